This design comes from an exercise in tuning for small area, a short achievable clock period and few clock cycles per item on the open sky130 flow, not from production work.
Function was checked by simulation only, so behaviour that the tests miss may differ from the original.
The runs stand in the order in which they began. Some may have run side by side, so a run need not build on the results above it, and the first need not be the original design.
Not every run is shown, and edits may drop behaviour that the tests do not exercise.
Power is estimated from default activity; no workload was simulated.

`design/flow/design.v`:
```
`timescale 1ns / 1ps
`default_nettype none
package kfct_pkg;
  localparam int ENTRIES     = 64;
  localparam int COUNT_WIDTH = 16;
  localparam int KEY_WIDTH   = 32;
  localparam int IDX_W       = (ENTRIES > 1) ? $clog2(ENTRIES) : 1;
  localparam int OP_W        = 3;
  localparam int IN_KEY_W    = 32;
  localparam int RES_W       = 17;
  typedef enum logic [OP_W-1:0] {
    OP_INC    = 3'd0,
    OP_DEC    = 3'd1,
    OP_EJECT  = 3'd2,
    OP_CLEAR  = 3'd3,
    OP_SEARCH = 3'd4,
    OP_MAX    = 3'd5
  } kfct_op_t;
  typedef enum logic [2:0] {
    ST_IDLE,
    ST_SCAN,
    ST_DRAIN,
    ST_UPDATE,
    ST_RESP
  } kfct_state_t;
  typedef struct packed {
    logic load;       
    logic scan_rd;    
    logic commit;     
    logic out_load;   
  } kfct_cmd_t;
  typedef struct packed {
    logic scan_last;  
    logic out_free;   
  } kfct_sts_t;
endpackage
`default_nettype wire
`timescale 1ns / 1ps
`default_nettype none
module kfct_ctrl (
  input  wire logic               clk,
  input  wire logic               rst_n,
  input  wire logic               in_valid,
  output logic                    in_ready,
  input  wire kfct_pkg::kfct_sts_t sts,
  output kfct_pkg::kfct_cmd_t     cmd
);
  kfct_pkg::kfct_state_t state_r, state_nxt;
  always_ff @(posedge clk) begin
    if (!rst_n) begin
      state_r <= kfct_pkg::ST_IDLE;
    end else begin
      state_r <= state_nxt;
    end
  end
  always_comb begin
    state_nxt = state_r;
    unique case (state_r)
      kfct_pkg::ST_IDLE:   if (in_valid) state_nxt = kfct_pkg::ST_SCAN;
      kfct_pkg::ST_SCAN:   if (sts.scan_last) state_nxt = kfct_pkg::ST_DRAIN;
      kfct_pkg::ST_DRAIN:  state_nxt = kfct_pkg::ST_UPDATE;
      kfct_pkg::ST_UPDATE: state_nxt = kfct_pkg::ST_RESP;
      kfct_pkg::ST_RESP:   if (sts.out_free) state_nxt = kfct_pkg::ST_IDLE;
      default:   state_nxt = kfct_pkg::ST_IDLE;
    endcase
  end
  always_comb begin
    cmd      = '0;
    in_ready = 1'b0;
    unique case (state_r)
      kfct_pkg::ST_IDLE: begin
        in_ready = 1'b1;
        cmd.load = in_valid;
      end
      kfct_pkg::ST_SCAN:   cmd.scan_rd  = 1'b1;
      kfct_pkg::ST_DRAIN:  cmd          = '0;
      kfct_pkg::ST_UPDATE: cmd.commit   = 1'b1;
      kfct_pkg::ST_RESP:   cmd.out_load = sts.out_free;
      default:   cmd          = '0;
    endcase
  end
endmodule
`default_nettype wire
`timescale 1ns / 1ps
`default_nettype none
module kfct_dp (
  input  wire logic                               clk,
  input  wire logic                               rst_n,
  input  wire logic [kfct_pkg::OP_W-1:0]          in_op,
  input  wire logic [kfct_pkg::IN_KEY_W-1:0]      in_key,
  input  wire kfct_pkg::kfct_cmd_t                cmd,
  output kfct_pkg::kfct_sts_t                     sts,
  output logic                                    out_valid,
  input  wire logic                               out_ready,
  output logic signed [kfct_pkg::RES_W-1:0]       out_count,
  output logic                                    out_found,
  output logic                                    out_status
);
  localparam logic [kfct_pkg::COUNT_WIDTH-1:0] CNT_MAX  = '1;
  localparam logic [kfct_pkg::RES_W-1:0]       RES_NONE = '1;
  logic [kfct_pkg::KEY_WIDTH-1:0]   key_mem [kfct_pkg::ENTRIES];
  logic [kfct_pkg::COUNT_WIDTH-1:0] cnt_mem [kfct_pkg::ENTRIES];
  logic [kfct_pkg::ENTRIES-1:0]     valid_r, valid_nxt;
  logic [kfct_pkg::OP_W-1:0]      op_r;
  logic [kfct_pkg::KEY_WIDTH-1:0] key_r;
  logic [kfct_pkg::IDX_W-1:0]       scan_idx_r;
  logic                   rd_vld_r;
  logic [kfct_pkg::IDX_W-1:0]       rd_idx_r;
  logic [kfct_pkg::KEY_WIDTH-1:0]   key_rd_r;
  logic [kfct_pkg::COUNT_WIDTH-1:0] cnt_rd_r;
  logic                   hit_r, free_r, any_r;
  logic [kfct_pkg::IDX_W-1:0]       hit_idx_r, free_idx_r;
  logic [kfct_pkg::COUNT_WIDTH-1:0] hit_cnt_r, max_r;
  logic [kfct_pkg::RES_W-1:0] res_cnt_r, res_cnt_nxt;
  logic             res_found_r, res_found_nxt;
  logic             res_status_r, res_status_nxt;
  logic             out_valid_r;
  logic [kfct_pkg::RES_W-1:0] out_cnt_r;
  logic             out_found_r, out_status_r;
  logic                   cnt_we, key_we;
  logic [kfct_pkg::IDX_W-1:0]       wr_idx;
  logic [kfct_pkg::COUNT_WIDTH-1:0] cnt_wdata;
  function automatic logic [kfct_pkg::RES_W-1:0] to_res(input logic [kfct_pkg::COUNT_WIDTH-1:0] c);
    to_res = '0;
    to_res[kfct_pkg::COUNT_WIDTH-1:0] = c;
  endfunction
  assign sts.scan_last = (scan_idx_r == kfct_pkg::IDX_W'(kfct_pkg::ENTRIES - 1));
  assign sts.out_free  = !out_valid_r || out_ready;
  always_ff @(posedge clk) begin
    if (cmd.load) begin
      op_r  <= in_op;
      key_r <= in_key[kfct_pkg::KEY_WIDTH-1:0];
    end
  end
  always_ff @(posedge clk) begin
    if (!rst_n) begin
      scan_idx_r <= '0;
      rd_vld_r   <= 1'b0;
    end else begin
      rd_vld_r <= cmd.scan_rd;
      if (cmd.load) begin
        scan_idx_r <= '0;
      end else if (cmd.scan_rd) begin
        scan_idx_r <= scan_idx_r + 1'b1;
      end
    end
  end
  always_ff @(posedge clk) begin
    rd_idx_r <= scan_idx_r;
    key_rd_r <= key_mem[scan_idx_r];
    cnt_rd_r <= cnt_mem[scan_idx_r];
  end
  always_ff @(posedge clk) begin
    if (!rst_n || cmd.load) begin
      hit_r      <= 1'b0;
      free_r     <= 1'b0;
      any_r      <= 1'b0;
      hit_idx_r  <= '0;
      free_idx_r <= '0;
      hit_cnt_r  <= '0;
      max_r      <= '0;
    end else if (rd_vld_r) begin
      if (valid_r[rd_idx_r]) begin
        any_r <= 1'b1;
        if (!any_r || cnt_rd_r > max_r) begin
          max_r <= cnt_rd_r;
        end
        if (!hit_r && key_rd_r == key_r) begin
          hit_r     <= 1'b1;
          hit_idx_r <= rd_idx_r;
          hit_cnt_r <= cnt_rd_r;
        end
      end else if (!free_r) begin
        free_r     <= 1'b1;
        free_idx_r <= rd_idx_r;
      end
    end
  end
  always_comb begin
    valid_nxt      = valid_r;
    cnt_we         = 1'b0;
    key_we         = 1'b0;
    wr_idx         = hit_idx_r;
    cnt_wdata      = '0;
    res_cnt_nxt    = RES_NONE;
    res_found_nxt  = 1'b0;
    res_status_nxt = 1'b0;
    if (cmd.scan_rd && op_r == kfct_pkg::OP_CLEAR) begin
      cnt_we = 1'b1;
      wr_idx = scan_idx_r;
    end else if (cmd.commit) begin
      unique case (op_r)
        kfct_pkg::OP_INC: begin
          if (hit_r) begin
            cnt_we        = 1'b1;
            cnt_wdata     = (hit_cnt_r == CNT_MAX) ? hit_cnt_r : hit_cnt_r + 1'b1;
            res_cnt_nxt   = to_res(cnt_wdata);
            res_found_nxt = 1'b1;
          end else if (free_r) begin
            cnt_we              = 1'b1;
            key_we              = 1'b1;
            wr_idx              = free_idx_r;
            cnt_wdata           = kfct_pkg::COUNT_WIDTH'(1);
            valid_nxt[free_idx_r] = 1'b1;
            res_cnt_nxt         = to_res(cnt_wdata);
          end else begin
            res_status_nxt = 1'b1;
          end
        end
        kfct_pkg::OP_DEC: begin
          if (hit_r) begin
            cnt_we        = 1'b1;
            cnt_wdata     = (hit_cnt_r == '0) ? hit_cnt_r : hit_cnt_r - 1'b1;
            res_cnt_nxt   = to_res(cnt_wdata);
            res_found_nxt = 1'b1;
          end
        end
        kfct_pkg::OP_EJECT: begin
          if (hit_r) begin
            valid_nxt[hit_idx_r] = 1'b0;
            res_cnt_nxt          = to_res(hit_cnt_r);
            res_found_nxt        = 1'b1;
          end
        end
        kfct_pkg::OP_CLEAR: begin
          res_cnt_nxt = any_r ? '0 : RES_NONE;
        end
        kfct_pkg::OP_SEARCH: begin
          if (hit_r) begin
            res_cnt_nxt   = to_res(hit_cnt_r);
            res_found_nxt = 1'b1;
          end
        end
        kfct_pkg::OP_MAX: begin
          res_cnt_nxt = any_r ? to_res(max_r) : RES_NONE;
        end
        default: begin
          res_cnt_nxt = RES_NONE;
        end
      endcase
    end
  end
  always_ff @(posedge clk) begin
    if (cnt_we) begin
      cnt_mem[wr_idx] <= cnt_wdata;
    end
    if (key_we) begin
      key_mem[wr_idx] <= key_r;
    end
  end
  always_ff @(posedge clk) begin
    if (!rst_n) begin
      valid_r <= '0;
    end else begin
      valid_r <= valid_nxt;
    end
  end
  always_ff @(posedge clk) begin
    if (cmd.commit) begin
      res_cnt_r    <= res_cnt_nxt;
      res_found_r  <= res_found_nxt;
      res_status_r <= res_status_nxt;
    end
    if (cmd.out_load) begin
      out_cnt_r    <= res_cnt_r;
      out_found_r  <= res_found_r;
      out_status_r <= res_status_r;
    end
  end
  always_ff @(posedge clk) begin
    if (!rst_n) begin
      out_valid_r <= 1'b0;
    end else if (cmd.out_load) begin
      out_valid_r <= 1'b1;
    end else if (out_ready) begin
      out_valid_r <= 1'b0;
    end
  end
  assign out_valid  = out_valid_r;
  assign out_count  = $signed(out_cnt_r);
  assign out_found  = out_found_r;
  assign out_status = out_status_r;
endmodule
`default_nettype wire
`timescale 1ns / 1ps
`default_nettype none
module key_frequency_count_table (
  input  wire logic               clk,
  input  wire logic               rst_n,
  input  wire logic               in_valid,
  output logic                    in_ready,
  input  wire logic [2:0]         in_op,
  input  wire logic [31:0]        in_key,
  output logic                    out_valid,
  input  wire logic               out_ready,
  output logic signed [16:0]      out_count,
  output logic                    out_found,
  output logic                    out_status
);
  kfct_pkg::kfct_cmd_t cmd;
  kfct_pkg::kfct_sts_t sts;
  kfct_ctrl u_ctrl (
    .clk      (clk),
    .rst_n    (rst_n),
    .in_valid (in_valid),
    .in_ready (in_ready),
    .sts      (sts),
    .cmd      (cmd)
  );
  kfct_dp u_dp (
    .clk        (clk),
    .rst_n      (rst_n),
    .in_op      (in_op),
    .in_key     (in_key),
    .cmd        (cmd),
    .sts        (sts),
    .out_valid  (out_valid),
    .out_ready  (out_ready),
    .out_count  (out_count),
    .out_found  (out_found),
    .out_status (out_status)
  );
endmodule
`default_nettype wire
```
`design/flow/run.sh`:
```
#!/bin/bash
# synth_recipe.tcl (not shown) runs the flow's synth.tcl, then flattens the netlist and writes it again
# the make line also repeats each setting of config.mk as NAME=value (left out here)
make -C /OpenROAD-flow-scripts/flow DESIGN_CONFIG=/design/flow/config.mk WORK_HOME=/design/flow/orfs CLKGATE_MAP_FILE= SYNTH_SCRIPT=/design/flow/synth_recipe.tcl finish
```
`design/flow/config.mk`:
```
export PLATFORM = sky130hd
export DESIGN_NAME = key_frequency_count_table
export DESIGN_NICKNAME = key_frequency_count_table
export VERILOG_FILES = /design/flow/design.v
export SDC_FILE = /design/flow/constraint.sdc
export NUM_CORES = 4
export LEC_CHECK = 0
export CAP_MARGIN = 20
export CORE_MARGIN = 2
export CORE_UTILIZATION = 40
export SLEW_MARGIN = 20
```
`design/flow/constraint.sdc`:
```
create_clock -name core_clock -period 6.0 [get_ports {clk}]
set_input_delay 1.2000 -clock core_clock [delete_from_list [all_inputs] [get_ports {clk}]]
set_output_delay 1.2000 -clock core_clock [all_outputs]
set_load 0.01 [all_outputs]
```
==> summary.md, run 1 <==
| Metric | Value |
|---|---|
| Post-CTS setup buffer count | `0` |
| TritonCTS clock tree | `done` |
| Kind of critical path | `register to register` |
| Layout area overhead | `14.7%` |
| Crit path capture type | `register` |
| Hold Crit Class | `register to register` |
| Leak | `approximately 44 nW` |
| Setup_tns | `0 ps` |
| Worst slew margin | `27.1%` |
| Total power | `48.7 mW` |
| Maximum clock path buffer count | `4` |
| Hold_buf cts | `0` |
| 1st-iter DRT viols | `7730` |
| Synth Register Bits | `3321` |
| Hpwl dp | `192000 um` |
| DRC violations left | `0` |
| Vias per cell | `about 5.7` |
| Slew of the pin with the lowest slew margin | `1090 ps` |
| WP data required | `6590 ps` |
| Internal power | `~38 mW` |
| Maximum vdd drop | `0.000271 V` |
| RSZ-0062 raised after global routing | `false` |
| Seq pwr share | `52.3%` |
| Drt pass-1 iters | `6` |
| Final cycle utilization of the critical path | `79.7%` |
| Post-synthesis cell count | `5871` |
| Status | `timing/DRC/antenna clean` |
| First-pass GRT wire length | `456000 um` |
| Comb pwr share | `4.6%` |
| Leading area contributor after synthesis | `edfxtp_1` |
| Die ar. | `0.326 mm2` |
| Routed wire length | `318000 um` |
| CTS Sinks | `3321` |
| Final Max Tran Viols | `0` |
| Yosys top cell area share | `73.4%` |
| Syn_nets | `5938` |
| Clk Tree Root Cell | `clkbuf_16` |
| CP Launch Type | `register` |
| Sw Ratio | `21.2%` |
| Sequential area share after synthesis | `76.1%` |
| Placed cells | `around 10000` |
| Post-synth top cells | `edfxtp_1 (3145), mux4_2 (956), nand2_1 (208)` |
| Critical Path AT | `~5400 ps` |
| Final #Nets | `6281` |
| Clock transition at path regs | `around 60 ps` |
| Die W | `between 500 and 600 um` |
| Warnings, synthesis | `2` |
| Endpoints failing hold | `0` |
| Critical path fanouts, max | `20` |
| Initial Util | `40.1%` |
| Vias | `just over 60000` |
| Layout cell share with drive strength beyond 1 | `27.9%` |
| Syn_area_per_cell | `21.9 um2` |
| Crit path time final | `about 4800 ps` |
| Num CTS Buffers | `347` |
| Post-synth EDFFs | `3145` |
| GP Congestion | `around 0.86` |
| Ys async rst share | `0%` |
| Worst Hold Slack | `416 ps` |
| Cts repair resizes | `0` |
| Fmax | `209 MHz` |
| Per-cell routed wire length | `around 29 um` |
| Cell with the most instances after synthesis | `edfxtp_1` |
| Yosys cell types | `66` |
| Clock power share | `43.0%` |
| Initial antenna violation count | `23` |
| Ys flop type | `edfxtp_1` |
| Port bufs | `59` |
| Setup violations, final | `0` |
| Clock Latency Late Sink | `~940 ps` |
| Gr usage total | `19.3%` |
| Max_cap viols | `0` |
| Top area cells in the synthesized netlist | `edfxtp_1 (73%), mux4_2 (17%), dfxtp_1 (2.7%), mux2i_1 (1.2%), nand2_1 (0.61%)` |
| Grt ovf | `0` |
| Die height | `571 um` |
| Power per cell area | `about 330 mW/mm2` |
| IO Count | `60` |
| Post-Layout Cell Count | `around 11000` |
| Layout Skew | `98.4 ps` |
| Area of the core | `0.321 mm2` |
| Synthesized area | `0.129 mm2` |
| Final ANT Viol Nets | `0` |
| # rows | `208` |
| Vias in the first global route | `61422` |
| NetSw | `10.3 mW` |
| Pin count of the biggest net entering global routing | `142` |
| H-tree levels | `5` |
critical path, cell delays in order, from the launching register on:
cell and delay [ps]:
edfxtp_1 580, nor3_1 400, and4_1 270, buf_4 240, mux2i_1 120, o21ai_0 390, and2_1 270, nand3_1 740
buf_4 520, nor2_4 570, buf_4 360
cell usage in the layout, fill, tap and decap left out, drive strengths merged, types with 57 or more instances in the layout:
| cell | synthesis | layout |
|---|---|---|
| a211oi | 57 | 57 |
| a21oi | 65 | 65 |
| a21boi | 66 | 66 |
| o21ai | 95 | 95 |
| nor2 | 189 | 189 |
| clkdlybuf4s50 | 0 | 58 |
| mux2i | 151 | 151 |
| clkinv | 0 | 146 |
| dfxtp | 176 | 176 |
| clkbuf | 207 | 440 |
| nand2 | 208 | 208 |
| edfxtp | 3145 | 3145 |
| mux4 | 956 | 956 |
| buf | 119 | 262 |
cells by family after synthesis:
group | synth area share [%]
AO/OA/AOI/OAI | 1.89
XOR/XNOR | 0.470
adder cells (fa/ha/maj) | 0.280
buffers and inverters | 1.10
flip-flops | 76.1
multiplexers | 17.9
AND/OR/NAND/NOR | 2.20
layer usage:
layer	share of wire (%)	track usage [%]	wire, um
met5	0	0	0
met4	2.5	4.73	7920
met3	7.8	3.21	24600
met2	47	29.9	148000
met1	43	28.7	137000
power by group through the flow:
stage / clock [mW] / combinational [mW] / sequential (mW)
finish: 21.0 / 2.26 / 25.5
global route: 22.2 / 2.41 / 25.5
CTS: 21.3 / 2.30 / 25.5
detailed placement: 0 / 2.30 / 26.0
global placement: 0 / 2.27 / 26.0
floorplan: 0 / 1.29 / 26.1
sequential cells by signal (all words and copies together) (netlist names), 3 cells and up:
register         flops
u_dp.key_rd_r       32
u_dp.hit_cnt_r      16
u_dp.scan_idx_r      6
u_dp.out_cnt_r      17
u_dp.key_mem      2048
u_dp.key_r          32
u_dp.free_idx_r      6
u_dp.hit_idx_r       6
u_dp.op_r            3
u_dp.rd_idx_r        6
u_dp.res_cnt_r      17
u_dp.cnt_rd_r       16
u_dp.valid_r        64
u_dp.cnt_mem      1024
u_ctrl.state_r       3
u_dp.max_r          16
through the flow:
stage | setup slack (ps) | cell area [um2] | util (%)
after floorplan | 155 | 129000 | -
after global placement | 1270 | 136000 | 42.5
after detailed placement | 1370 | 136000 | 42.5
after CTS | 1330 | 147000 | 46.0
after global routing | 980 | 148000 | 46.0
final | 1220 | 148000 | 46.0
worst paths after layout:
| check | startpoint | end | slack, ps | cells after the start |
|---|---|---|---|---|
| setup reg to reg | u_dp.op_r[1] | u_dp.key_mem[7][15] | 1220 | 10 |
| setup / recovery | u_dp.op_r[1] | u_dp.key_mem[7][15] | 1220 | 10 |
| hold / removal | u_dp.res_cnt_r[4] | u_dp.out_cnt_r[4] | 420 | 0 |
| hold reg to reg | u_dp.res_cnt_r[4] | u_dp.out_cnt_r[4] | 420 | 0 |
final cells by class:
| cell class | instances | area (um2) |
|---|---|---|
| clock inverters | 193 | 1780 |
| clock buffers | 440 | 9290 |
| flip-flops and latches | 3321 | 98000 |
| repair buffers | 320 | 3120 |
| well taps | 4305 | 5390 |
| fillers | 26513 | 173000 |
| diodes | 7 | 17.5 |
| multi-input cells | 2191 | 29900 |
| inverters | 33 | 124 |
Testbench counts, summed over its fixed seeds: cycles 1,088,008, items 16,000.
==> run 2: changes to the inputs <==
==> design/flow/design.v (replaced) <==
`timescale 1ns / 1ps
`default_nettype none
package kfct_pkg;
  localparam int ENTRIES     = 64;
  localparam int COUNT_WIDTH = 16;
  localparam int KEY_WIDTH   = 32;
  localparam int IDX_W       = (ENTRIES > 1) ? $clog2(ENTRIES) : 1;
  localparam int OP_W        = 3;
  localparam int IN_KEY_W    = 32;
  localparam int RES_W       = 17;
  typedef enum logic [OP_W-1:0] {
    OP_INC    = 3'd0,
    OP_DEC    = 3'd1,
    OP_EJECT  = 3'd2,
    OP_CLEAR  = 3'd3,
    OP_SEARCH = 3'd4,
    OP_MAX    = 3'd5
  } kfct_op_t;
  typedef enum logic [2:0] {
    ST_IDLE,
    ST_SCAN,
    ST_DRAIN,
    ST_UPDATE,
    ST_RESP
  } kfct_state_t;
  typedef struct packed {
    logic load;       
    logic scan_rd;    
    logic commit;     
    logic out_load;   
  } kfct_cmd_t;
  typedef struct packed {
    logic scan_last;  
    logic out_free;   
  } kfct_sts_t;
endpackage
`default_nettype wire
`timescale 1ns / 1ps
`default_nettype none
module key_frequency_count_table (
  input  wire logic               clk,
  input  wire logic               rst_n,
  input  wire logic               in_valid,
  output logic                    in_ready,
  input  wire logic [2:0]         in_op,
  input  wire logic [31:0]        in_key,
  output logic                    out_valid,
  input  wire logic               out_ready,
  output logic signed [16:0]      out_count,
  output logic                    out_found,
  output logic                    out_status
);
  localparam int N  = kfct_pkg::ENTRIES;
  localparam int KW = kfct_pkg::KEY_WIDTH;
  localparam int CW = kfct_pkg::COUNT_WIDTH;
  localparam int RW = kfct_pkg::RES_W;
  localparam int QD = 5;                  
  localparam int D  = QD + 1;             
  localparam logic [RW-1:0] NONE = '1;
  logic [KW-1:0] key_mem [N];
  logic [CW-1:0] cnt_mem [N];
  logic [N-1:0]  valid_r;
  logic       in_rdy_r;
  logic [2:0] outst_r;                    
  logic       blk_r;                      
  logic       big_r;                      
  logic       out_valid_r;
  logic       scan_last;
  wire acc = in_valid & in_rdy_r;
  wire pop = out_valid_r & out_ready;
  logic [2:0] outst_nxt;
  logic       blk_nxt;
  always_comb begin
    outst_nxt = outst_r + {2'b0, acc} - {2'b0, pop};
    blk_nxt   = blk_r ? !scan_last : (acc && in_op == kfct_pkg::OP_MAX && big_r);
  end
  always_ff @(posedge clk) begin
    if (!rst_n) begin
      outst_r  <= '0;
      blk_r    <= 1'b0;
      in_rdy_r <= 1'b1;
    end else begin
      outst_r  <= outst_nxt;
      blk_r    <= blk_nxt;
      in_rdy_r <= (outst_nxt < 3'(D)) && !blk_nxt;
    end
  end
  assign in_ready = in_rdy_r;
  logic          a_v, a_slow;
  logic [2:0]    a_op;
  logic [KW-1:0] a_key;
  always_ff @(posedge clk) begin
    a_op  <= in_op;
    a_key <= in_key;
    a_v   <= rst_n && acc;
    a_slow <= (in_op == kfct_pkg::OP_MAX) && big_r;
  end
  logic          b_v, b_slow, b_eqp;
  logic [2:0]    b_op;
  logic [KW-1:0] b_key;
  logic [N-1:0]  b_match;
  logic [N-1:0]  ins_oh;                  
  logic [N-1:0]  cmp;
  logic          eqkc;
  logic          hold;                    
  logic          scan_r;
  always_comb begin
    for (int j = 0; j < N; j++) cmp[j] = (key_mem[j] == a_key);
    eqkc = (a_key == b_key);
  end
  always_ff @(posedge clk) begin
    if (!rst_n) begin
      b_v    <= 1'b0;
      scan_r <= 1'b0;
    end else begin
      b_v    <= hold ? b_v : a_v;
      scan_r <= hold;
    end
  end
  always_ff @(posedge clk) begin
    b_key <= a_key;
    b_eqp <= eqkc;
    if (!hold) begin
      b_op   <= a_op;
      b_slow <= a_slow;
    end
    for (int j = 0; j < N; j++) begin
      if (hold) b_match[j] <= scan_r ? ((j == 0) ? 1'b0 : b_match[j-1]) : (j == 0);
      else      b_match[j] <= ins_oh[j] ? eqkc : cmp[j];
    end
  end
  logic          c_v, c_slow, c_hit, c_ins, c_any, c_wcnt, c_clrp, c_wpv;
  logic          c_a3, c_a2;
  logic [2:0]    c_op;
  logic [CW-1:0] c_cnt;
  logic [3:0]    c_wp;
  logic [N-1:0]  c_oh;
  logic [N-1:0]  hit_oh, free_oh, wr_oh, we_oh;
  logic          hit, full, ins, b_inc, b_dec, b_ej, b_max;
  logic [CW-1:0] c_rd;
  logic [N-1:0]  pre;                     
  logic [CW-1:0] w;                       
  logic [N-1:0]  al0, al1, al2;
  logic          an3, an2;
  assign hit_oh = b_match & valid_r;
  assign hit    = |hit_oh;
  assign full   = &valid_r;
  assign b_inc  = (b_op == kfct_pkg::OP_INC);
  assign b_dec  = (b_op == kfct_pkg::OP_DEC);
  assign b_ej   = (b_op == kfct_pkg::OP_EJECT);
  assign b_max  = (b_op == kfct_pkg::OP_MAX);
  assign ins    = b_v && b_inc && !hit && !full;
  always_comb begin
    logic [N-1:0] p;
    p = ~valid_r;
    for (int s = 1; s < N; s = s * 2) p = p | (p << s);
    pre     = p << 1;
    free_oh = ~valid_r & ~pre;
  end
  assign ins_oh = ins ? free_oh : '0;
  assign wr_oh  = ((b_inc || b_dec) ? hit_oh : '0) | ins_oh;
  always_comb begin
    c_rd = '0;
    for (int j = 0; j < N; j++) c_rd = c_rd | (hit_oh[j] ? cnt_mem[j] : '0);
  end
  assign we_oh = c_wcnt ? c_oh : '0;
  always_comb begin
    al0 = valid_r & ~we_oh;
    an3 = 1'b0;
    for (int j = 0; j < N; j++) an3 = an3 | (al0[j] & cnt_mem[j][3]);
    for (int j = 0; j < N; j++) al1[j] = al0[j] & (cnt_mem[j][3] | !an3);
    an2 = 1'b0;
    for (int j = 0; j < N; j++) an2 = an2 | (al1[j] & cnt_mem[j][2]);
    for (int j = 0; j < N; j++) al2[j] = al1[j] & (cnt_mem[j][2] | !an2);
  end
  wire c2_clr = c_v && c_op == kfct_pkg::OP_CLEAR;
  wire fwd    = b_eqp && c_wcnt;
  always_ff @(posedge clk) begin
    if (!rst_n) begin
      c_v    <= 1'b0;
      c_wcnt <= 1'b0;
    end else begin
      c_v    <= b_v && !hold;
      c_wcnt <= b_v && !hold && (((b_inc || b_dec) && hit) || ins);
    end
  end
  always_ff @(posedge clk) begin
    c_op   <= b_op;
    c_slow <= b_slow;
    c_hit  <= hit;
    c_ins  <= ins;
    c_any  <= |valid_r;
    c_cnt  <= c2_clr ? '0 : (fwd ? w : c_rd);
    c_oh   <= b_max ? al2 : wr_oh;
    c_a3   <= an3;
    c_a2   <= an2;
    c_clrp <= c2_clr;
    c_wpv  <= c_wcnt;
    c_wp   <= w[3:0];
  end
  always_ff @(posedge clk) begin
    for (int j = 0; j < N; j++) begin
      if (ins_oh[j]) key_mem[j] <= b_key;
    end
  end
  always_ff @(posedge clk) begin
    if (!rst_n) begin
      valid_r <= '0;
    end else begin
      for (int j = 0; j < N; j++) begin
        if (ins_oh[j]) valid_r[j] <= 1'b1;
        else if (b_v && b_ej && hit_oh[j]) valid_r[j] <= 1'b0;
      end
    end
  end
  assign scan_last = scan_r && b_match[N-1];
  assign hold      = b_v && b_slow && !scan_last;
  logic [CW-1:0] sacc;
  always_ff @(posedge clk) begin
    if (scan_r) sacc <= b_match[0] ? '0 : ((c_cnt > sacc) ? c_cnt : sacc);
  end
  logic [CW-1:0] w_inc, w_dec;
  logic [N-1:0]  al3;
  logic          an1, an0;
  logic [3:0]    eng, mx4;
  logic [CW-1:0] smax;
  logic [RW-1:0] r_cnt;
  logic          r_found, r_status;
  assign w_inc = (c_cnt == '1) ? c_cnt : c_cnt + 1'b1;
  assign w_dec = (c_cnt == '0) ? c_cnt : c_cnt - 1'b1;
  assign w     = (c_op == kfct_pkg::OP_INC) ? w_inc : w_dec;
  always_ff @(posedge clk) begin
    for (int j = 0; j < N; j++) begin
      if (c2_clr) cnt_mem[j] <= '0;
      else if (we_oh[j]) cnt_mem[j] <= w;
    end
  end
  always_ff @(posedge clk) begin
    if (!rst_n) big_r <= 1'b0;
    else if (c2_clr) big_r <= 1'b0;
    else if (c_wcnt && (w[CW-1:4] != '0 || w[3:2] == 2'b11)) big_r <= 1'b1;
  end
  always_comb begin
    an1 = 1'b0;
    for (int j = 0; j < N; j++) an1 = an1 | (c_oh[j] & cnt_mem[j][1]);
    for (int j = 0; j < N; j++) al3[j] = c_oh[j] & (cnt_mem[j][1] | !an1);
    an0 = 1'b0;
    for (int j = 0; j < N; j++) an0 = an0 | (al3[j] & cnt_mem[j][0]);
    eng = {c_a3, c_a2, an1, an0};
    mx4 = c_clrp ? 4'd0 : ((c_wpv && c_wp > eng) ? c_wp : eng);
    smax = (c_cnt > sacc) ? c_cnt : sacc;
  end
  always_comb begin
    r_cnt    = NONE;
    r_found  = 1'b0;
    r_status = 1'b0;
    unique case (c_op)
      kfct_pkg::OP_INC: begin
        if (c_hit || c_ins) r_cnt = {1'b0, w};
        else r_status = 1'b1;
        r_found = c_hit;
      end
      kfct_pkg::OP_DEC: begin
        if (c_hit) r_cnt = {1'b0, w};
        r_found = c_hit;
      end
      kfct_pkg::OP_EJECT, kfct_pkg::OP_SEARCH: begin
        if (c_hit) r_cnt = {1'b0, c_cnt};
        r_found = c_hit;
      end
      kfct_pkg::OP_CLEAR: begin
        if (c_any) r_cnt = '0;
      end
      kfct_pkg::OP_MAX: begin
        if (c_any) r_cnt = c_slow ? {1'b0, smax} : {13'b0, mx4};
      end
      default: ;
    endcase
  end
  logic [RW+1:0] q_mem [QD];
  logic [2:0]    q_wp, q_rp, q_n;
  logic [RW+1:0] o_r;
  wire  [RW+1:0] r_pk   = {r_cnt, r_found, r_status};
  wire           o_free = !out_valid_r || out_ready;
  wire           q_ne   = (q_n != '0);
  wire           q_push = c_v && (!o_free || q_ne);
  wire           q_pop  = o_free && q_ne;
  always_ff @(posedge clk) begin
    if (!rst_n) begin
      out_valid_r <= 1'b0;
      q_wp        <= '0;
      q_rp        <= '0;
      q_n         <= '0;
    end else begin
      if (o_free) out_valid_r <= q_ne || c_v;
      if (q_push) q_wp <= (q_wp == 3'(QD - 1)) ? '0 : q_wp + 1'b1;
      if (q_pop)  q_rp <= (q_rp == 3'(QD - 1)) ? '0 : q_rp + 1'b1;
      q_n <= q_n + {2'b0, q_push} - {2'b0, q_pop};
    end
  end
  always_ff @(posedge clk) begin
    if (q_push) q_mem[q_wp] <= r_pk;
    if (o_free) o_r <= q_ne ? q_mem[q_rp] : r_pk;
  end
  assign out_valid  = out_valid_r;
  assign out_count  = $signed(o_r[RW+1:2]);
  assign out_found  = o_r[1];
  assign out_status = o_r[0];
endmodule
`default_nettype wire
==> run 2 against run 1 <==
Sequential power increased by 3%; clock power increased by about 10%; combinational power rose by 17%; via count increased by 90%; power rose by 6.9%; utilization is 0.21 points lower; critical path depth up 1; clock skew decreased by 9.2 ps; maximum frequency decreased by 5.8%; critical endpoint is now key_mem[39][5]; largest cell class unchanged.
==> summary.md, run 2 <==
| Metric | Value |
|---|---|
| Status | `timing/DRC/antenna clean` |
| RSZ-0062 raised after global routing | `false` |
| Biggest regs | `key_mem x2048, cnt_mem x1024, q_mem x95` |
| Synth Register Bits | `3522 (+6.1%)` |
| Top area cells in the synthesized netlist | `edfxtp_1 (44%), dfxtp_1 (18%), xor2_1 (7.5%), xnor2_1 (4.8%), a21oi_1 (3.4%)` |
| Compound-Gate Fraction of Synth Area | `9.20% (+7.3 points)` |
| Simple-Gate Fraction of Synth Area | `13.0% (+11 points)` |
| # rows | `224 (+7.7%)` |
| Fmax | `197 MHz (-5.8%)` |
| Worst Hold Slack | `401 ps (-15.2 ps)` |
| Drt pass-1 iters | `13 (+7)` |
| Critical path fanouts, max | `32 (+60%)` |
| Clock Latency Late Sink | `1020 ps (+80 ps)` |
| Routed wire length | `713000 um (+120%)` |
| Post-synthesis cell count | `12931 (+120%)` |
| Largest family of logic cells by synthesized area | `simple AND/OR/NAND/NOR gates` |
| GP Congestion | `1.12 (+30%)` |
| Syn_nets | `13002 (+120%)` |
| Clk Tree Root Cell | `clkbuf_16` |
| Setup violations, final | `0 (unchanged)` |
| DRC violations left | `0 (unchanged)` |
| Vias per cell | `6.40 (+12%)` |
| Leading area contributor after synthesis | `edfxtp_1` |
| CP Launch Type | `register` |
| Die ar. | `0.378 mm2 (+16%)` |
| Vias | `117147 (+90%)` |
| Cell repeated most along the worst path | `buf_4` |
| Register Area | `0.0926 mm2 (-5.5%)` |
| Hold_buf cts | `0 (unchanged)` |
| Warnings, synthesis | `3 (+1)` |
| Multi-input combinational cell area | `0.0535 mm2 (+79%)` |
| Slowest stage cell, crit path | `or4_2` |
| Initial Util | `40.1% (about the same)` |
| Yosys cell types | `82 (+24%)` |
| Critical Path AT | `5740 ps (+360 ps)` |
| Placed inst area | `0.158 mm2 (+16%)` |
| Crit path largest cell delay | `710 ps (-30 ps)` |
| Ys async rst share | `0% (unchanged)` |
| Final cycle utilization of the critical path | `84.6% (+4.9 points)` |
| Yosys top cell area share | `43.9% (-29 points)` |
| TritonCTS clock tree | `done` |
| Leak | `56.9 nW (+28%)` |
| Clock transition at path regs | `60 ps (about the same)` |
| Die height | `615 um (+7.6%)` |
| Worst slew margin | `6.61% (-20 points)` |
| FILL cells | `34068 (+28%)` |
| WP data required | `6660 ps (+70 ps)` |
| Maximum vdd drop | `0.000281 V (+3.7%)` |
| Xor/xnor share of the synthesized area | `12.3% (+12 points)` |
| Ys flop type | `edfxtp_1` |
| Power per cell area | `306 mW/mm2 (-7.3%)` |
| Final #Nets | `13059 (+110%)` |
| Most common cell after layout, fill and taps aside | `edfxtp_1` |
| Maximum clock path buffer count | `4 (unchanged)` |
| Synthesized area | `0.149 mm2 (+16%)` |
| Post-synthesis mux area share | `0.557% (-17 points)` |
| Setup_tns | `0 ps (unchanged)` |
| Port bufs | `59 (unchanged)` |
| CTS Sinks | `3522 (+6.1%)` |
| Cell with the most instances after synthesis | `edfxtp_1` |
| Hpwl dp | `445000 um (+130%)` |
| Gr usage total | `36.5% (+17 points)` |
| Endpoints failing hold | `0 (unchanged)` |
| Cts repair resizes | `0 (unchanged)` |
| Max_cap viols | `0 (unchanged)` |
| Fin util | `45.8% (-0.21 points)` |
| Layout cell share with drive strength beyond 1 | `10.2% (-18 points)` |
| Post-synthesis adder-cell area fraction | `0.285% (+0.0051 points)` |
| Cell area after layout | `0.170 mm2 (+15%)` |
| Slew of the pin with the lowest slew margin | `1400 ps (+313 ps)` |
| Pin count of the biggest net entering global routing | `206 (+45%)` |
| Kind of critical path | `register to register` |
| Hold Crit Class | `register to register` |
| Post-synth EDFFs | `2182 (-31%)` |
| First-pass GRT wire length | `946000 um (+110%)` |
| Max reg flops | `2048 (unchanged)` |
| Layout area overhead | `14.2%` |
| Syn_area_per_cell | `11.5 um2 (-47%)` |
| Die W | `615 um (+7.6%)` |
| 1st-iter DRT viols | `21445 (+180%)` |
| H-tree levels | `5 (unchanged)` |
| Crit path capture type | `register` |
| Vias in the first global route | `106032 (+73%)` |
| Initial antenna violation count | `95 (+310%)` |
| Sequential area share after synthesis | `61.9% (-14 points)` |
| Most frequent cells in the layout | `edfxtp_1 (2182), nand2_1 (1300), xor2_1 (1280)` |
| IO Count | `60 (unchanged)` |
| Post-synth top cells | `edfxtp_1 (2182), dfxtp_1 (1340), nand2_1 (1301)` |
| Per-cell routed wire length | `38.9 um (+32%)` |
| Area of the core | `0.372 mm2 (+16%)` |
| Largest Register | `key_mem` |
| Post-CTS setup buffer count | `0 (unchanged)` |
| Cells along the critical path | `and2_1, nor4_1, nand4_1, nor4_4, buf_4, inv_2, or4_2, nor3_1, nand2_1, nor3b_2, buf_4` |
| Final ANT Viol Nets | `0 (unchanged)` |
| Num CTS Buffers | `369 (+6.3%)` |
| Grt ovf | `0 (unchanged)` |
| Layout Skew | `89.2 ps (-9.23 ps)` |
| Crit path time final | `5080 ps (+294 ps)` |
| Final Max Tran Viols | `0 (unchanged)` |
run 2: cell count changes after synthesis, moves of 222 or more:
cell / before / now
a21oi_1: 65 / 1005
a221oi_1: 9 / 233
a22oi_1: 20 / 242
clkbuf_1: 207 / 742
dfxtp_1: 176 / 1340
edfxtp_1: 3145 / 2182
mux4_2: 956 / 19
nand2_1: 208 / 1301
nand3_1: 51 / 361
nand4_1: 17 / 446
nor2_1: 189 / 1114
nor4_1: 7 / 481
xnor2_1: 50 / 819
xor2_1: 19 / 1284
run 2: worst paths after layout:
path | from | endpoint | slack (ps) | depth (start not counted)
min | a_op[2] | b_op[2] | 400 | 0
min reg2reg | a_op[2] | b_op[2] | 400 | 0
max | valid_r[27] | key_mem[39][5] | 920 | 11
max reg2reg | valid_r[27] | key_mem[39][5] | 920 | 11
run 2: layout make-up:
| type | count | area share [%] |
|---|---|---|
| sequential | 3522 | 54.4 |
| multi-input combinational | 8352 | 31.4 |
| clock buffer | 479 | 5.86 |
| tap | 4972 | 3.65 |
| timing repair buffer | 659 | 3.30 |
| clock inverter | 204 | 1.18 |
| inverter | 84 | 0.185 |
| antenna | 43 | 0.0632 |
run 2: stage by stage:
step	power, mW	std cells	worst slack, ps
global placement	29.4	17584	1140
detailed placement	29.4	17584	1110
global route	53.1	18273	890
CTS	52.1	18267	1060
floorplan	27.9	12931	145
finish	52.1	18315	922
run 2: per-layer routing:
metal / GRT usage (%) / wire length [um]
met3: 9.74 / 89800
met4: 27.1 / 63800
met2: 53.6 / 302000
met1: 46.3 / 257000
met5: 0 / 225
run 2: worst max-delay path: cells and delay by family, from the launching register on:
kind	cells	cell delay, ps
buffers and inverters	3	820
flip-flops	1	500
AND/OR/NAND/NOR	8	3390
run 2: power by group:
part	internal, mW	switching [mW]	total [mW]
clock network	13.1	10.1	23.2
registers	25.8	0.408	26.2
logic	0.901	1.73	2.64
run 2: logic make-up (layout without fill, tap and decap cells):
group | Yosys count | in the layout
flip-flops | 3522 | 3522
buffers and inverters | 1057 | 1426
XOR/XNOR | 2103 | 2103
AND/OR/NAND/NOR | 4103 | 4103
adder cells (fa/ha/maj) | 33 | 33
AO/OA/AOI/OAI | 2054 | 2054
multiplexers | 59 | 59
other | 0 | 43
Testbench counts for the RTL of run 2, summed over its fixed seeds: cycles 16,032, items 16,000.
==> run 3: changes to the inputs <==
--- a/design/flow/design.v
+++ b/design/flow/design.v
@@ -55,5 +55,5 @@
   localparam int CW = kfct_pkg::COUNT_WIDTH;
   localparam int RW = kfct_pkg::RES_W;
-  localparam int QD = 5;                  
+  localparam int QD = 4;                  
   localparam int D  = QD + 1;             
   localparam logic [RW-1:0] NONE = '1;
@@ -91,7 +91,7 @@
   logic [KW-1:0] a_key;
   always_ff @(posedge clk) begin
-    a_op  <= in_op;
-    a_key <= in_key;
-    a_v   <= rst_n && acc;
+    a_op   <= in_op;
+    a_key  <= in_key;
+    a_v    <= rst_n && acc;
     a_slow <= (in_op == kfct_pkg::OP_MAX) && big_r;
   end
@@ -101,4 +101,5 @@
   logic [N-1:0]  b_match;
   logic [N-1:0]  ins_oh;                  
+  logic [N-1:0]  c_insw;                  
   logic [N-1:0]  cmp;
   logic          eqkc;
@@ -127,12 +128,12 @@
     for (int j = 0; j < N; j++) begin
       if (hold) b_match[j] <= scan_r ? ((j == 0) ? 1'b0 : b_match[j-1]) : (j == 0);
-      else      b_match[j] <= ins_oh[j] ? eqkc : cmp[j];
+      else      b_match[j] <= cmp[j];
     end
   end
   logic          c_v, c_slow, c_hit, c_ins, c_any, c_wcnt, c_clrp, c_wpv;
+  logic [3:0]    c_wp;
   logic          c_a3, c_a2;
   logic [2:0]    c_op;
   logic [CW-1:0] c_cnt;
-  logic [3:0]    c_wp;
   logic [N-1:0]  c_oh;
   logic [N-1:0]  hit_oh, free_oh, wr_oh, we_oh;
@@ -141,7 +142,8 @@
   logic [N-1:0]  pre;                     
   logic [CW-1:0] w;                       
-  logic [N-1:0]  al0, al1, al2;
-  logic          an3, an2;
-  assign hit_oh = b_match & valid_r;
+  logic [N-1:0]  al0, al2;
+  logic          an3, an2, x11, x01;
+  assign c_insw = c_ins ? c_oh : '0;
+  assign hit_oh = ((b_match & ~c_insw) | (b_eqp ? c_insw : '0)) & valid_r;
   assign hit    = |hit_oh;
   assign full   = &valid_r;
@@ -168,9 +170,14 @@
     al0 = valid_r & ~we_oh;
     an3 = 1'b0;
-    for (int j = 0; j < N; j++) an3 = an3 | (al0[j] & cnt_mem[j][3]);
-    for (int j = 0; j < N; j++) al1[j] = al0[j] & (cnt_mem[j][3] | !an3);
-    an2 = 1'b0;
-    for (int j = 0; j < N; j++) an2 = an2 | (al1[j] & cnt_mem[j][2]);
-    for (int j = 0; j < N; j++) al2[j] = al1[j] & (cnt_mem[j][2] | !an2);
+    x11 = 1'b0;
+    x01 = 1'b0;
+    for (int j = 0; j < N; j++) begin
+      an3 = an3 | (al0[j] & cnt_mem[j][3]);
+      x11 = x11 | (al0[j] & cnt_mem[j][3] & cnt_mem[j][2]);
+      x01 = x01 | (al0[j] & cnt_mem[j][2]);
+    end
+    an2 = an3 ? x11 : x01;
+    for (int j = 0; j < N; j++)
+      al2[j] = al0[j] & (cnt_mem[j][3] == an3) & (cnt_mem[j][2] == an2);
   end
   wire c2_clr = c_v && c_op == kfct_pkg::OP_CLEAR;
@@ -195,11 +202,11 @@
     c_a3   <= an3;
     c_a2   <= an2;
-    c_clrp <= c2_clr;
     c_wpv  <= c_wcnt;
     c_wp   <= w[3:0];
+    c_clrp <= c2_clr;
   end
   always_ff @(posedge clk) begin
     for (int j = 0; j < N; j++) begin
-      if (ins_oh[j]) key_mem[j] <= b_key;
+      if (free_oh[j]) key_mem[j] <= b_key;
     end
   end
@@ -215,5 +222,10 @@
   end
   assign scan_last = scan_r && b_match[N-1];
-  assign hold      = b_v && b_slow && !scan_last;
+  logic hold_r;
+  always_ff @(posedge clk) begin
+    if (!rst_n) hold_r <= 1'b0;
+    else        hold_r <= hold ? !(scan_r && b_match[N-2]) : (a_v && a_slow);
+  end
+  assign hold = hold_r;
   logic [CW-1:0] sacc;
   always_ff @(posedge clk) begin
@@ -221,6 +233,5 @@
   end
   logic [CW-1:0] w_inc, w_dec;
-  logic [N-1:0]  al3;
-  logic          an1, an0;
+  logic          an1, x1a, x1b, an0;
   logic [3:0]    eng, mx4;
   logic [CW-1:0] smax;
@@ -230,8 +241,8 @@
   assign w_dec = (c_cnt == '0) ? c_cnt : c_cnt - 1'b1;
   assign w     = (c_op == kfct_pkg::OP_INC) ? w_inc : w_dec;
+  wire [CW-1:0] cnt_wd = c2_clr ? '0 : w;
   always_ff @(posedge clk) begin
     for (int j = 0; j < N; j++) begin
-      if (c2_clr) cnt_mem[j] <= '0;
-      else if (we_oh[j]) cnt_mem[j] <= w;
+      if (c2_clr || we_oh[j]) cnt_mem[j] <= cnt_wd;
     end
   end
@@ -243,8 +254,12 @@
   always_comb begin
     an1 = 1'b0;
-    for (int j = 0; j < N; j++) an1 = an1 | (c_oh[j] & cnt_mem[j][1]);
-    for (int j = 0; j < N; j++) al3[j] = c_oh[j] & (cnt_mem[j][1] | !an1);
-    an0 = 1'b0;
-    for (int j = 0; j < N; j++) an0 = an0 | (al3[j] & cnt_mem[j][0]);
+    x1a = 1'b0;
+    x1b = 1'b0;
+    for (int j = 0; j < N; j++) begin
+      an1 = an1 | (c_oh[j] & cnt_mem[j][1]);
+      x1a = x1a | (c_oh[j] & cnt_mem[j][1] & cnt_mem[j][0]);
+      x1b = x1b | (c_oh[j] & cnt_mem[j][0]);
+    end
+    an0 = an1 ? x1a : x1b;
     eng = {c_a3, c_a2, an1, an0};
     mx4 = c_clrp ? 4'd0 : ((c_wpv && c_wp > eng) ? c_wp : eng);
--- a/design/flow/config.mk
+++ b/design/flow/config.mk
@@ -8,4 +8,9 @@
 export CAP_MARGIN = 20
 export CORE_MARGIN = 2
-export CORE_UTILIZATION = 40
+export CORE_UTILIZATION = 50
+export CTS_CLUSTER_DIAMETER = 100
+export CTS_CLUSTER_SIZE = 25
+export PLACE_DENSITY = 0.6
+export SETUP_SLACK_MARGIN = 2.1
 export SLEW_MARGIN = 20
+export TNS_END_PERCENT = 5
==> run 3 against run 2 <==
Sequential cell count is 19 lower; critical path type unchanged; critical endpoint is now c_cnt[7]; sequential share of layout area is 9.0 points higher; register-to-register slack better by 940 ps; still clean on timing, DRC and antenna; utilization is 10 points higher; via count is 16% lower; design area is 5.2% lower.
==> summary.md, run 3 <==
| Metric | Value |
|---|---|
| Syn_nets | `9674 (-26%)` |
| Grt ovf | `0 (unchanged)` |
| Clock power share | `32.3% (-12 points)` |
| Yosys top cell area share | `66.2% (+22 points)` |
| Endpoints failing hold | `0 (unchanged)` |
| Power per cell area | `271 mW/mm2 (-11%)` |
| Comb pwr share | `5.7% (+0.6 points)` |
| Sw Ratio | `23.5% (-0.065 points)` |
| Initial antenna violation count | `106 (+12%)` |
| DRC violations left | `0 (unchanged)` |
| Maximum vdd drop | `0.000368 V (+31%)` |
| Register Area | `0.102 mm2 (+10%)` |
| Initial Util | `50.2% (+10 points)` |
| Cells along the critical path | `buf_12, buf_4, buf_12, a21boi_0, o21a_1, buf_4, buf_4, a222oi_1, nand4_1, o31ai_2, a21oi_1` |
| Synthesized area | `0.145 mm2 (-3.0%)` |
| Clk Tree Root Cell | `clkbuf_16` |
| Synth Register Bits | `3503 (-0.54%)` |
| CTS Sinks | `3503 (-0.54%)` |
| Warnings, synthesis | `3 (unchanged)` |
| Crit path capture type | `register` |
| Post-synthesis cell count | `9602 (-26%)` |
| First-pass GRT wire length | `870000 um (-8.0%)` |
| Crit path largest cell delay | `1080 ps (+370 ps)` |
| Fin util | `56.1% (+10 points)` |
| Internal power | `33.5 mW (-16%)` |
| Leak | `53.5 nW (-5.9%)` |
| Drt pass-1 iters | `8 (-5)` |
| Hpwl dp | `419000 um (-5.8%)` |
| Ys async rst share | `0% (unchanged)` |
| Hold path start | `b_slow` |
| Sequential area share after synthesis | `70.5% (+8.6 points)` |
| R2r worst-path depth | `11 (unchanged)` |
| Max_cap viols | `0 (unchanged)` |
| Slowest stage cell, crit path | `o31ai_2` |
| Vias in the first global route | `90815 (-14%)` |
| Max reg flops | `2048 (unchanged)` |
| Crit path time final | `4140 ps (-937 ps)` |
| Die height | `542 um (-12%)` |
| Final ANT Viol Nets | `0 (unchanged)` |
| Syn_area_per_cell | `15.1 um2 (+31%)` |
| Clock transition at path regs | `100 ps (+40 ps)` |
| Clock Latency Late Sink | `950 ps (-70 ps)` |
| Area of the core | `0.288 mm2 (-23%)` |
| Kind of critical path | `register to register` |
| Vias | `98335 (-16%)` |
| IO Count | `60 (unchanged)` |
| Num CTS Buffers | `175 (-53%)` |
| # rows | `197 (-12%)` |
| Crit path buffers/inverters | `5 (+2)` |
| Layout area overhead | `11.7%` |
| Hold Crit Class | `register to register` |
| Worst slew margin | `15.9% (+9.3 points)` |
| Gr usage total | `45.0% (+8.5 points)` |
| H-tree levels | `4 (-1)` |
| RSZ-0062 raised after global routing | `true` |
| Top area cells in the synthesized netlist | `edfxtp_1 (66%), xor2_1 (6.7%), xnor2_1 (5.9%), dfxtp_1 (4.4%), a22oi_1 (2.6%)` |
| Critical Path AT | `4860 ps (-880 ps)` |
| Total power | `43.8 mW (-16%)` |
| Slew of the pin with the lowest slew margin | `1260 ps (-139 ps)` |
| Multi-input combinational cell area | `0.0421 mm2 (-21%)` |
| 1st-iter DRT viols | `18176 (-15%)` |
| Hold Crit Depth | `0 (unchanged)` |
| Layout cell share with drive strength beyond 1 | `13.2% (+3.0 points)` |
| Layout Skew | `82.7 ps (-6.50 ps)` |
| Largest Register | `key_mem` |
| Cell area after layout | `0.161 mm2 (-5.2%)` |
| Setup_tns | `0 ps (unchanged)` |
| Setup slack, reg-to-reg | `1860 ps (+940 ps)` |
| Maximum clock path buffer count | `4 (unchanged)` |
| Launch point of the worst reg-to-reg path | `c_ins` |
| Status | `timing/DRC/antenna clean` |
| Most frequent cells in the layout | `edfxtp_1 (3187), xor2_1 (1101), xnor2_1 (979)` |
| Biggest regs | `key_mem x2048, cnt_mem x1024, q_mem x76` |
| Ys flop type | `edfxtp_1` |
| TritonCTS clock tree | `done` |
| GP Congestion | `1.12 (about the same)` |
| Port bufs | `59 (unchanged)` |
| Pin count of the biggest net entering global routing | `65 (-68%)` |
| Critical path fanouts, max | `10 (-69%)` |
| Routed wire length | `672000 um (-5.8%)` |
| Most common cell after layout, fill and taps aside | `edfxtp_1` |
| Per-cell routed wire length | `48.2 um (+24%)` |
| Placed cells | `13467 (-23%)` |
| Placed inst area | `0.154 mm2 (-2.8%)` |
| Cell with the most instances after synthesis | `edfxtp_1` |
| Vias per cell | `7.06 (+10%)` |
| WP data required | `6720 ps (+60 ps)` |
| Seq pwr share | `62.0% (+12 points)` |
| Leading area contributor after synthesis | `edfxtp_1` |
| Final Max Tran Viols | `0 (unchanged)` |
| Post-synth top cells | `edfxtp_1 (3187), xor2_1 (1103), xnor2_1 (981)` |
| Final #Nets | `10040 (-23%)` |
| CP Launch Type | `register` |
| Cell repeated most along the worst path | `buf_4` |
| FILL cells | `22697 (-33%)` |
| Die ar. | `0.294 mm2 (-22%)` |
| Post-Layout Cell Count | `13925 (-24%)` |
| Fmax | `242 MHz (+23%)` |
| Yosys cell types | `70 (-15%)` |
| Hold-critical path endpoint | `c_slow` |
| Setup violations, final | `0 (unchanged)` |
| Hold_buf cts | `0 (unchanged)` |
| Final cycle utilization of the critical path | `69.0% (-16 points)` |
| Reg2reg end | `c_cnt[7]` |
| NetSw | `10.3 mW (-16%)` |
| Die W | `542 um (-12%)` |
| Family with the most delay on the worst path | `compound AO/OA/AOI/OAI gates` |
| Post-synth EDFFs | `3187 (+46%)` |
-- run 3: cell count changes in the layout (fill, tap and decap cells not counted), moves of 128 or more --
| cell | previous run | this run |
|---|---|---|
| a211oi_1 | 159 | 6 |
| a21oi_1 | 1004 | 98 |
| a221oi_1 | 230 | 102 |
| a22oi_1 | 242 | 487 |
| and2_1 | 150 | 14 |
| clkbuf_16 | 374 | 186 |
| dfxtp_1 | 1275 | 227 |
| edfxtp_1 | 2182 | 3187 |
| nand2_1 | 1300 | 371 |
| nor2_1 | 1087 | 81 |
| xnor2_1 | 812 | 979 |
| xor2_1 | 1280 | 1101 |
-- run 3: timing repair --
action                                  in CTS  in global routing
gates cloned                                 8                  4
gates resized for setup                    118                112
setup buffers                               43                 40
endpoints found under the setup margin     777                710
pin swaps                                   37                 26
-- run 3: worst max path at each step --
stage | startpoint | slack [ps] | endpoint | cells past startpoint
6_report | c_ins | 1860 | c_cnt[7] | 11
5_1_grt | cnt_mem[31][0] | 1810 | o_r[5] | 16
4_1_cts | c_cnt[1] | 1860 | o_r[14] | 9
3_5_place_dp | cnt_mem[31][1] | 900 | o_r[5] | 15
3_3_place_gp | c_ins | 480 | c_oh[62] | 9
2_1_floorplan | valid_r[1] | 1160 | key_mem[49][0] | 7
-- run 3: metrics by stage --
step / hold WS, ps / setup WS (ps)
final: 370 / 1860
after global routing: 379 / 1810
after CTS: 368 / 1860
after detailed placement: 332 / 904
after global placement: 337 / 480
after floorplan: 323 / 1160
-- run 3: cell type report --
class	instances	share of cell area [%]
Antenna cell	53	0.0821
Clock buffer	265	3.01
Clock inverter	35	0.323
Inverter	90	0.218
Multi-Input combinational cell	5508	26.1
Sequential cell	3503	63.4
Tap cell	3781	2.93
Timing Repair Buffer	689	4.01
Timing Repair inverter	1	0.00387
-- run 3: per-layer routing --
metal	share of wire, %	track usage, %
met5	0.069	0
met4	8.8	31.8
met3	12	12.0
met2	44	67.4
met1	35	57.0
-- run 3: kinds of logic after synthesis --
group | after synthesis | synth area share [%]
AO/OA/AOI/OAI | 1337 | 7.00
XOR/XNOR | 2084 | 12.6
adder cells (fa/ha/maj) | 33 | 0.296
buffers and inverters | 594 | 1.57
flip-flops | 3503 | 70.5
multiplexers | 55 | 0.561
AND/OR/NAND/NOR | 1996 | 7.41
-- run 3: power by group through the flow --
stage / clock [mW] / combinational, mW / sequential (mW)
finish: 14.1 / 2.52 / 27.1
CTS: 14.1 / 2.47 / 27.1
global placement: 0 / 2.39 / 27.7
floorplan: 0 / 1.35 / 27.4
global route: 14.8 / 2.60 / 27.1
detailed placement: 0 / 2.43 / 27.7
Testbench counts for the RTL of run 3, summed over its fixed seeds: cycles 16,032, items 16,000.
==> run 4: changes to the inputs <==
--- a/design/flow/design.v
+++ b/design/flow/design.v
@@ -55,5 +55,5 @@
   localparam int CW = kfct_pkg::COUNT_WIDTH;
   localparam int RW = kfct_pkg::RES_W;
-  localparam int QD = 4;                  
+  localparam int QD = 3;                  
   localparam int D  = QD + 1;             
   localparam logic [RW-1:0] NONE = '1;
@@ -87,18 +87,12 @@
   end
   assign in_ready = in_rdy_r;
-  logic          a_v, a_slow;
-  logic [2:0]    a_op;
-  logic [KW-1:0] a_key;
-  always_ff @(posedge clk) begin
-    a_op   <= in_op;
-    a_key  <= in_key;
-    a_v    <= rst_n && acc;
-    a_slow <= (in_op == kfct_pkg::OP_MAX) && big_r;
-  end
+  wire          a_v    = acc;
+  wire          a_slow = (in_op == kfct_pkg::OP_MAX) && big_r;
+  wire [2:0]    a_op   = in_op;
+  wire [KW-1:0] a_key  = in_key;
   logic          b_v, b_slow, b_eqp;
   logic [2:0]    b_op;
   logic [KW-1:0] b_key;
   logic [N-1:0]  b_match;
-  logic [N-1:0]  ins_oh;                  
   logic [N-1:0]  c_insw;                  
   logic [N-1:0]  cmp;
@@ -115,5 +109,5 @@
       scan_r <= 1'b0;
     end else begin
-      b_v    <= hold ? b_v : a_v;
+      b_v    <= hold ? b_v : (rst_n && a_v);
       scan_r <= hold;
     end
@@ -131,11 +125,12 @@
     end
   end
-  logic          c_v, c_slow, c_hit, c_ins, c_any, c_wcnt, c_clrp, c_wpv;
+  logic          c_v, c_slow, c_hit, c_ins, c_any, c_wcnt, c_hitw, c_clrp, c_wpv;
   logic [3:0]    c_wp;
   logic          c_a3, c_a2;
   logic [2:0]    c_op;
+  logic          c_inc;
   logic [CW-1:0] c_cnt;
   logic [N-1:0]  c_oh;
-  logic [N-1:0]  hit_oh, free_oh, wr_oh, we_oh;
+  logic [N-1:0]  hit_oh, free_oh, we_oh, veff;
   logic          hit, full, ins, b_inc, b_dec, b_ej, b_max;
   logic [CW-1:0] c_rd;
@@ -145,7 +140,8 @@
   logic          an3, an2, x11, x01;
   assign c_insw = c_ins ? c_oh : '0;
-  assign hit_oh = ((b_match & ~c_insw) | (b_eqp ? c_insw : '0)) & valid_r;
+  assign veff   = valid_r | c_insw;
+  assign hit_oh = ((b_match & ~c_insw) | (b_eqp ? c_insw : '0)) & veff;
   assign hit    = |hit_oh;
-  assign full   = &valid_r;
+  assign full   = &veff;
   assign b_inc  = (b_op == kfct_pkg::OP_INC);
   assign b_dec  = (b_op == kfct_pkg::OP_DEC);
@@ -155,18 +151,16 @@
   always_comb begin
     logic [N-1:0] p;
-    p = ~valid_r;
+    p = ~veff;
     for (int s = 1; s < N; s = s * 2) p = p | (p << s);
     pre     = p << 1;
-    free_oh = ~valid_r & ~pre;
+    free_oh = ~veff & ~pre;
   end
-  assign ins_oh = ins ? free_oh : '0;
-  assign wr_oh  = ((b_inc || b_dec) ? hit_oh : '0) | ins_oh;
   always_comb begin
     c_rd = '0;
     for (int j = 0; j < N; j++) c_rd = c_rd | (hit_oh[j] ? cnt_mem[j] : '0);
   end
-  assign we_oh = c_wcnt ? c_oh : '0;
   always_comb begin
-    al0 = valid_r & ~we_oh;
+    for (int j = 0; j < N; j++) we_oh[j] = c_oh[j] & (valid_r[j] ? c_hitw : c_ins);
+    al0 = veff & ~we_oh;
     an3 = 1'b0;
     x11 = 1'b0;
@@ -187,17 +181,21 @@
       c_v    <= 1'b0;
       c_wcnt <= 1'b0;
+      c_hitw <= 1'b0;
+      c_ins  <= 1'b0;
     end else begin
       c_v    <= b_v && !hold;
       c_wcnt <= b_v && !hold && (((b_inc || b_dec) && hit) || ins);
-    end
+      c_hitw <= b_v && !hold && (b_inc || b_dec) && hit;
+      c_ins  <= ins;
+      end
   end
   always_ff @(posedge clk) begin
     c_op   <= b_op;
+    c_inc  <= b_inc;
     c_slow <= b_slow;
     c_hit  <= hit;
-    c_ins  <= ins;
-    c_any  <= |valid_r;
+    c_any  <= |veff;
     c_cnt  <= c2_clr ? '0 : (fwd ? w : c_rd);
-    c_oh   <= b_max ? al2 : wr_oh;
+    c_oh   <= b_max ? al2 : (hit_oh | free_oh);
     c_a3   <= an3;
     c_a2   <= an2;
@@ -208,5 +206,5 @@
   always_ff @(posedge clk) begin
     for (int j = 0; j < N; j++) begin
-      if (free_oh[j]) key_mem[j] <= b_key;
+      if (!veff[j]) key_mem[j] <= b_key;
     end
   end
@@ -216,6 +214,5 @@
     end else begin
       for (int j = 0; j < N; j++) begin
-        if (ins_oh[j]) valid_r[j] <= 1'b1;
-        else if (b_v && b_ej && hit_oh[j]) valid_r[j] <= 1'b0;
+        valid_r[j] <= (valid_r[j] | c_insw[j]) && !(b_v && b_ej && hit_oh[j]);
       end
     end
@@ -232,5 +229,4 @@
     if (scan_r) sacc <= b_match[0] ? '0 : ((c_cnt > sacc) ? c_cnt : sacc);
   end
-  logic [CW-1:0] w_inc, w_dec;
   logic          an1, x1a, x1b, an0;
   logic [3:0]    eng, mx4;
@@ -238,7 +234,12 @@
   logic [RW-1:0] r_cnt;
   logic          r_found, r_status;
-  assign w_inc = (c_cnt == '1) ? c_cnt : c_cnt + 1'b1;
-  assign w_dec = (c_cnt == '0) ? c_cnt : c_cnt - 1'b1;
-  assign w     = (c_op == kfct_pkg::OP_INC) ? w_inc : w_dec;
+  always_comb begin
+    logic [CW-1:0] u;
+    logic [CW:0]   cy;
+    u     = c_inc ? c_cnt : ~c_cnt;
+    cy[0] = 1'b1;
+    for (int k = 0; k < CW; k++) cy[k+1] = &(u | ~((CW'(1) << (k + 1)) - CW'(1)));
+    for (int k = 0; k < CW; k++) w[k] = c_cnt[k] ^ (cy[k] & !cy[CW]);
+  end
   wire [CW-1:0] cnt_wd = c2_clr ? '0 : w;
   always_ff @(posedge clk) begin
@@ -296,7 +297,7 @@
   logic [2:0]    q_wp, q_rp, q_n;
   logic [RW+1:0] o_r;
-  wire  [RW+1:0] r_pk   = {r_cnt, r_found, r_status};
   wire           o_free = !out_valid_r || out_ready;
   wire           q_ne   = (q_n != '0);
+  wire  [RW+1:0] r_pk   = {r_cnt, r_found, r_status};
   wire           q_push = c_v && (!o_free || q_ne);
   wire           q_pop  = o_free && q_ne;
==> run 4 against run 3 <==
Still clean on timing, DRC and antenna; routed wire length shrank 1.8%; area after synthesis shrank 1.3%; die area shrank 1.3%; power grew 3.9%; global-route usage shrank 0.40 points; via count shrank 0.52%; critical endpoint is now c_oh[35]; largest cell class unchanged.
==> summary.md, run 4 <==
| Metric | Value |
|---|---|
| Layout Skew | `70.4 ps (-12.3 ps)` |
| Drt pass-1 iters | `7 (-1)` |
| Post-synth top cells | `edfxtp_1 (3168), xor2_1 (1092), xnor2_1 (1001)` |
| Maximum vdd drop | `0.000309 V (-16%)` |
| Grt ovf | `0 (unchanged)` |
| Yosys cell types | `78 (+11%)` |
| Simple-Gate Fraction of Synth Area | `6.68% (-0.73 points)` |
| Vias per cell | `7.10 (+0.47%)` |
| Vias in the first global route | `88270 (-2.8%)` |
| RSZ-0062 raised after global routing | `true` |
| H-tree levels | `4 (unchanged)` |
| Die ar. | `0.290 mm2 (-1.3%)` |
| Hold_buf cts | `0 (unchanged)` |
| Crit path capture type | `register` |
| Post-synthesis adder-cell area fraction | `0.238% (-0.057 points)` |
| Worst slew margin | `13.8% (-2.2 points)` |
| Hold Crit Class | `register to register` |
| Final cycle utilization of the critical path | `74.2% (+5.2 points)` |
| Power per cell area | `285 mW/mm2 (+5.1%)` |
| Post-synthesis cell count | `9424 (-1.9%)` |
| Kind of critical path | `register to register` |
| CP Launch Type | `register` |
| First-pass GRT wire length | `854000 um (-1.8%)` |
| Yosys top cell area share | `66.7% (+0.48 points)` |
| Cell repeated most along the worst path | `buf_4` |
| Largest family of logic cells by synthesized area | `XOR/XNOR gates` |
| Cells along the critical path | `buf_4, buf_6, buf_4, a21boi_1, buf_4, nand3_1, nand4_1, nor4_2, nand4_1, nor4_4, mux2_4, buf_16, o211ai_1, o21ai_2` |
| Fmax | `225 MHz (-7.0%)` |
| Crit path largest cell delay | `980 ps (-100 ps)` |
| Syn_nets | `9489 (-1.9%)` |
| Warnings, synthesis | `3 (unchanged)` |
| IO Count | `60 (unchanged)` |
| WP data required | `6720 ps (about the same)` |
| Setup_tns | `0 ps (unchanged)` |
| Max reg flops | `2048 (unchanged)` |
| Routed wire length | `659000 um (-1.8%)` |
| Syn_area_per_cell | `15.1 um2 (+0.55%)` |
| Ys flop type | `edfxtp_1` |
| Setup violations, final | `0 (unchanged)` |
| Port bufs | `59 (unchanged)` |
| Fin util | `56.1% (about the same)` |
| Maximum clock path buffer count | `4 (unchanged)` |
| Worst setup path start | `c_hitw` |
| Slew of the pin with the lowest slew margin | `1280 ps (+20.8 ps)` |
| Most common cell after layout, fill and taps aside | `edfxtp_1` |
| DRC violations left | `0 (unchanged)` |
| Layout area overhead | `11.9%` |
| Setup slack, reg-to-reg | `1550 ps (-310 ps)` |
| Clock transition at path regs | `100 ps (about the same)` |
| Crit path time final | `4450 ps (+311 ps)` |
| Cell with the most instances after synthesis | `edfxtp_1` |
| Gr usage total | `44.6% (-0.40 points)` |
| Per-cell routed wire length | `47.8 um (-0.85%)` |
| Post-synth EDFFs | `3168 (-0.60%)` |
| Clock Latency Late Sink | `950 ps (about the same)` |
| Reg2reg end | `c_oh[35]` |
| Leading area contributor after synthesis | `edfxtp_1` |
| Critical path fanouts, max | `10 (unchanged)` |
| Ys async rst share | `0% (unchanged)` |
| Vias | `97820 (-0.52%)` |
| Top area cells in the synthesized netlist | `edfxtp_1 (67%), xor2_1 (6.7%), xnor2_1 (6.1%), dfxtp_1 (3.9%), nand4_1 (1.9%)` |
| Die height | `538 um (-0.65%)` |
| Layout cell share with drive strength beyond 1 | `13.0% (-0.20 points)` |
| Xor/xnor share of the synthesized area | `12.8% (+0.22 points)` |
| Biggest regs | `key_mem x2048, cnt_mem x1024` |
| Final Max Tran Viols | `0 (unchanged)` |
| Compound-Gate Fraction of Synth Area | `7.04% (+0.038 points)` |
| Post-synthesis mux area share | `0.869% (+0.31 points)` |
| 1st-iter DRT viols | `20354 (+12%)` |
| Sequential area share after synthesis | `70.6% (about the same)` |
| Synthesized area | `0.143 mm2 (-1.3%)` |
| Max_cap viols | `0 (unchanged)` |
| Die W | `538 um (-0.65%)` |
| R2r worst-path depth | `14 (+3)` |
| Hpwl dp | `424000 um (+0.98%)` |
| Worst Setup EP | `c_oh[35]` |
| Most frequent cells in the layout | `edfxtp_1 (3168), xor2_1 (1092), xnor2_1 (999)` |
| Slowest stage cell, crit path | `a21boi_1` |
| Endpoints failing hold | `0 (unchanged)` |
| # rows | `196 (-0.51%)` |
| Launch point of the worst reg-to-reg path | `c_hitw` |
| Area of the core | `0.284 mm2 (-1.2%)` |
| GP Congestion | `1.15 (+2.6%)` |
| FILL cells | `22547 (-0.66%)` |
| Largest Register | `key_mem` |
| Final ANT Viol Nets | `0 (unchanged)` |
| Leak | `53.8 nW (+0.64%)` |
| Clk Tree Root Cell | `clkbuf_16` |
| Final #Nets | `9911 (-1.3%)` |
| Num CTS Buffers | `169 (-3.4%)` |
| TritonCTS clock tree | `done` |
| Synth Register Bits | `3449 (-1.5%)` |
| Initial Util | `50.2% (-0.063 points)` |
| Initial antenna violation count | `96 (-9.4%)` |
| CTS Sinks | `3449 (-1.5%)` |
| Critical Path AT | `5170 ps (+310 ps)` |
| Pin count of the biggest net entering global routing | `120 (+85%)` |
| Status | `timing/DRC/antenna clean` |
run 4: layout make-up:
class	instances	area [um2]	share of cell area [%]
multi-input cells	5337	41600	26.0
well taps	3762	4710	2.95
clock inverters	28	349	0.219
flip-flops and latches	3449	101000	63.2
inverters	135	510	0.320
diodes	50	125	0.0783
clock buffers	272	4710	2.95
repair buffers	754	6830	4.27
run 4: worst min-delay path by stage:
stage          cells after the start      to    from  slack [ps]
2_1_floorplan                      0  c_slow  b_slow         320
3_3_place_gp                       0  c_slow  b_slow         330
3_5_place_dp                       0  c_slow  b_slow         330
4_1_cts                            0  c_slow  b_slow         360
5_1_grt                            0  c_slow  b_slow         380
6_report                           0  c_slow  b_slow         360
run 4: through the flow:
stage                     hold WS [ps]  worst slack [ps]  cells  total power, mW  instance area (um2)
after floorplan                    323              1880   9424             30.4               143000
after global placement             332               578  13355             32.2               153000
after detailed placement           330               897  13355             32.3               153000
after CTS                          361              1920  13727             45.3               159000
after global routing               382              1700  13744             46.5               160000
final                              362              1550  13787             45.5               160000
run 4: cell families (layout without fill, tap and decap cells):
family / after synthesis / after routing
buffers and inverters: 641 / 1189
AOI/OAI and AO/OA: 1366 / 1366
other: 0 / 50
DFF: 3449 / 3449
and+or+nand+nor: 1728 / 1731
muxes: 121 / 121
xor gates and xnor gates: 2093 / 2093
adders and majority gates: 26 / 26
run 4: worst max-delay path: cells and delay by family (launching register included):
family | cells | cell delay (ps)
AO/OA/AOI/OAI | 3 | 1900
buffers and inverters | 5 | 940
flip-flops | 1 | 410
multiplexers | 1 | 320
AND/OR/NAND/NOR | 5 | 650
run 4: repair_timing:
| action | in CTS | in global routing |
|---|---|---|
| setup endpoints to repair | 394 | 659 |
| resized for setup | 191 | 6 |
| cloned | 9 | 1 |
| pin swaps | 37 | 3 |
| setup buffers | 63 | 7 |
| hold endpoints to repair | 0 | 0 |
run 4: power by group:
| part | internal, mW | switching (mW) |
|---|---|---|
| Sequential | 27.3 | 0.630 |
| Clock | 5.57 | 8.02 |
| Combinational | 1.39 | 2.58 |
| Total | 34.3 | 11.2 |
run 4: per-layer routing:
layer / share of wire, % / global-route usage (%)
met1: 38 / 62.0
met2: 41 / 62.1
met3: 16 / 16.8
met4: 5.6 / 20.0
met5: 0.13 / 0.953
Testbench counts for the RTL of run 4, summed over its fixed seeds: cycles 16,024, items 16,000.
==> run 5: changes to the inputs <==
--- a/design/flow/design.v
+++ b/design/flow/design.v
@@ -158,9 +158,9 @@
   always_comb begin
     c_rd = '0;
-    for (int j = 0; j < N; j++) c_rd = c_rd | (hit_oh[j] ? cnt_mem[j] : '0);
+    for (int j = 0; j < N; j++) c_rd = c_rd | ((b_match[j] && valid_r[j]) ? cnt_mem[j] : '0);
   end
   always_comb begin
     for (int j = 0; j < N; j++) we_oh[j] = c_oh[j] & (valid_r[j] ? c_hitw : c_ins);
-    al0 = veff & ~we_oh;
+    al0 = valid_r & ~(c_wcnt ? c_oh : '0);
     an3 = 1'b0;
     x11 = 1'b0;
==> run 5 against run 4 <==
Still clean on timing, DRC and antenna; non-clock buffer count fell by 107; die area grew 0.42%; synthesized cell count grew 0.52%; critical path depth is 3 lower; sequential share of layout area rose by 0.32 points; sequential cell count is the same; routed wire length barely moved; sequential power is essentially flat; final cell count is 0.52% lower; via count hardly changed; setup slack gained 30 ps; combinational power fell by 5%.
==> summary.md, run 5 <==
| Metric | Value |
|---|---|
| Layout area overhead | `10.9%` |
| Post-synthesis cell count | `9473 (+0.52%)` |
| Seq pwr share | `61.4% (about the same)` |
| Synth Register Bits | `3449 (unchanged)` |
| Post-synthesis adder-cell area fraction | `0.237% (-0.0010 points)` |
| Routing usage on met2 | `62.0% (-0.086 points)` |
| Die W | `539 um (+0.21%)` |
| Most common cell after layout, fill and taps aside | `edfxtp_1` |
| Yosys top cell area share | `66.4% (-0.28 points)` |
| Maximum clock path buffer count | `4 (unchanged)` |
| Ys async rst share | `0% (unchanged)` |
| Most frequent cells in the layout | `edfxtp_1 (3168), xor2_1 (1123), xnor2_1 (977)` |
| R2r worst-path depth | `11 (-3)` |
| Vias per cell | `7.13 (+0.53%)` |
| Hpwl dp | `426000 um (+0.59%)` |
| Largest family of logic cells by synthesized area | `XOR/XNOR gates` |
| Area of the core | `0.285 mm2 (+0.26%)` |
| Critical path fanouts, max | `12 (+2)` |
| Xor/xnor share of the synthesized area | `12.8% (about the same)` |
| Leak | `53.6 nW (-0.40%)` |
| TritonCTS clock tree | `done` |
| Sw Ratio | `24.6% (-0.10 points)` |
| Endpoints failing hold | `0 (unchanged)` |
| # rows | `196 (unchanged)` |
| Biggest regs | `key_mem x2048, cnt_mem x1024` |
| Warnings, synthesis | `3 (unchanged)` |
| IO Count | `60 (unchanged)` |
| Post-synth top cells | `edfxtp_1 (3168), xor2_1 (1123), xnor2_1 (978)` |
| CTS Sinks | `3449 (unchanged)` |
| Clk Tree Root Cell | `clkbuf_16` |
| Initial antenna violation count | `105 (+9.4%)` |
| Clock power share | `30.2% (+0.3 points)` |
| Yosys cell types | `95 (+22%)` |
| Simple-Gate Fraction of Synth Area | `6.73% (+0.050 points)` |
| Leading area contributor after synthesis | `edfxtp_1` |
| Final Max Tran Viols | `0 (unchanged)` |
| Routed wire length | `660000 um (about the same)` |
| Hold_buf cts | `0 (unchanged)` |
| Clock transition at path regs | `100 ps (about the same)` |
| Per-cell routed wire length | `48.1 um (+0.56%)` |
| Slew of the pin with the lowest slew margin | `1360 ps (+75.3 ps)` |
| Hold Crit Depth | `0 (unchanged)` |
| Layout cell share with drive strength beyond 1 | `11.9% (-1.1 points)` |
| Num CTS Buffers | `174 (+3.0%)` |
| GRT Max-Usage Layer | `met2` |
| Comb pwr share | `8.3% (-0.4 points)` |
| Crit path time final | `4420 ps (-29.8 ps)` |
| Kind of critical path | `register to register` |
| Vias | `97822 (+0.0020%)` |
| Ys flop type | `edfxtp_1` |
| Final #Nets | `9820 (-0.92%)` |
| Final cycle utilization of the critical path | `73.7% (-0.50 points)` |
| Post-synthesis mux area share | `1.22% (+0.35 points)` |
| GP Congestion | `1.14 (-0.72%)` |
| Top area cells in the synthesized netlist | `edfxtp_1 (66%), xor2_1 (6.9%), xnor2_1 (6.0%), dfxtp_1 (3.9%), nand4_1 (1.8%)` |
| Status | `timing/DRC/antenna clean` |
| Gr usage total | `44.4% (-0.22 points)` |
| Power per cell area | `286 mW/mm2 (+0.54%)` |
| Routing usage on met1 | `61.9% (-0.16 points)` |
| Compound-Gate Fraction of Synth Area | `6.81% (-0.23 points)` |
| Drt pass-1 iters | `6 (-1)` |
| Fmax | `226 MHz (+0.67%)` |
| Sequential area share after synthesis | `70.3% (-0.30 points)` |
| WP data required | `6700 ps (-20 ps)` |
| Reg2reg end | `c_oh[47]` |
| Max reg flops | `2048 (unchanged)` |
| Pin count of the biggest net entering global routing | `65 (-46%)` |
| Syn_area_per_cell | `15.1 um2 (about the same)` |
| Vias in the first global route | `88871 (+0.68%)` |
| Post-synth EDFFs | `3168 (unchanged)` |
| Initial Util | `50.3% (+0.082 points)` |
| Hold-critical path endpoint | `c_slow` |
| Clock Latency Late Sink | `960 ps (about the same)` |
| H-tree levels | `4 (unchanged)` |
| Synthesized area | `0.143 mm2 (+0.42%)` |
| Maximum vdd drop | `0.000317 V (+2.9%)` |
| Setup violations, final | `0 (unchanged)` |
| Die ar. | `0.291 mm2 (+0.42%)` |
| Critical Path AT | `5120 ps (-50 ps)` |
| Max_cap viols | `0 (unchanged)` |
| Worst Hold Slack | `362 ps (-0.277 ps)` |
| Launch point of the worst reg-to-reg path | `valid_r[14]` |
| Worst slew margin | `9.00% (-4.7 points)` |
| Grt ovf | `0 (unchanged)` |
| Syn_nets | `9538 (+0.52%)` |
| Hold path start | `b_slow` |
| First-pass GRT wire length | `854000 um (about the same)` |
| 1st-iter DRT viols | `19320 (-5.1%)` |
| NetSw | `11.2 mW (-0.36%)` |
| Largest Register | `key_mem` |
| Total power | `45.5 mW (about the same)` |
| Setup_tns | `0 ps (unchanged)` |
| RSZ-0062 raised after global routing | `true` |
| Crit path capture type | `register` |
| Hold Crit Class | `register to register` |
| Internal power | `34.3 mW (+0.19%)` |
| DRC violations left | `0 (unchanged)` |
| Cell with the most instances after synthesis | `edfxtp_1` |
| Met3 Track Usage GR | `15.8% (-1.0 points)` |
| Die height | `539 um (+0.21%)` |
| Setup slack, reg-to-reg | `1580 ps (+30 ps)` |
| Final ANT Viol Nets | `0 (unchanged)` |
| Layout Skew | `83.5 ps (+13.1 ps)` |
| Port bufs | `59 (unchanged)` |
| CP Launch Type | `register` |
-- run 5: changes by cell type after synthesis, sizes merged, moves of 31 or more --
cell | previous run | this run
a21oi | 135 | 177
a22oi | 321 | 259
and2 | 17 | 75
clkbuf | 360 | 397
nand3 | 371 | 263
nor2 | 107 | 164
nor3 | 104 | 158
o211ai | 67 | 35
o21a | 54 | 8
o21ai | 180 | 148
xor2 | 1092 | 1123
-- run 5: area by class of cell --
| type | count | area [um2] |
|---|---|---|
| Antenna cell | 66 | 165 |
| Tap cell | 3762 | 4710 |
| Inverter | 131 | 495 |
| Timing Repair Buffer | 647 | 5730 |
| Fill cell | 22482 | 126000 |
| Multi-Input combinational cell | 5352 | 41700 |
| Clock inverter | 29 | 404 |
| Sequential cell | 3449 | 101000 |
| Clock buffer | 279 | 4830 |
-- run 5: critical path, stage by stage, from the launching register on --
cell,delay [ps]
dfxtp_1,750
a21boi_0,880
buf_4,310
nand3_1,120
nand4_1,350
nor4_1,130
buf_4,180
and4_1,180
mux2_4,330
buf_12,170
xnor2_1,160
o31ai_4,650
-- run 5: worst max-delay path by stage --
stage | from | to | slack (ps) | depth (start not counted)
after floorplan | c_ins | c_any | 2000 | 11
after global placement | c_wcnt | c_oh[47] | 610 | 12
after detailed placement | c_wcnt | c_oh[47] | 1080 | 12
after CTS | c_wcnt | c_oh[47] | 1900 | 12
after global routing | c_oh[54] | o_r[3] | 1810 | 17
final | valid_r[14] | c_oh[47] | 1580 | 11
-- run 5: logic make-up after synthesis --
kind of cell	Yosys count
buffers and inverters	673
AOI/OAI and AO/OA	1317
DFF	3449
xor gates and xnor gates	2101
adders and majority gates	26
muxes	169
and+or+nand+nor	1738
-- run 5: what timing repair did --
item	4_1_cts	5_1_grt
setup buffers	19	3
cloned	1	2
resized for setup	81	10
pin swaps	15	3
endpoints found under the setup margin	173	347
-- run 5: layer usage --
metal / up-vias / wire [um]
met5: - / 389
met4: 46 / 38400
met3: 1650 / 98300
met2: 8900 / 271000
met1: 50480 / 252000
li1: 36746 / -
-- run 5: power groups by stage --
stage          clock, mW  sequential (mW)  combinational, mW
3_5_place_dp           0             28.5               3.67
3_3_place_gp           0             28.5               3.60
2_1_floorplan          0             28.3               2.05
4_1_cts             13.7             28.0               3.71
6_report            13.8             28.0               3.79
5_1_grt             14.4             28.1               3.96
-- run 5: through the flow --
step / worst slack (ps) / area (um2) / instances / utilization [%]
after floorplan: 2000 / 143000 / 9473 / -
after global placement: 614 / 153000 / 13306 / 53.6
after detailed placement: 1080 / 153000 / 13314 / 53.6
after CTS: 1900 / 159000 / 13642 / 55.6
after global routing: 1810 / 159000 / 13659 / 55.7
final: 1580 / 159000 / 13715 / 55.7
Testbench counts for the RTL of run 5, summed over its fixed seeds: cycles 16,024, items 16,000.
==> run 6: changes to the inputs <==
--- a/design/flow/design.v
+++ b/design/flow/design.v
@@ -55,5 +55,5 @@
   localparam int CW = kfct_pkg::COUNT_WIDTH;
   localparam int RW = kfct_pkg::RES_W;
-  localparam int QD = 3;                  
+  localparam int QD = 4;                  
   localparam int D  = QD + 1;             
   localparam logic [RW-1:0] NONE = '1;
@@ -130,5 +130,5 @@
   logic [2:0]    c_op;
   logic          c_inc;
-  logic [CW-1:0] c_cnt;
+  logic [CW-1:0] c_cnt, c_u;            
   logic [N-1:0]  c_oh;
   logic [N-1:0]  hit_oh, free_oh, we_oh, veff;
@@ -137,5 +137,5 @@
   logic [N-1:0]  pre;                     
   logic [CW-1:0] w;                       
-  logic [N-1:0]  al0, al2;
+  logic [N-1:0]  al0;
   logic          an3, an2, x11, x01;
   assign c_insw = c_ins ? c_oh : '0;
@@ -143,5 +143,19 @@
   assign hit_oh = ((b_match & ~c_insw) | (b_eqp ? c_insw : '0)) & veff;
   assign hit    = |hit_oh;
-  assign full   = &veff;
+  logic [6:0] occ_r;
+  logic       full_r;
+  wire        ej_now = b_v && b_ej && hit;
+  wire [6:0]  occ_p1 = occ_r + 7'd1;
+  wire [6:0]  occ_m1 = occ_r - 7'd1;
+  always_ff @(posedge clk) begin
+    if (!rst_n) begin
+      occ_r  <= '0;
+      full_r <= 1'b0;
+    end else begin
+      occ_r  <= ins ? occ_p1 : (ej_now ? occ_m1 : occ_r);
+      full_r <= !ej_now && (occ_r == 7'd64 || (occ_r == 7'd63 && ins));
+    end
+  end
+  assign full   = full_r;
   assign b_inc  = (b_op == kfct_pkg::OP_INC);
   assign b_dec  = (b_op == kfct_pkg::OP_DEC);
@@ -172,9 +186,8 @@
     end
     an2 = an3 ? x11 : x01;
-    for (int j = 0; j < N; j++)
-      al2[j] = al0[j] & (cnt_mem[j][3] == an3) & (cnt_mem[j][2] == an2);
   end
   wire c2_clr = c_v && c_op == kfct_pkg::OP_CLEAR;
   wire fwd    = b_eqp && c_wcnt;
+  wire [CW-1:0] cnt_nx = c2_clr ? '0 : (fwd ? w : c_rd);
   always_ff @(posedge clk) begin
     if (!rst_n) begin
@@ -195,7 +208,8 @@
     c_slow <= b_slow;
     c_hit  <= hit;
-    c_any  <= |veff;
-    c_cnt  <= c2_clr ? '0 : (fwd ? w : c_rd);
-    c_oh   <= b_max ? al2 : (hit_oh | free_oh);
+    c_any  <= (occ_r != 7'd0);
+    c_cnt  <= cnt_nx;
+    c_u    <= b_inc ? cnt_nx : ~cnt_nx;
+    c_oh   <= b_max ? al0 : (hit_oh | free_oh);
     c_a3   <= an3;
     c_a2   <= an2;
@@ -230,4 +244,5 @@
   end
   logic          an1, x1a, x1b, an0;
+  logic [N-1:0]  al2;
   logic [3:0]    eng, mx4;
   logic [CW-1:0] smax;
@@ -237,5 +252,5 @@
     logic [CW-1:0] u;
     logic [CW:0]   cy;
-    u     = c_inc ? c_cnt : ~c_cnt;
+    u     = c_u;
     cy[0] = 1'b1;
     for (int k = 0; k < CW; k++) cy[k+1] = &(u | ~((CW'(1) << (k + 1)) - CW'(1)));
@@ -254,15 +269,16 @@
   end
   always_comb begin
+    for (int j = 0; j < N; j++)
+      al2[j] = c_oh[j] & (cnt_mem[j][3] == c_a3) & (cnt_mem[j][2] == c_a2);
     an1 = 1'b0;
     x1a = 1'b0;
     x1b = 1'b0;
     for (int j = 0; j < N; j++) begin
-      an1 = an1 | (c_oh[j] & cnt_mem[j][1]);
-      x1a = x1a | (c_oh[j] & cnt_mem[j][1] & cnt_mem[j][0]);
-      x1b = x1b | (c_oh[j] & cnt_mem[j][0]);
+      an1 = an1 | (al2[j] & cnt_mem[j][1]);
+      x1a = x1a | (al2[j] & cnt_mem[j][1] & cnt_mem[j][0]);
+      x1b = x1b | (al2[j] & cnt_mem[j][0]);
     end
     an0 = an1 ? x1a : x1b;
     eng = {c_a3, c_a2, an1, an0};
-    mx4 = c_clrp ? 4'd0 : ((c_wpv && c_wp > eng) ? c_wp : eng);
     smax = (c_cnt > sacc) ? c_cnt : sacc;
   end
@@ -289,9 +305,30 @@
       end
       kfct_pkg::OP_MAX: begin
-        if (c_any) r_cnt = c_slow ? {1'b0, smax} : {13'b0, mx4};
+        if (c_any) r_cnt = {1'b0, smax};    
       end
       default: ;
     endcase
   end
+  logic          rr_v, rr_fm, rr_any, rr_clrp, rr_wpv;
+  logic [3:0]    rr_eng, rr_wp;
+  logic [RW+1:0] rr_pk, r_pk;
+  always_ff @(posedge clk) begin
+    if (!rst_n) rr_v <= 1'b0;
+    else        rr_v <= c_v;
+  end
+  always_ff @(posedge clk) begin
+    rr_pk   <= {r_cnt, r_found, r_status};
+    rr_fm   <= (c_op == kfct_pkg::OP_MAX) && !c_slow;
+    rr_any  <= c_any;
+    rr_clrp <= c_clrp;
+    rr_wpv  <= c_wpv;
+    rr_wp   <= c_wp;
+    rr_eng  <= eng;
+  end
+  always_comb begin
+    mx4  = rr_clrp ? 4'd0 : ((rr_wpv && rr_wp > rr_eng) ? rr_wp : rr_eng);
+    r_pk = rr_pk;
+    if (rr_fm && rr_any) r_pk = {13'b0, mx4, 2'b00};
+  end
   logic [RW+1:0] q_mem [QD];
   logic [2:0]    q_wp, q_rp, q_n;
@@ -299,6 +336,5 @@
   wire           o_free = !out_valid_r || out_ready;
   wire           q_ne   = (q_n != '0);
-  wire  [RW+1:0] r_pk   = {r_cnt, r_found, r_status};
-  wire           q_push = c_v && (!o_free || q_ne);
+  wire           q_push = rr_v && (!o_free || q_ne);
   wire           q_pop  = o_free && q_ne;
   always_ff @(posedge clk) begin
@@ -309,5 +345,5 @@
       q_n         <= '0;
     end else begin
-      if (o_free) out_valid_r <= q_ne || c_v;
+      if (o_free) out_valid_r <= q_ne || rr_v;
       if (q_push) q_wp <= (q_wp == 3'(QD - 1)) ? '0 : q_wp + 1'b1;
       if (q_pop)  q_rp <= (q_rp == 3'(QD - 1)) ? '0 : q_rp + 1'b1;
==> run 6 against run 5 <==
Still clean on timing, DRC and antenna; sequential power rose by 2%; first-iteration DRC count rose by 0.30%; area after synthesis rose by 1.6%; routed wire length fell by 2.9%; sequential cell count rose by 74; combinational power rose by 13%; utilization barely moved; clock-buffer cell count fell by 28; final cell count rose by 2.2%; maximum frequency rose by 0.45%; via count fell by 1.2%; largest power group unchanged; highest routed layer unchanged.
==> summary.md, run 6 <==
| Metric | Value |
|---|---|
| Status | `timing/DRC/antenna clean` |
| Worst slew margin | `10.4% (+1.4 points)` |
| Launch point of the worst reg-to-reg path | `valid_r[38]` |
| Critical Path AT | `5200 ps (+80 ps)` |
| Setup slack, reg-to-reg | `1600 ps (+20 ps)` |
| Synthesized area | `0.146 mm2 (+1.6%)` |
| WP data required | `6800 ps (+100 ps)` |
| Yosys top cell area share | `65.7% (-0.69 points)` |
| Final cycle utilization of the critical path | `73.4% (-0.33 points)` |
| Total power | `46.6 mW (+2.4%)` |
| DRC violations left | `0 (unchanged)` |
| Reg2reg end | `c_u[4]` |
| Worst Setup EP | `c_u[4]` |
| Vias in the first global route | `87794 (-1.2%)` |
| R2r worst-path depth | `8 (-3)` |
| Drt pass-1 iters | `8 (+2)` |
| Slew of the pin with the lowest slew margin | `1340 ps (-20.2 ps)` |
| Grt ovf | `0 (unchanged)` |
| FILL cells | `23078 (+2.7%)` |
| Maximum clock path buffer count | `4 (unchanged)` |
| Worst Hold Slack | `332 ps (-29.4 ps)` |
| Post-synthesis cell count | `9628 (+1.6%)` |
| Register Area | `0.103 mm2 (+1.6%)` |
| Final #Nets | `10044 (+2.3%)` |
| Clock Latency Late Sink | `960 ps (about the same)` |
| Kind of critical path | `register to register` |
| Hold Crit Class | `register to register` |
| Synth Register Bits | `3523 (+2.1%)` |
| TritonCTS clock tree | `done` |
| Power per cell area | `288 mW/mm2 (+0.69%)` |
| Most frequent cells in the layout | `edfxtp_1 (3187), xor2_1 (1263), xnor2_1 (975)` |
| Hold_buf cts | `0 (unchanged)` |
| Maximum vdd drop | `0.000331 V (+4.2%)` |
| Top area cells in the synthesized netlist | `edfxtp_1 (66%), xor2_1 (7.6%), xnor2_1 (5.9%), dfxtp_1 (4.6%), a22oi_1 (1.9%)` |
| Post-synth top cells | `edfxtp_1 (3187), xor2_1 (1265), xnor2_1 (977)` |
| Ys flop type | `edfxtp_1` |
| Place WS | `689 ps (-395 ps)` |
| Worst setup path start | `valid_r[38]` |
| Biggest regs | `key_mem x2048, cnt_mem x1024, q_mem x76` |
| Layout cell share with drive strength beyond 1 | `12.0% (+0.12 points)` |
| Final Max Tran Viols | `0 (unchanged)` |
| Vias | `96659 (-1.2%)` |
| Layout Skew | `91.4 ps (+7.84 ps)` |
| Vias per cell | `6.90 (-3.3%)` |
| CP Launch Type | `register` |
| Clk Tree Root Cell | `clkbuf_16` |
| H-tree levels | `4 (unchanged)` |
| Gr usage total | `42.8% (-1.7 points)` |
| Max reg flops | `2048 (unchanged)` |
| Most common cell after layout, fill and taps aside | `edfxtp_1` |
| Num CTS Buffers | `172 (-1.1%)` |
| Die height | `544 um (+0.82%)` |
| Routed wire length | `641000 um (-2.9%)` |
| Fmax | `227 MHz (+0.45%)` |
| Syn_nets | `9704 (+1.7%)` |
| Layout area overhead | `11.0% (about the same)` |
| Syn_area_per_cell | `15.1 um2 (about the same)` |
| Crit path capture type | `register` |
| Setup_tns | `0 ps (unchanged)` |
| Largest Register | `key_mem` |
| Clock transition at path regs | `110 ps (about the same)` |
| Area of the core | `0.290 mm2 (+1.8%)` |
| Endpoints failing hold | `0 (unchanged)` |
| Post-Layout Cell Count | `14010 (+2.2%)` |
| Cell with the most instances after synthesis | `edfxtp_1` |
| Initial antenna violation count | `95 (-9.5%)` |
| IO Count | `60 (unchanged)` |
| Per-cell routed wire length | `45.7 um (-4.9%)` |
| Port bufs | `59 (unchanged)` |
| Leak | `54.7 nW (+2.1%)` |
| Warnings, synthesis | `3 (unchanged)` |
| Max_cap viols | `0 (unchanged)` |
| First-pass GRT wire length | `833000 um (-2.4%)` |
| Yosys cell types | `75 (-21%)` |
| Post-synth EDFFs | `3187 (+0.60%)` |
| Die W | `544 um (+0.82%)` |
| CTS Sinks | `3523 (+2.1%)` |
| Ys async rst share | `0% (unchanged)` |
| Initial Util | `50.2% (-0.075 points)` |
| Die ar. | `0.296 mm2 (+1.6%)` |
| Sequential area share after synthesis | `70.3% (about the same)` |
| Hpwl dp | `404000 um (-5.2%)` |
| Pin count of the biggest net entering global routing | `130 (+100%)` |
| Leading area contributor after synthesis | `edfxtp_1` |
| RSZ-0062 raised after global routing | `true` |
| Multi-input combinational cell area | `0.0427 mm2 (+2.5%)` |
| # rows | `198 (+1.0%)` |
| Placed cells | `13630 (+2.4%)` |
| GP Congestion | `1.03 (-9.6%)` |
| Final ANT Viol Nets | `0 (unchanged)` |
| Crit path time final | `4400 ps (-19.9 ps)` |
| 1st-iter DRT viols | `19377 (+0.30%)` |
| PnR worst setup slack | `1600 ps (+19.9 ps)` |
| Critical path fanouts, max | `11 (-1)` |
| Setup violations, final | `0 (unchanged)` |
[run 6: changes by cell type in the layout (fill, tap and decap cells not counted), moves of 30 or more]
| cell | change |
|---|---|
| xor2_1 | +140 |
| diode_2 | -33 |
| a31oi_1 | +40 |
| a22o_1 | -46 |
| a22oi_1 | +116 |
| and2_1 | +30 |
| mux2i_1 | -39 |
| o211ai_1 | -32 |
| a221oi_1 | -61 |
| nor3_1 | +44 |
| a211oi_1 | -42 |
| dfxtp_1 | +71 |
[run 6: critical path, cell delays in order, from the launching register on]
cell	delay, ps
dfxtp_1	370
and2_1	520
buf_4	430
a22oi_1	280
nand4_1	300
a2111oi_0	760
nand4_1	870
o221a_2	590
xnor2_1	140
[run 6: cell type report]
| cell class | instances | share of cell area, % |
|---|---|---|
| Clock inverter | 32 | 0.259 |
| Multi-Input combinational cell | 5468 | 26.4 |
| Timing Repair Buffer | 669 | 3.61 |
| Inverter | 134 | 0.312 |
| Sequential cell | 3523 | 63.4 |
| Tap cell | 3900 | 3.02 |
| Antenna cell | 33 | 0.0511 |
| Clock buffer | 251 | 2.87 |
[run 6: stage by stage]
step / area, um2 / utilization (%)
after floorplan: 146000 / -
after global placement: 155000 / 53.5
after detailed placement: 155000 / 53.5
after CTS: 161000 / 55.5
after global routing: 162000 / 55.7
final: 162000 / 55.7
[run 6: cell families (layout without fill, tap and decap cells)]
| family | Yosys count | in the layout | synth area share (%) |
|---|---|---|---|
| and+or+nand+nor | 1797 | 1797 | 6.80 |
| muxes | 167 | 167 | 1.33 |
| AOI/OAI and AO/OA | 1224 | 1224 | 6.05 |
| adders and majority gates | 38 | 38 | 0.340 |
| xor gates and xnor gates | 2242 | 2242 | 13.5 |
| other | 0 | 33 | 0 |
| DFF | 3523 | 3523 | 70.3 |
| buffers and inverters | 637 | 1086 | 1.70 |
[run 6: timing repair]
item / CTS / global route
cloned: 0 / 2
setup endpoints to repair: 67 / 38
pin swaps: 18 / 19
gates resized for setup: 90 / 34
setup buffers: 26 / 31
[run 6: worst min-delay path by stage]
stage	to	cells past startpoint	startpoint	slack, ps
after global placement	rr_wp[1]	0	c_wp[1]	320
after detailed placement	rr_wp[1]	0	c_wp[1]	310
after floorplan	rr_clrp	0	c_clrp	310
after global routing	rr_wp[0]	0	c_wp[0]	340
after CTS	rr_wp[1]	0	c_wp[1]	340
final	rr_wpv	0	c_wpv	330
[run 6: metal layers]
layer | GRT usage [%] | part of all wire, %
met5 | 0 | 0.033
met4 | 20.5 | 5.8
met3 | 11.6 | 14
met2 | 61.7 | 42
met1 | 60.0 | 38
[run 6: report_power, final]
group | leakage, nW | switching, mW | total, mW | internal, mW
Sequential | 34.8 | 0.733 | 28.6 | 27.9
Combinational | 17.5 | 2.76 | 4.27 | 1.51
Clock | 2.44 | 8.11 | 13.7 | 5.59
Total | 54.7 | 11.6 | 46.6 | 35.0
Testbench counts for the RTL of run 6, summed over its fixed seeds: cycles 16,032, items 16,000.
==> run 7: changes to the inputs <==
--- a/design/flow/config.mk
+++ b/design/flow/config.mk
@@ -14,3 +14,3 @@
 export SETUP_SLACK_MARGIN = 2.1
 export SLEW_MARGIN = 20
-export TNS_END_PERCENT = 5
+export TNS_END_PERCENT = 100
==> run 7 against run 6 <==
Still clean on timing, DRC and antenna; maximum frequency up 8.4%; clock-buffer cell count unchanged; clock power about the same; combinational power is essentially flat; power barely moved; area after synthesis is the same; sequential cell count did not move; routed wire length barely moved; via count decreased by 0.12%; critical path depth is 1 higher; clock skew down 1.8 ps; first-iteration DRC count up 3.1%; critical endpoint is now c_u[14]; largest power group unchanged.
==> summary.md, run 7 <==
| Metric | Value |
|---|---|
| Status | `timing/DRC/antenna clean` |
| Slew of the pin with the lowest slew margin | `1310 ps (-23.3 ps)` |
| Crit path time final | `4060 ps (-340 ps)` |
| Vias | `96545 (-0.12%)` |
| Total power | `46.6 mW (about the same)` |
| Die height | `544 um (unchanged)` |
| Synth Register Bits | `3523 (unchanged)` |
| PnR worst setup slack | `1940 ps (+340 ps)` |
| Leading area contributor after synthesis | `edfxtp_1` |
| Die W | `544 um (unchanged)` |
| Largest Register | `key_mem` |
| Vias in the first global route | `87809 (+0.017%)` |
| Placed cells | `13630 (unchanged)` |
| First-pass GRT wire length | `834000 um (+0.10%)` |
| Warnings, synthesis | `3 (unchanged)` |
| Cell with the most instances after synthesis | `edfxtp_1` |
| Register Area | `0.103 mm2 (unchanged)` |
| DRC violations left | `0 (unchanged)` |
| Leak | `54.8 nW (+0.21%)` |
| Layout cell share with drive strength beyond 1 | `12.3% (+0.32 points)` |
| Die ar. | `0.296 mm2 (unchanged)` |
| Power per cell area | `288 mW/mm2 (-0.16%)` |
| Area of the core | `0.290 mm2 (unchanged)` |
| Post-synthesis cell count | `9628 (unchanged)` |
| Final Max Tran Viols | `0 (unchanged)` |
| Place WS | `689 ps (unchanged)` |
| Worst slew margin | `11.6% (+1.3 points)` |
| Final cycle utilization of the critical path | `67.7% (-5.7 points)` |
| Most frequent cells in the layout | `edfxtp_1 (3187), xor2_1 (1263), xnor2_1 (975)` |
| Pin count of the biggest net entering global routing | `130 (unchanged)` |
| Clock transition at path regs | `110 ps (about the same)` |
| Drt pass-1 iters | `7 (-1)` |
| Layout Skew | `89.5 ps (-1.85 ps)` |
| Per-cell routed wire length | `45.7 um (-0.11%)` |
| RSZ-0062 raised after global routing | `true` |
| Kind of critical path | `register to register` |
| Clock Latency Late Sink | `970 ps (about the same)` |
| WP data required | `6800 ps (about the same)` |
| Syn_area_per_cell | `15.1 um2 (unchanged)` |
| Maximum vdd drop | `0.000327 V (-1.0%)` |
| Sequential area share after synthesis | `70.3% (unchanged)` |
| Critical path fanouts, max | `16 (+5)` |
| Initial Util | `50.2% (unchanged)` |
| Hold_buf cts | `0 (unchanged)` |
| Fmax | `246 MHz (+8.4%)` |
| Layout area overhead | `11.2%` |
| GP Congestion | `1.03 (unchanged)` |
| Post-synth top cells | `edfxtp_1 (3187), xor2_1 (1265), xnor2_1 (977)` |
| Max_cap viols | `0 (unchanged)` |
| Final #Nets | `10055 (+0.11%)` |
| Yosys cell types | `75 (unchanged)` |
| Port bufs | `59 (unchanged)` |
| CP Launch Type | `register` |
| Biggest regs | `key_mem x2048, cnt_mem x1024, q_mem x76` |
| Grt ovf | `0 (unchanged)` |
| Multi-input combinational cell area | `0.0429 mm2 (+0.37%)` |
| Yosys top cell area share | `65.7% (unchanged)` |
| Hold Crit Class | `register to register` |
| Post-Layout Cell Count | `14030 (+0.14%)` |
| Setup violations, final | `0 (unchanged)` |
| IO Count | `60 (unchanged)` |
| Max reg flops | `2048 (unchanged)` |
| H-tree levels | `4 (unchanged)` |
| Worst Hold Slack | `334 ps (+1.41 ps)` |
| FILL cells | `23054 (-0.10%)` |
| 1st-iter DRT viols | `19981 (+3.1%)` |
| Syn_nets | `9704 (unchanged)` |
| Num CTS Buffers | `172 (unchanged)` |
| Hpwl dp | `404000 um (unchanged)` |
| Critical Path AT | `4860 ps (-340 ps)` |
| Gr usage total | `42.8% (+0.044 points)` |
| Post-synth EDFFs | `3187 (unchanged)` |
| Setup_tns | `0 ps (unchanged)` |
| Endpoints failing hold | `0 (unchanged)` |
| Most common cell after layout, fill and taps aside | `edfxtp_1` |
| # rows | `198 (unchanged)` |
| Maximum clock path buffer count | `4 (unchanged)` |
| Ys flop type | `edfxtp_1` |
| Top area cells in the synthesized netlist | `edfxtp_1 (66%), xor2_1 (7.6%), xnor2_1 (5.9%), dfxtp_1 (4.6%), a22oi_1 (1.9%)` |
| Clk Tree Root Cell | `clkbuf_16` |
| Crit path capture type | `register` |
| Initial antenna violation count | `93 (-2.1%)` |
| Routed wire length | `641000 um (about the same)` |
| Final ANT Viol Nets | `0 (unchanged)` |
| Synthesized area | `0.146 mm2 (unchanged)` |
| Vias per cell | `6.88 (-0.26%)` |
| Ys async rst share | `0% (unchanged)` |
| TritonCTS clock tree | `done` |
| CTS Sinks | `3523 (unchanged)` |
## run 7: report_power, final
part / switching, mW / internal [mW]
registers: 0.731 / 27.9
logic: 2.76 / 1.52
clock network: 8.12 / 5.60
## run 7: cell families (layout without fill, tap and decap cells)
family,count (synthesis),after routing,synth area share [%]
other,0,42,0
AND/OR/NAND/NOR,1797,1797,6.80
flip-flops,3523,3523,70.3
buffers and inverters,637,1097,1.70
AO/OA/AOI/OAI,1224,1224,6.05
adder cells (fa/ha/maj),38,38,0.340
XOR/XNOR,2242,2242,13.5
multiplexers,167,167,1.33
## run 7: repair_timing
action / CTS / global route
gates resized for setup: 96 / 71
setup buffers: 27 / 42
pin swaps: 22 / 38
cloned: 0 / 2
endpoints found under the setup margin: 67 / 34
## run 7: layout make-up
class,count,area share (%)
clock buffers,251,2.87
diodes,42,0.0649
multi-input cells,5468,26.5
flip-flops and latches,3523,63.3
inverters,134,0.313
well taps,3900,3.01
repair buffers,680,3.69
clock inverters,32,0.259
## run 7: through the flow
stage | cell area, um2 | utilization (%)
finish | 162000 | 55.8
global route | 162000 | 55.8
CTS | 161000 | 55.5
detailed placement | 155000 | 53.5
global placement | 155000 | 53.5
floorplan | 146000 | -
## run 7: final timing paths
| path | startpoint | endpoint | slack (ps) | cells after the start |
|---|---|---|---|---|
| max | b_match[11] | c_u[14] | 1940 | 9 |
| min | c_wpv | rr_wpv | 330 | 0 |
| max reg2reg | b_match[11] | c_u[14] | 1940 | 9 |
| min reg2reg | c_wpv | rr_wpv | 330 | 0 |
## run 7: critical path: stages (launching register included)
cell,delay (ps)
dfxtp_1,370
and2_1,200
buf_4,310
a22o_1,360
a221oi_2,240
nand4_1,470
nor4_2,370
nand4_1,820
and3_4,550
xnor2_1,130
## run 7: per-layer routing
metal	up-vias	share of wire, %	global-route usage (%)	wire [um]
met2	8094	42	61.8	272000
met5	-	0.029	0	186
met4	28	5.8	20.4	37300
met1	49821	38	60.1	243000
met3	1467	14	11.6	89100
li1	37135	-	-	-
==> run 8: changes to the inputs <==
==> design/flow/design.v: back to that of run 3 <==
==> run 8 against run 7 <==
Critical path depth up 4; non-clock buffer count down 4; combinational power down 42%; sequential cell count down 20; routed wire length up 5.5%; worst hold slack better by 21 ps; clock power up 3%; register-to-register slack worse by 80 ps; setup slack worse by 77 ps.
==> summary.md, run 8 <==
| Metric | Value |
|---|---|
| Post-synthesis cell count | `9602 (-0.27%)` |
| Setup violations, final | `0 (unchanged)` |
| Top area cells in the synthesized netlist | `edfxtp_1 (66%), xor2_1 (6.7%), xnor2_1 (5.9%), dfxtp_1 (4.4%), a22oi_1 (2.6%)` |
| Clock power share | `32.2% (+2.8 points)` |
| WP depth | `13 (+4)` |
| Family with the most delay on the worst path | `simple AND/OR/NAND/NOR gates` |
| Comb pwr share | `5.7% (-3.5 points)` |
| Per-cell routed wire length | `48.6 um (+6.3%)` |
| First-pass GRT wire length | `875000 um (+4.9%)` |
| CP Launch Type | `register` |
| Worst Setup EP | `c_oh[34]` |
| Final ANT Viol Nets | `0 (unchanged)` |
| Yosys cell types | `70 (-6.7%)` |
| Num CTS Buffers | `177 (+2.9%)` |
| Seq pwr share | `62.1% (+0.7 points)` |
| Post-synthesis mux area share | `0.561% (-0.77 points)` |
| Ys async rst share | `0% (unchanged)` |
| Post-synth EDFFs | `3187 (unchanged)` |
| Post-synth top cells | `edfxtp_1 (3187), xor2_1 (1103), xnor2_1 (981)` |
| Synthesized area | `0.145 mm2 (-0.73%)` |
| Vias per cell | `7.10 (+3.2%)` |
| CTS Sinks | `3503 (-0.57%)` |
| TritonCTS clock tree | `done` |
| Syn_nets | `9674 (-0.31%)` |
| Final cycle utilization of the critical path | `69.0% (+1.3 points)` |
| Internal power | `33.4 mW (-4.5%)` |
| Area of the core | `0.288 mm2 (-0.84%)` |
| H-tree levels | `4 (unchanged)` |
| IO Count | `60 (unchanged)` |
| Power per cell area | `271 mW/mm2 (-5.9%)` |
| Yosys top cell area share | `66.2% (+0.49 points)` |
| Worst setup path start | `c_wcnt` |
| Vias | `98918 (+2.5%)` |
| Fmax | `242 MHz (-1.9%)` |
| Max reg flops | `2048 (unchanged)` |
| Maximum clock path buffer count | `4 (unchanged)` |
| Sequential area share after synthesis | `70.5% (+0.24 points)` |
| Cell repeated most along the worst path | `buf_12` |
| Synth Register Bits | `3503 (-0.57%)` |
| Worst slew margin | `16.7% (+5.1 points)` |
| Gr usage total | `45.4% (+2.6 points)` |
| Hold_buf cts | `0 (unchanged)` |
| Most frequent cells in the layout | `edfxtp_1 (3187), xor2_1 (1101), xnor2_1 (978)` |
| Hold Crit Depth | `0 (unchanged)` |
| Status | `timing/DRC/antenna clean` |
| Biggest regs | `key_mem x2048, cnt_mem x1024, q_mem x76` |
| Leak | `53.4 nW (-2.7%)` |
| Largest Register | `key_mem` |
| RSZ-0062 raised after global routing | `true` |
| Cells along the critical path | `buf_12, buf_12, buf_4, a21boi_0, buf_4, a22oi_1, nand4_1, nor4_4, and3_4, buf_12, buf_12, nor3_1, o211ai_1` |
| Hold Crit Class | `register to register` |
| DRC violations left | `0 (unchanged)` |
| Die height | `542 um (-0.37%)` |
| Reg2reg end | `c_oh[34]` |
| Setup_tns | `0 ps (unchanged)` |
| Kind of critical path | `register to register` |
| Post-synthesis adder-cell area fraction | `0.296% (-0.044 points)` |
| Max_cap viols | `0 (unchanged)` |
| Critical Path AT | `4890 ps (+30 ps)` |
| FILL cells | `22630 (-1.8%)` |
| Crit path buffers/inverters | `6 (+5)` |
| Crit path largest cell delay | `590 ps (-230 ps)` |
| Largest family of logic cells by synthesized area | `XOR/XNOR gates` |
| Launch point of the worst reg-to-reg path | `c_wcnt` |
| GP Congestion | `1.11 (+7.3%)` |
| NetSw | `10.3 mW (-12%)` |
| Crit path time final | `4140 ps (+77.3 ps)` |
| Sw Ratio | `23.5% (-1.4 points)` |
| Initial Util | `50.2% (+0.056 points)` |
| Slew of the pin with the lowest slew margin | `1240 ps (-69.3 ps)` |
| 1st-iter DRT viols | `18357 (-8.1%)` |
| Layout area overhead | `11.6%` |
| Clk Tree Root Cell | `clkbuf_16` |
| Layout Skew | `62.8 ps (-26.7 ps)` |
| Total power | `43.7 mW (-6.3%)` |
| Pin count of the biggest net entering global routing | `65 (-50%)` |
| Initial antenna violation count | `109 (+17%)` |
| Cell with the most instances after synthesis | `edfxtp_1` |
| Final #Nets | `10035 (-0.20%)` |
| Clock Latency Late Sink | `960 ps (about the same)` |
| Endpoints failing hold | `0 (unchanged)` |
| Port bufs | `59 (unchanged)` |
| # rows | `197 (-0.51%)` |
| Final Max Tran Viols | `0 (unchanged)` |
| Die ar. | `0.294 mm2 (-0.73%)` |
| Clock transition at path regs | `100 ps (about the same)` |
| Critical path fanouts, max | `26 (+10)` |
| Maximum vdd drop | `0.000335 V (+2.6%)` |
| Syn_area_per_cell | `15.1 um2 (-0.46%)` |
| Drt pass-1 iters | `8 (+1)` |
| Leading area contributor after synthesis | `edfxtp_1` |
| Vias in the first global route | `91352 (+4.0%)` |
| Warnings, synthesis | `3 (unchanged)` |
| Most common cell after layout, fill and taps aside | `edfxtp_1` |
| Routed wire length | `676000 um (+5.5%)` |
| Crit path capture type | `register` |
| Simple-Gate Fraction of Synth Area | `7.41% (+0.61 points)` |
| Hpwl dp | `422000 um (+4.4%)` |
| Ys flop type | `edfxtp_1` |
| R2r worst-path depth | `13 (+4)` |
| Setup slack, reg-to-reg | `1860 ps (-80 ps)` |
| Layout cell share with drive strength beyond 1 | `13.3% (+1.0 points)` |
| Slowest stage cell, crit path | `o211ai_1` |
| Die W | `542 um (-0.37%)` |
| Xor/xnor share of the synthesized area | `12.6% (-0.86 points)` |
| WP data required | `6750 ps (-50 ps)` |
| Grt ovf | `0 (unchanged)` |
| Compound-Gate Fraction of Synth Area | `7.00% (+0.95 points)` |
-- run 8: per-stage QoR --
stage / utilization (%) / instance area, um2 / hold WS (ps) / setup slack, ps / instances
3_3_place_gp: 53.5 / 154000 / 329 / 871 / 13475
6_report: 56.1 / 161000 / 355 / 1860 / 13927
5_1_grt: 56.0 / 161000 / 364 / 1850 / 13871
3_5_place_dp: 53.5 / 154000 / 333 / 870 / 13475
4_1_cts: 55.8 / 161000 / 355 / 1950 / 13841
2_1_floorplan: - / 145000 / 323 / 1570 / 9602
-- run 8: what timing repair did --
action / CTS / global route
pin swaps: 41 / 22
setup buffers: 58 / 14
setup endpoints to repair: 1005 / 463
gates resized for setup: 135 / 80
cloned: 10 / 4
-- run 8: worst min-delay path by stage --
stage	from	to	slack [ps]
finish	b_slow	c_slow	360
global route	b_slow	c_slow	360
floorplan	b_slow	c_slow	320
CTS	b_slow	c_slow	360
global placement	b_slow	c_slow	330
detailed placement	b_slow	c_slow	330
-- run 8: worst reg2reg max path: cells and delay by family (launching register included) --
family	cells	cell delay, ps
compound gates	3	1140
buf+inv	6	1110
flops	1	400
simple gates	4	1340
-- run 8: final cells by class --
type	instances	area (um2)	area share, %
flip-flops and latches	3503	102000	63.4
multi-input cells	5515	42400	26.3
repair buffers	676	6100	3.78
clock buffers	265	4880	3.02
well taps	3781	4730	2.93
clock inverters	33	465	0.288
inverters	90	340	0.211
diodes	64	160	0.0992
-- run 8: cells by family (layout without fill, tap and decap cells) --
logic type	Yosys count	in the layout
flops	3503	3503
xor+xnor	2084	2084
simple gates	1996	2006
compound gates	1337	1337
buf+inv	594	1064
mux	55	55
fa+ha+maj	33	33
other cells	0	64
-- run 8: power groups by stage --
| stage | Combinational (mW) | Sequential, mW | Clock (mW) |
|---|---|---|---|
| 3_5_place_dp | 2.40 | 27.7 | 0 |
| 2_1_floorplan | 1.35 | 27.4 | 0 |
| 3_3_place_gp | 2.35 | 27.7 | 0 |
| 6_report | 2.47 | 27.1 | 14.1 |
| 4_1_cts | 2.44 | 27.1 | 14.0 |
| 5_1_grt | 2.56 | 27.2 | 14.8 |
-- run 8: routing by layer --
metal / vias to the layer above / share of wire (%) / track usage, % / routed length [um]
li1: 37370 / - / - / -
met1: 51000 / 35 / 58.1 / 238000
met2: 8378 / 44 / 68.0 / 298000
met3: 2128 / 12 / 11.0 / 80600
met4: 42 / 8.7 / 32.3 / 59100
met5: - / 0.045 / 0 / 306
Testbench counts for the RTL of run 8, summed over its fixed seeds: cycles 16,032, items 16,000.
==> run 9: changes to the inputs <==
==> design/flow/design.v: back to that of run 6 <==
--- a/design/flow/config.mk
+++ b/design/flow/config.mk
@@ -12,5 +12,5 @@
 export CTS_CLUSTER_SIZE = 25
 export PLACE_DENSITY = 0.6
-export SETUP_SLACK_MARGIN = 2.1
+export SETUP_SLACK_MARGIN = 2.5
 export SLEW_MARGIN = 20
 export TNS_END_PERCENT = 100
==> run 9 against run 8 <==
Global-route usage is 2.7 points lower; critical endpoint is now occ_r[6]; sequential share of layout area decreased by 0.36 points; largest cell class unchanged; non-clock buffer count grew 19; worst hold slack lost 30 ps.
==> summary.md, run 9 <==
| Metric | Value |
|---|---|
| Status | `timing/DRC/antenna clean` |
| Post-synth top cells | `edfxtp_1 (3187), xor2_1 (1265), xnor2_1 (977)` |
| Initial antenna violation count | `73 (-33%)` |
| Die height | `544 um (+0.37%)` |
| Port bufs | `59 (unchanged)` |
| Post-synth EDFFs | `3187 (unchanged)` |
| Synthesized area | `0.146 mm2 (+0.74%)` |
| DRC violations left | `0 (unchanged)` |
| Drt pass-1 iters | `7 (-1)` |
| Cell area after layout | `0.163 mm2 (+0.85%)` |
| Num CTS Buffers | `174 (-1.7%)` |
| Worst slew margin | `14.6% (-2.1 points)` |
| Vias | `96626 (-2.3%)` |
| # rows | `198 (+0.51%)` |
| WP data required | `6850 ps (+100 ps)` |
| Setup violations, final | `0 (unchanged)` |
| Layout area overhead | `11.7%` |
| Ys flop type | `edfxtp_1` |
| Placed inst area | `0.156 mm2 (+1.1%)` |
| Largest Register | `key_mem` |
| Crit path largest cell delay | `540 ps (-50 ps)` |
| Syn_nets | `9704 (+0.31%)` |
| Layout Skew | `95.8 ps (+33.0 ps)` |
| Internal power | `35.3 mW (+5.5%)` |
| NetSw | `11.7 mW (+14%)` |
| Crit path buffers/inverters | `5 (-1)` |
| Vias per cell | `6.88 (-3.1%)` |
| Worst Hold Slack | `325 ps (-30.3 ps)` |
| Pin count of the biggest net entering global routing | `130 (+100%)` |
| GP Congestion | `1.04 (-5.8%)` |
| CTS Sinks | `3523 (+0.57%)` |
| Vias in the first global route | `88206 (-3.4%)` |
| Power per cell area | `289 mW/mm2 (+6.6%)` |
| Clock transition at path regs | `110 ps (about the same)` |
| Grt ovf | `0 (unchanged)` |
| Setup_tns | `0 ps (unchanged)` |
| Syn_area_per_cell | `15.1 um2 (+0.47%)` |
| Critical Path AT | `5360 ps (+470 ps)` |
| Ys async rst share | `0% (unchanged)` |
| Kind of critical path | `register to register` |
| Final ANT Viol Nets | `0 (unchanged)` |
| Crit path time final | `4520 ps (+376 ps)` |
| Endpoints failing hold | `0 (unchanged)` |
| Clock Latency Late Sink | `980 ps (+20 ps)` |
| Register Area | `0.103 mm2 (+0.27%)` |
| Clk Tree Root Cell | `clkbuf_16` |
| Die W | `544 um (+0.37%)` |
| Sequential area share after synthesis | `70.3% (-0.24 points)` |
| Critical path fanouts, max | `7 (-73%)` |
| Sw Ratio | `24.9% (+1.4 points)` |
| Warnings, synthesis | `3 (unchanged)` |
| RSZ-0062 raised after global routing | `true` |
| CP Launch Type | `register` |
| Comb pwr share | `9.1% (+3.4 points)` |
| Top area cells in the synthesized netlist | `edfxtp_1 (66%), xor2_1 (7.6%), xnor2_1 (5.9%), dfxtp_1 (4.6%), a22oi_1 (1.9%)` |
| Maximum vdd drop | `0.000324 V (-3.6%)` |
| Slowest stage cell, crit path | `nand4_1` |
| Synth Register Bits | `3523 (+0.57%)` |
| Gr usage total | `42.7% (-2.7 points)` |
| Clock power share | `29.9% (-2.3 points)` |
| Area of the core | `0.290 mm2 (+0.85%)` |
| IO Count | `60 (unchanged)` |
| Yosys top cell area share | `65.7% (-0.49 points)` |
| Cell repeated most along the worst path | `buf_6` |
| Maximum clock path buffer count | `4 (unchanged)` |
| Final cycle utilization of the critical path | `75.3% (+6.3 points)` |
| Final #Nets | `10073 (+0.38%)` |
| Cells along the critical path | `buf_12, nand2_1, mux2i_4, nand4_1, nor4_4, nand4_1, buf_6, nor2_4, buf_6, nand2_4, buf_6, ha_4, nor2b_4, o21ai_2, buf_4, nand2b_4, a21o_1, a21oi_2, mux2i_1, mux2i_1` |
| First-pass GRT wire length | `835000 um (-4.5%)` |
| Per-cell routed wire length | `45.5 um (-6.2%)` |
| Initial Util | `50.2% (-0.056 points)` |
| Most frequent cells in the layout | `edfxtp_1 (3187), xor2_1 (1263), xnor2_1 (976)` |
| FILL cells | `23051 (+1.9%)` |
| Cell with the most instances after synthesis | `edfxtp_1` |
| TritonCTS clock tree | `done` |
| Post-synthesis cell count | `9628 (+0.27%)` |
| Seq pwr share | `61.0% (-1.1 points)` |
| Final Max Tran Viols | `0 (unchanged)` |
| Leading area contributor after synthesis | `edfxtp_1` |
| Family with the most delay on the worst path | `simple AND/OR/NAND/NOR gates` |
| Die ar. | `0.296 mm2 (+0.73%)` |
| Biggest regs | `key_mem x2048, cnt_mem x1024, q_mem x76` |
| Yosys cell types | `75 (+7.1%)` |
| Max_cap viols | `0 (unchanged)` |
| 1st-iter DRT viols | `18043 (-1.7%)` |
| Leak | `55.2 nW (+3.5%)` |
| Max reg flops | `2048 (unchanged)` |
| Crit path capture type | `register` |
| Fmax | `221 MHz (-8.3%)` |
| Hpwl dp | `401000 um (-5.0%)` |
| H-tree levels | `4 (unchanged)` |
| Routed wire length | `639000 um (-5.5%)` |
| Slew of the pin with the lowest slew margin | `1280 ps (+36.1 ps)` |
| Multi-input combinational cell area | `0.0430 mm2 (+1.4%)` |
| Most common cell after layout, fill and taps aside | `edfxtp_1` |
| Setup slack, reg-to-reg | `1480 ps (-380 ps)` |
| Layout cell share with drive strength beyond 1 | `12.8% (-0.49 points)` |
| Hold Crit Class | `register to register` |
==> run 9: layout make-up <==
type | instances | area share, %
Timing Repair Buffer | 695 | 3.96
Clock inverter | 32 | 0.297
Sequential cell | 3523 | 63.0
Antenna cell | 34 | 0.0523
Multi-Input combinational cell | 5469 | 26.4
Inverter | 134 | 0.317
Tap cell | 3900 | 3.00
Clock buffer | 251 | 2.92
==> run 9: cells by family (layout without fill, tap and decap cells) <==
group	after synthesis	in the layout	share of synthesized area, %
buffers and inverters	637	1112	1.70
AND/OR/NAND/NOR	1797	1797	6.80
XOR/XNOR	2242	2242	13.5
flip-flops	3523	3523	70.3
AO/OA/AOI/OAI	1224	1225	6.05
adder cells (fa/ha/maj)	38	38	0.340
other	0	34	0
multiplexers	167	167	1.33
==> run 9: repair_timing <==
action | CTS | global route
setup endpoints to repair | 78 | 75
resized for setup | 156 | 99
endpoints found under the hold margin | 0 | 0
cloned | 6 | 0
setup buffers | 40 | 21
pin swaps | 36 | 30
hold buffers | 0 | 0
==> run 9: power groups by stage <==
stage               registers (mW)  logic [mW]  clock network, mW
global route                  28.8        4.43               14.8
finish                        28.7        4.26               14.0
CTS                           28.7        4.15               14.0
detailed placement            29.2        4.09                  0
floorplan                     29.0        2.31                  0
global placement              29.2        4.03                  0
==> run 9: path summary, 6_finish.rpt <==
| kind | end | cells past startpoint | start |
|---|---|---|---|
| setup / recovery | occ_r[6] | 20 | c_ins |
| hold / removal | rr_wpv | 0 | c_wpv |
| setup reg to reg | occ_r[6] | 20 | c_ins |
| hold reg to reg | rr_wpv | 0 | c_wpv |
==> run 9: through the flow <==
| step | worst slack (ps) | util [%] | std cells | power (mW) |
|---|---|---|---|---|
| 2_1_floorplan | 2410 | - | 9628 | 31.3 |
| 3_3_place_gp | 132 | 53.5 | 13641 | 33.2 |
| 3_5_place_dp | 398 | 53.6 | 13649 | 33.3 |
| 4_1_cts | 1630 | 55.8 | 13978 | 46.8 |
| 5_1_grt | 1410 | 56.0 | 14007 | 48.0 |
| 6_report | 1480 | 56.1 | 14038 | 47.0 |
==> run 9: layer usage <==
layer / up-vias / part of all wire [%] / global-route usage (%)
met3: 1521 / 14 / 11.5
met5: - / 0.038 / 0
met1: 50098 / 38 / 60.2
met2: 7847 / 42 / 61.7
met4: 36 / 5.8 / 20.0
li1: 37124 / - / -
Testbench counts for the RTL of run 9, summed over its fixed seeds: cycles 16,032, items 16,000.

## port drivers added, routing unchanged
How much do the figures lean on ideal ports? The routed layouts below were timed once more, with nothing changed but the port constraints.
Step 1: set_driving_cell puts a clkbuf_16 on clk and a buf_2 on each other input, an assumption about the parent block.
Step 2 times the ports against the registers' clock, not the clock port: input delays grow and output delays shrink by t, the midpoint of the rising clock arrivals with the driver on.
Slacks: ideal ports / drivers / drivers and shift; pairs: ideal ports / drivers.
run | shift t [ns] | setup slack, ns | worst setup path after step 2 | pins driven straight from the clock port
run 1 | 0.972 | 1.216 / 1.216 / 1.216 | register to register | 1
run 2 | 1.088 | 0.922 / 0.922 / 0.922 | register to register | 1
run 3 | 1.019 | 1.859 / 1.859 / 1.859 | register to register | 1
run 4 | 1.039 | 1.549 / 1.549 / 1.549 | register to register | 1
run 5 | 1.012 | 1.578 / 1.578 / 1.578 | register to register | 1
run 6 | 1.018 | 1.598 / 1.598 / 1.527 | input to register | 1
run 7 | 1.030 | 1.938 / 1.938 / 1.521 | input to register | 1
run 8 | 1.042 | 1.861 / 1.861 / 1.861 | register to register | 1
run 9 | 1.038 | 1.485 / 1.485 / 1.485 | register to register | 1
After both steps every run listed still meets setup and hold. The setup slack of run 7, which loses most, moves by 0.000 ns with the drivers and by -0.417 ns with both steps.
